This design comes from an exercise in tuning for small area on the open sky130 flow, not from production work.
At most, simulation tests tie the RTL to the original design; equivalence was not proved.
The runs stand in the order in which they began. Some may have run side by side, so a run need not build on the results above it, and the first need not be the original design.
The series may have gaps, and a smaller design here may also do less where the tests do not look.
For run 1, only the layout was checked, not whether the RTL still works.
Power figures rest on the tool's default switching activity, not on a simulated workload.

**run.sh**
```bash
#!/bin/bash
# synth_recipe.tcl (not shown) runs the flow's synth.tcl, then flattens the netlist and writes it again
# the make line also repeats each setting of config.mk as NAME=value (left out here)
make -C /OpenROAD-flow-scripts/flow DESIGN_CONFIG=/design/flow/config.mk WORK_HOME=/design/flow/orfs CLKGATE_MAP_FILE= SYNTH_SCRIPT=/design/flow/synth_recipe.tcl finish
```
**config.mk**
```make
export PLATFORM = sky130hd
export DESIGN_NAME = pixel_window
export DESIGN_NICKNAME = pixel_window
export VERILOG_FILES = /design/flow/design.v
export SDC_FILE = /design/flow/constraint.sdc
export NUM_CORES = 4
export LEC_CHECK = 0
export CAP_MARGIN = 20
export CORE_MARGIN = 2
export CORE_UTILIZATION = 40
export SLEW_MARGIN = 20
```
**constraint.sdc**
```tcl
create_clock -name core_clock -period 5.0 [get_ports {clk}]
set_input_delay 1.0000 -clock core_clock [delete_from_list [all_inputs] [get_ports {clk}]]
set_output_delay 1.0000 -clock core_clock [all_outputs]
set_load 0.01 [all_outputs]
```
**design.v**
```verilog
`default_nettype none
package pw_data_pkg;
   typedef logic [8-1:0] pixel_t;
   typedef logic [4*8-1:0] pixel_group_u;
   typedef logic [3*3*8-1:0] feature_t;
endpackage
`default_nettype wire
`default_nettype none
package pw_ctrl_pkg;
   typedef logic [3-1:0] group_idx_t;
   typedef logic [3:0] group_count_t;
   typedef logic [$clog2(4)-1:0] bank_slot_t;
   typedef logic [1:0] col_count_t;
endpackage
`default_nettype wire
`timescale 1ns/1ps
`default_nettype none
module window_loader (
   input  logic                      clk,
   input  logic                      rst_n,
   input  logic                      frame_start,
   input  pw_ctrl_pkg::group_count_t num_groups,
   input  logic                      col_valid,
   input  logic                      rd_en,
   output logic [4-1:0]      wr_en,
   output pw_ctrl_pkg::group_idx_t   wr_group,
   output logic                      rd_fire,
   output pw_ctrl_pkg::bank_slot_t   oldest_slot,
   output logic                      window_ready
);
   localparam pw_ctrl_pkg::col_count_t full_cols = pw_ctrl_pkg::col_count_t'(3);
   pw_ctrl_pkg::group_idx_t group_cnt;
   pw_ctrl_pkg::bank_slot_t write_slot;
   pw_ctrl_pkg::col_count_t loaded_cnt;
   logic       col_last;
   logic       load;
   assign col_last = col_valid &&
                     (pw_ctrl_pkg::group_count_t'(group_cnt) == num_groups - pw_ctrl_pkg::group_count_t'(1));
   assign load = col_valid && !frame_start;
   always_ff @(posedge clk or negedge rst_n) begin
      if (!rst_n) begin
         group_cnt  <= '0;
         write_slot <= '0;
         loaded_cnt <= '0;
      end else if (frame_start) begin
         group_cnt  <= '0;
         write_slot <= '0;
         loaded_cnt <= '0;
      end else if (col_valid) begin
         if (col_last) begin
            group_cnt  <= '0;
            write_slot <= write_slot + pw_ctrl_pkg::bank_slot_t'(1);
            if (loaded_cnt != full_cols) begin
               loaded_cnt <= loaded_cnt + pw_ctrl_pkg::col_count_t'(1);
            end
         end else begin
            group_cnt <= group_cnt + pw_ctrl_pkg::group_idx_t'(1);
         end
      end
   end
   always_ff @(posedge clk or negedge rst_n) begin
      if (!rst_n) begin
         window_ready <= 1'b0;
      end else if (frame_start) begin
         window_ready <= 1'b0;
      end else if (col_last && loaded_cnt == full_cols - pw_ctrl_pkg::col_count_t'(1)) begin
         window_ready <= 1'b1;
      end
   end
   assign wr_en    = load ? (4'(1) << write_slot) : '0;
   assign wr_group = group_cnt;
   assign oldest_slot = (loaded_cnt == full_cols) ? write_slot + pw_ctrl_pkg::bank_slot_t'(1) : '0;
   assign rd_fire = rd_en && window_ready;
endmodule
`default_nettype wire
`timescale 1ns/1ps
`default_nettype none
module column_bank (
   input  logic                      clk,
   input  logic                      wr_en,
   input  pw_ctrl_pkg::group_idx_t   wr_group,
   input  pw_data_pkg::pixel_group_u wr_data,
   input  logic                      rd_en,
   input  pw_ctrl_pkg::group_idx_t   rd_group,
   output pw_data_pkg::pixel_group_u rd_data
);
   logic [4*8-1:0] mem [8];
   always_ff @(posedge clk) begin
      if (wr_en) begin
         mem[wr_group] <= wr_data;
      end
   end
   always_ff @(posedge clk) begin
      if (rd_en) begin
         rd_data <= mem[rd_group];
      end
   end
endmodule
`default_nettype wire
`timescale 1ns/1ps
`default_nettype none
module column_bank_array (
   input  logic                                              clk,
   input  logic [4-1:0]                              wr_en,
   input  pw_ctrl_pkg::group_idx_t                           wr_group,
   input  pw_data_pkg::pixel_group_u                         data0,
   input  pw_data_pkg::pixel_group_u                         data1,
   input  pw_data_pkg::pixel_group_u                         data2,
   input  logic                                              rd_fire,
   input  pw_ctrl_pkg::group_idx_t                           rd_group,
   output pw_data_pkg::pixel_group_u [3*4-1:0] bank_data
);
   pw_data_pkg::pixel_group_u row_data [3];
   assign row_data[0] = data0;
   assign row_data[1] = data1;
   assign row_data[2] = data2;
   for (genvar r = 0; r < 3; r++) begin : g_row
      for (genvar b = 0; b < 4; b++) begin : g_bank
         column_bank u_bank (
            .clk      (clk),
            .wr_en    (wr_en[b]),
            .wr_group (wr_group),
            .wr_data  (row_data[r]),
            .rd_en    (rd_fire),
            .rd_group (rd_group),
            .rd_data  (bank_data[r*4 + b])
         );
      end
   end
endmodule
`default_nettype wire
`timescale 1ns/1ps
`default_nettype none
module window_assembler (
   input  logic                                              clk,
   input  logic                                              rst_n,
   input  logic                                              frame_start,
   input  logic                                              rd_fire,
   input  pw_ctrl_pkg::bank_slot_t                           oldest_slot,
   input  pw_data_pkg::pixel_group_u [3*4-1:0] bank_data,
   output logic                                              out_valid,
   output pw_data_pkg::feature_t                             feature1,
   output pw_data_pkg::feature_t                             feature2,
   output pw_data_pkg::feature_t                             feature3,
   output pw_data_pkg::feature_t                             feature4
);
   logic       fire_d;
   pw_ctrl_pkg::bank_slot_t slot_d;
   pw_data_pkg::feature_t   feat_next [4];
   pw_data_pkg::feature_t   feat_q    [4];
   always_ff @(posedge clk or negedge rst_n) begin
      if (!rst_n) begin
         fire_d    <= 1'b0;
         out_valid <= 1'b0;
      end else if (frame_start) begin
         fire_d    <= 1'b0;
         out_valid <= 1'b0;
      end else begin
         fire_d    <= rd_fire;
         out_valid <= fire_d;
      end
   end
   always_ff @(posedge clk) begin
      if (rd_fire) begin
         slot_d <= oldest_slot;
      end
   end
   for (genvar c = 0; c < 3; c++) begin : g_col
      pw_ctrl_pkg::bank_slot_t src;
      assign src = slot_d + pw_ctrl_pkg::bank_slot_t'(c);
      for (genvar r = 0; r < 3; r++) begin : g_row
         pw_data_pkg::pixel_group_u word;
         assign word = bank_data[r*4 + src];
         for (genvar k = 0; k < 4; k++) begin : g_lane
            assign feat_next[k][(r*3 + c)*8 +: 8] =
                   word[k*8 +: 8];
         end
      end
   end
   always_ff @(posedge clk) begin
      if (fire_d) begin
         for (int k = 0; k < 4; k++) begin
            feat_q[k] <= feat_next[k];
         end
      end
   end
   assign feature1 = feat_q[0];
   assign feature2 = feat_q[1];
   assign feature3 = feat_q[2];
   assign feature4 = feat_q[3];
endmodule
`default_nettype wire
`timescale 1ns/1ps
`default_nettype none
module pixel_window (
   input  logic                      clk,
   input  logic                      rst_n,
   input  logic                      frame_start,
   input  pw_ctrl_pkg::group_count_t num_groups,
   input  logic                      col_valid,
   input  pw_data_pkg::pixel_group_u data0,
   input  pw_data_pkg::pixel_group_u data1,
   input  pw_data_pkg::pixel_group_u data2,
   input  logic                      rd_en,
   input  pw_ctrl_pkg::group_idx_t   rd_group,
   output logic                      window_ready,
   output logic                      out_valid,
   output pw_data_pkg::feature_t     feature1,
   output pw_data_pkg::feature_t     feature2,
   output pw_data_pkg::feature_t     feature3,
   output pw_data_pkg::feature_t     feature4
);
   logic [4-1:0]                   wr_en;
   pw_ctrl_pkg::group_idx_t                             wr_group;
   logic                                   rd_fire;
   pw_ctrl_pkg::bank_slot_t                             oldest_slot;
   pw_data_pkg::pixel_group_u [3*4-1:0]  bank_data;
   window_loader u_loader (
      .clk          (clk),
      .rst_n        (rst_n),
      .frame_start  (frame_start),
      .num_groups   (num_groups),
      .col_valid    (col_valid),
      .rd_en        (rd_en),
      .wr_en        (wr_en),
      .wr_group     (wr_group),
      .rd_fire      (rd_fire),
      .oldest_slot  (oldest_slot),
      .window_ready (window_ready)
   );
   column_bank_array u_banks (
      .clk       (clk),
      .wr_en     (wr_en),
      .wr_group  (wr_group),
      .data0     (data0),
      .data1     (data1),
      .data2     (data2),
      .rd_fire   (rd_fire),
      .rd_group  (rd_group),
      .bank_data (bank_data)
   );
   window_assembler u_assembler (
      .clk         (clk),
      .rst_n       (rst_n),
      .frame_start (frame_start),
      .rd_fire     (rd_fire),
      .oldest_slot (oldest_slot),
      .bank_data   (bank_data),
      .out_valid   (out_valid),
      .feature1    (feature1),
      .feature2    (feature2),
      .feature3    (feature3),
      .feature4    (feature4)
   );
endmodule
`default_nettype wire
```
==> results.toml, run 1 <==
[placed_design]
dp_worst_setup_slack_ns = 1.051
port_buffers = 397
gp_congestion = 0.7490
place_hpwl_um = 204200
dpl_cell_area_um2 = 154900

[drt]
avgRoutedWirePerCell_um = 30.41
avgViaCountPerCell = 5.589
via_count = 63672
ant_nets = 0
drt_iter0_markers = 6415
drc = 0
wl_um = 346400
drtPass1Iterations = 7

[clock_tree]
numCtsBuffers = 388
cts_htree_levels = 5
cts_resized = 0
cts_tree = "done"
clkTransAtPathRegs_ns = 0.06
post-cts-setup-buffers = 0
cts_buffer_depth = 4
cts_root_buf = "clkbuf_16"
numClockSinks = 3756
clk_latency_ns = 0.95
hold_buffers = 0

[worst_setup_path]
crit_family = "buffers and inverters"
ff2ff_path_depth = 4
cp_num_buf_inv = 1
rrSetupSlack_ns = 2.17
endpoint = "feature4[6]"
cp_num_cells = 1
crit_arrival_ns = 2.15
cp.required_ns = 4.00
crit_slowest_cell = "clkdlybuf4s50_1"
path_cells = "clkdlybuf4s50_1"
cp_max_fo = 1
startpoint_type = "register"
critPathMaxStageDelay_ns = 0.62
cp-startpoint = "u_assembler.feat_q[3][6]"
rr_startpoint = "u_loader.group_cnt[1]"
worstReg2RegEnd = "u_banks.g_row[2].g_bank[1].u_bank.mem[2][0]"
worst-setup-path-type = "register to primary output"
crit_path_end_kind = "primary output"

[synthesis]
synth-seq-area-share_pct = 78.84
ys_warn_count = 8
avgSynthCellArea_um2 = 25.64
netlist_area_um2 = 143000
yosysUniqueCellTypes = 28
synth_nets = 5693
syn-instance-count = 5577
synth-seq-cells = 3756

[hold_path]
hp-class = "input pin to async pin"

[sta]
setup_viol_count_final = 0
maxSlewViolCount = 0
grt_setup_unrepaired = "no"
fmax_ghz = 0.3173
slew_headroom_pct = 24.77
finalCriticalPeriod_ns = 3.152
finalHoldViolCount = 0
min_period_over_period_pct = 63.03
worst_slew_pin_slew_ns = 1.125
setup_ws_ns = 1.848
clock_skew_ns = 0.06367
hold_slack_ns = 0.3840

[finish]
fin_area_um2 = 166800
area_growth_pct = 16.67
final_nets = 6423
drive_gt1_share_pct = 34.88

[pwr]
pwr_density_cell_nw_per_um2 = 388.7
pwr-share-clk_pct = 43.1
sequentialPowerShare_pct = 53.6
power.leakage_nw = 51.03
p_int_mw = 51.57
p_comb_share_pct = 3.3
power_switching_mw = 13.28
sw_frac_of_total_pct = 20.47
max-vdd-ir-drop_mv = 0.2669

[floorplanning]
dieArea_um2 = 362300
initial_core_util_pct = 40.18
core_area_um2 = 355900
die_y_um = 601.9
row_count = 219
die_w_um = 601.9
num_io_pins = 398

[grt]
grt.overflow.total = 0
grt.total_usage_pct = 18.87
grt_pass1_vias = 65524
antenna_found_initial = 64
grt_pass1_wl_um = 491500
grt_max_degree = 96

[job]
max_cap_violations = 0

[status]
status = "complete, no violations"
synthesized netlist by cell type, drive strengths merged:
master  instances  share of area (%)
nand2          10              0.026
nor3            2             0.0070
inv             7              0.018
buf           171               0.81
nand3           4              0.014
clkbuf        111               0.29
a21oi           1              0.011
or3             2             0.0087
o22ai           1             0.0044
dfrtp          10               0.17
mux4         1056                 17
nor2           39               0.10
o32ai           1             0.0061
a211oi          1             0.0087
a22o            1             0.0061
mux2i           1             0.0070
nor2b           5              0.022
xor2            4              0.024
edfxtp       3746                 79
nand3b          4              0.021
ha              8              0.070
and2            3              0.013
mux2          387                3.0
or4             1             0.0053
o21a            1             0.0053
cell usage in the layout, fill, tap and decap left out, drive strengths merged:
master and n:
clkinvlp 9, edfxtp 3746, nand2 10, a21oi 1, nand3b 4, mux2 387, clkbuf 465, mux4 1056
xor2 4, o21a 1, dfrtp 10, o32ai 1, nor2 39, ha 8, bufinv 30, a211oi 1
or4 1, nor3 2, and2 3, diode 10, buf 301, inv 32, nand3 4, mux2i 1
o22ai 1, nor2b 5, clkdlybuf4s50 321, or3 2, a22o 1, clkinv 185
logic make-up after synthesis:
kind of cell | after synthesis | share of synthesized area, %
compound gates | 6 | 0.04201
xor+xnor | 4 | 0.02450
fa+ha+maj | 8 | 0.07000
buf+inv | 289 | 1.121
flops | 3756 | 78.84
mux | 1444 | 19.69
simple gates | 70 | 0.2196
layout make-up:
cell class	count	area (um2)
fill	28570	189100
sequential	3756	112700
multi-input combinational	1532	28900
clock buffer	465	10060
timing repair buffer	622	6979
tap	4751	5944
clock inverter	249	2161
inverter	7	26.28
antenna	10	25.02
worst min-delay path by stage:
stage | startpoint | to | slack (ns) | depth (start not counted)
after global placement | u_loader.window_ready | u_loader.window_ready | 0.55 | 1
final | rst_n | u_loader.write_slot[1] | 0.38 | 1
after detailed placement | u_loader.window_ready | u_loader.window_ready | 0.53 | 1
after CTS | rst_n | u_loader.write_slot[1] | 0.33 | 1
after floorplan | u_loader.write_slot[1] | u_loader.write_slot[1] | 0.55 | 2
after global routing | rst_n | u_assembler.out_valid | 0.38 | 1
power by group through the flow:
stage | clock [mW] | sequential (mW) | combinational, mW
after global routing | 29.8 | 34.7 | 2.28
after CTS | 28.6 | 34.8 | 2.20
after detailed placement | 0 | 35.4 | 2.19
after global placement | 0 | 35.4 | 2.14
after floorplan | 0 | 35.4 | 1.26
final | 28.0 | 34.7 | 2.12
metrics by stage:
step / setup TNS [ns] / util [%] / std cells / power, mW
after floorplan: -3019.45 / - / 5577 / 36.68
after global routing: 0 / 46.87 / 11385 / 66.79
after CTS: 0 / 46.95 / 11380 / 65.54
after detailed placement: 0 / 43.52 / 10666 / 37.62
final: 0 / 46.87 / 11392 / 64.85
after global placement: 0 / 43.53 / 10666 / 37.57
sequential cells by signal (all words and copies together), names as in the netlist:
name and cells:
u_assembler.fire_d 1, u_assembler.slot_d 2, u_loader.window_ready 1, u_assembler.out_valid 1, u_loader.loaded_cnt 2, u_banks.g_row.g_bank.u_bank.mem 3072
u_loader.group_cnt 3, u_loader.write_slot 2, u_banks.g_row.g_bank.u_bank.rd_data 384, u_assembler.feat_q 288
per-layer routing:
| metal | GRT usage [%] | vias to the layer above | wire, um |
|---|---|---|---|
| li1 | - | 25813 | - |
| met1 | 26.47 | 35207 | 145400 |
| met2 | 30.84 | 2165 | 170700 |
| met3 | 3.501 | 459 | 22580 |
| met4 | 4.230 | 28 | 7591 |
| met5 | 0 | - | 179 |
==> inputs of run 2 (changes only) <==
==> design.v (replaced) <==
`default_nettype none
package pw_data_pkg;
   typedef logic [8-1:0] pixel_t;
   typedef logic [4*8-1:0] pixel_group_u;
   typedef logic [3*3*8-1:0] feature_t;
endpackage
`default_nettype wire
`default_nettype none
package pw_ctrl_pkg;
   typedef logic [3-1:0] group_idx_t;
   typedef logic [3:0] group_count_t;
   typedef logic [$clog2(4)-1:0] bank_slot_t;
   typedef logic [1:0] col_count_t;
endpackage
`default_nettype wire
`timescale 1ns/1ps
`default_nettype none
module window_loader (
   input  logic                      clk,
   input  logic                      rst_n,
   input  logic                      frame_start,
   input  pw_ctrl_pkg::group_count_t num_groups,
   input  logic                      col_valid,
   input  logic                      rd_en,
   output logic                      load,
   output logic                      col_last,
   output pw_ctrl_pkg::group_idx_t   wr_group,
   output logic                      rd_fire,
   output logic                      window_ready
);
   localparam pw_ctrl_pkg::col_count_t full_cols = pw_ctrl_pkg::col_count_t'(3);
   pw_ctrl_pkg::group_idx_t group_cnt;
   pw_ctrl_pkg::col_count_t loaded_cnt;
   assign col_last = col_valid &&
                     (pw_ctrl_pkg::group_count_t'(group_cnt) == num_groups - pw_ctrl_pkg::group_count_t'(1));
   assign load = col_valid && !frame_start;
   always_ff @(posedge clk or negedge rst_n) begin
      if (!rst_n) begin
         group_cnt  <= '0;
         loaded_cnt <= '0;
      end else if (frame_start) begin
         group_cnt  <= '0;
         loaded_cnt <= '0;
      end else if (col_valid) begin
         if (col_last) begin
            group_cnt <= '0;
            if (loaded_cnt != full_cols) begin
               loaded_cnt <= loaded_cnt + pw_ctrl_pkg::col_count_t'(1);
            end
         end else begin
            group_cnt <= group_cnt + pw_ctrl_pkg::group_idx_t'(1);
         end
      end
   end
   always_ff @(posedge clk or negedge rst_n) begin
      if (!rst_n) begin
         window_ready <= 1'b0;
      end else if (frame_start) begin
         window_ready <= 1'b0;
      end else if (col_last && loaded_cnt == full_cols - pw_ctrl_pkg::col_count_t'(1)) begin
         window_ready <= 1'b1;
      end
   end
   assign wr_group = group_cnt;
   assign rd_fire  = rd_en && window_ready;
endmodule
`default_nettype wire
`timescale 1ns/1ps
`default_nettype none
module column_bank (
   input  logic                                                       clk,
   input  logic [8-1:0]                                  wr_en,
   input  logic [8-1:0][3*4*8-1:0] wr_data,
   output logic [8-1:0][3*4*8-1:0] col_data
);
   for (genvar g = 0; g < 8; g++) begin : g_word
      always_ff @(posedge clk) begin
         if (wr_en[g]) begin
            col_data[g] <= wr_data[g];
         end
      end
   end
endmodule
`default_nettype wire
`timescale 1ns/1ps
`default_nettype none
module column_bank_array (
   input  logic                                              clk,
   input  logic                                              rst_n,
   input  logic                                              load,
   input  logic                                              col_last,
   input  pw_ctrl_pkg::group_idx_t                           wr_group,
   input  pw_data_pkg::pixel_group_u                         data0,
   input  pw_data_pkg::pixel_group_u                         data1,
   input  pw_data_pkg::pixel_group_u                         data2,
   output logic [3-1:0][8-1:0][3*4*8-1:0] win_data
);
   localparam int W = 3*4*8;
   logic [W-1:0]                  in_word;
   pw_ctrl_pkg::group_idx_t       in_group;
   logic                          in_valid;
   logic                          in_last;
   logic                          commit;
   logic [8-1:0]     fill_en;
   logic [8-1:0][W-1:0] fill_wdata;
   logic [8-1:0][W-1:0] fill_data;
   always_ff @(posedge clk) begin
      in_word  <= {data2, data1, data0};
      in_group <= wr_group;
   end
   always_ff @(posedge clk or negedge rst_n) begin
      if (!rst_n) begin
         in_valid <= 1'b0;
         in_last  <= 1'b0;
         commit   <= 1'b0;
      end else begin
         in_valid <= load;
         in_last  <= load && col_last;
         commit   <= in_last;
      end
   end
   for (genvar g = 0; g < 8; g++) begin : g_fill
      assign fill_en[g]    = in_valid && (in_group == pw_ctrl_pkg::group_idx_t'(g));
      assign fill_wdata[g] = in_word;
   end
   column_bank u_fill (
      .clk      (clk),
      .wr_en    (fill_en),
      .wr_data  (fill_wdata),
      .col_data (fill_data)
   );
   column_bank u_newest (
      .clk      (clk),
      .wr_en    ({8{commit}}),
      .wr_data  (fill_data),
      .col_data (win_data[2])
   );
   column_bank u_middle (
      .clk      (clk),
      .wr_en    ({8{commit}}),
      .wr_data  (win_data[2]),
      .col_data (win_data[1])
   );
   column_bank u_oldest (
      .clk      (clk),
      .wr_en    ({8{commit}}),
      .wr_data  (win_data[1]),
      .col_data (win_data[0])
   );
endmodule
`default_nettype wire
`timescale 1ns/1ps
`default_nettype none
module window_assembler (
   input  logic                                              clk,
   input  logic                                              rst_n,
   input  logic                                              frame_start,
   input  logic                                              rd_fire,
   input  pw_ctrl_pkg::group_idx_t                           rd_group,
   input  logic [3-1:0][8-1:0][3*4*8-1:0] win_data,
   output logic                                              out_valid,
   output pw_data_pkg::feature_t                             feature1,
   output pw_data_pkg::feature_t                             feature2,
   output pw_data_pkg::feature_t                             feature3,
   output pw_data_pkg::feature_t                             feature4
);
   logic                    fire_d;
   pw_ctrl_pkg::group_idx_t grp_d;
   logic [8-1:0] sel_q;
   pw_data_pkg::feature_t   feat [4];
   always_ff @(posedge clk or negedge rst_n) begin
      if (!rst_n) begin
         fire_d    <= 1'b0;
         out_valid <= 1'b0;
      end else if (frame_start) begin
         fire_d    <= 1'b0;
         out_valid <= 1'b0;
      end else begin
         fire_d    <= rd_fire;
         out_valid <= fire_d;
      end
   end
   always_ff @(posedge clk) begin
      grp_d <= rd_group;
      for (int g = 0; g < 8; g++) begin
         sel_q[g] <= (grp_d == pw_ctrl_pkg::group_idx_t'(g));
      end
   end
   for (genvar c = 0; c < 3; c++) begin : g_col
      logic [3*4*8-1:0] word;
      always_comb begin
         word = '0;
         for (int g = 0; g < 8; g++) begin
            word = word | (win_data[c][g] & {(3*4*8){sel_q[g]}});
         end
      end
      for (genvar r = 0; r < 3; r++) begin : g_row
         for (genvar k = 0; k < 4; k++) begin : g_lane
            assign feat[k][(r*3 + c)*8 +: 8] =
                   word[(r*4 + k)*8 +: 8];
         end
      end
   end
   assign feature1 = feat[0];
   assign feature2 = feat[1];
   assign feature3 = feat[2];
   assign feature4 = feat[3];
endmodule
`default_nettype wire
`timescale 1ns/1ps
`default_nettype none
module pixel_window (
   input  logic                      clk,
   input  logic                      rst_n,
   input  logic                      frame_start,
   input  pw_ctrl_pkg::group_count_t num_groups,
   input  logic                      col_valid,
   input  pw_data_pkg::pixel_group_u data0,
   input  pw_data_pkg::pixel_group_u data1,
   input  pw_data_pkg::pixel_group_u data2,
   input  logic                      rd_en,
   input  pw_ctrl_pkg::group_idx_t   rd_group,
   output logic                      window_ready,
   output logic                      out_valid,
   output pw_data_pkg::feature_t     feature1,
   output pw_data_pkg::feature_t     feature2,
   output pw_data_pkg::feature_t     feature3,
   output pw_data_pkg::feature_t     feature4
);
   logic                    load;
   logic                    col_last;
   pw_ctrl_pkg::group_idx_t wr_group;
   logic                    rd_fire;
   logic [3-1:0][8-1:0][3*4*8-1:0] win_data;
   window_loader u_loader (
      .clk          (clk),
      .rst_n        (rst_n),
      .frame_start  (frame_start),
      .num_groups   (num_groups),
      .col_valid    (col_valid),
      .rd_en        (rd_en),
      .load         (load),
      .col_last     (col_last),
      .wr_group     (wr_group),
      .rd_fire      (rd_fire),
      .window_ready (window_ready)
   );
   column_bank_array u_banks (
      .clk      (clk),
      .rst_n    (rst_n),
      .load     (load),
      .col_last (col_last),
      .wr_group (wr_group),
      .data0    (data0),
      .data1    (data1),
      .data2    (data2),
      .win_data (win_data)
   );
   window_assembler u_assembler (
      .clk         (clk),
      .rst_n       (rst_n),
      .frame_start (frame_start),
      .rd_fire     (rd_fire),
      .rd_group    (rd_group),
      .win_data    (win_data),
      .out_valid   (out_valid),
      .feature1    (feature1),
      .feature2    (feature2),
      .feature3    (feature3),
      .feature4    (feature4)
   );
endmodule
`default_nettype wire
==> flow/run.sh (new file) <==
#!/bin/bash
# Standard ORFS layout with three changes:
#  - port buffers use the smallest plain buffer (repair_design still resizes them as needed)
#  - CTS without dummy loads, with larger sink clusters on clkbuf_16
# Full make output goes to standard.log in the work folder; ORFS step logs stay under orfs/logs.
set -euo pipefail
cd "$(dirname "$0")/.."
bash standard.sh \
  "BUFFER_PORTS_ARGS=-buffer_cell sky130_fd_sc_hd__buf_1" \
  "CTS_ARGS=-sink_clustering_enable -repair_clock_nets -dont_use_dummy_load -buf_list sky130_fd_sc_hd__clkbuf_16 -sink_clustering_size 30 -sink_clustering_max_diameter 80" \
  finish > standard.log 2>&1
==> standard.sh (new file) <==
#!/bin/bash
# synth_recipe.tcl (not shown) runs the flow's synth.tcl, then flattens the netlist and writes it again
# the make line also repeats each setting of config.mk as NAME=value (left out here)
make -C /OpenROAD-flow-scripts/flow DESIGN_CONFIG=/design/flow/config.mk WORK_HOME=/design/flow/orfs CLKGATE_MAP_FILE= SYNTH_SCRIPT=/design/flow/synth_recipe.tcl "${@:-finish}"
removed: run.sh
==> run 2 against run 1 <==
  * Still clean
  * Clock power shrank 54%
  * Setup slack got worse by 0.97 ns
  * Flip-flop and latch count down 563
  * Power fell by 32%
  * Global-route usage decreased by 2.6 points
  * Critical path depth rose by 3
  * First-iteration DRC count shrank 13%
  * Fmax down 24%
  * Final cell count shrank 22%
  * Synthesized cell count down 11%
  * Critical endpoint is now feature3[45]
  * Highest routed layer unchanged
==> results.toml, run 2 <==
[status]
status = "complete, no violations"

[sta]
clock_skew_ns = 0.1116
maxSlewViolCount = 0
finalCriticalPeriod_ns = 4.124
fmax_ghz = 0.2425
min_period_over_period_pct = 82.49
setup_viol_count_final = 0
worst_slew_pin_slew_ns = 1.060
finalHoldViolCount = 0
grt_setup_unrepaired = "no"
setup_tns_ns = 0
setup_ws_ns = 0.8757
slew_headroom_pct = 29.30

[floorplanning]
num_io_pins = 398
die_w_um = 520.1
row_count = 189
initial_core_util_pct = 40.20
core_area_um2 = 265100
dieArea_um2 = 270500
die_y_um = 520.1

[worst_setup_path]
path_cells = "buf_4 > a22oi_1 > nand4_1 > buf_1"
crit_slowest_cell = "dfxtp_4"
cp_num_buf_inv = 2
rrSetupSlack_ns = 2.67
cp-startpoint = "u_assembler.sel_q[1]"
critPathMaxStageDelay_ns = 0.97
startpoint_type = "register"
crit_family = "flip-flops"
cp_max_fo = 39
cp.required_ns = 4.00
worst-setup-path-type = "register to primary output"
rr_startpoint = "u_banks.commit"
crit_arrival_ns = 3.12
crit_path_end_kind = "primary output"

[clock_tree]
hold_buffers = 0
cts_root_buf = "clkbuf_16"
clk_latency_ns = 0.86
cts_tree = "done"
cts_resized = 0
clkTransAtPathRegs_ns = 0.10
cts_buffer_depth = 4
numClockSinks = 3193
post-cts-setup-buffers = 0
numCtsBuffers = 148
cts_htree_levels = 4

[synthesis]
ys.flop_type = "edfxtp_1"
synth_nets = 5061
synth_top_area_share_pct = 86.57
synth_top_area_cell = "edfxtp_1"
yosysMostFrequentCell = "edfxtp_1"
synth-edff-count = 3072
synth-seq-area-share_pct = 88.90
yosys-top-cells-count = "edfxtp_1 (3,072), a22oi_1 (1,152), nand4_1 (288), clkbuf_1 (227), dfxtp_1 (110)"
async_reset_ff_share_pct = 0.3445
ys_warn_count = 5
avgSynthCellArea_um2 = 21.53
synth-seq-cells = 3193
syn-instance-count = 4949
yosysUniqueCellTypes = 31
ys_top_cells_by_area = "edfxtp_1 (87%), a22oi_1 (8.1%), dfxtp_1 (2.1%)"
netlist_area_um2 = 106600

[finish]
drive_gt1_share_pct = 6.063
final_cell_mix = "edfxtp_1 (3,072), a22oi_1 (1,152), buf_1 (397)"
fin_util_pct = 44.18
area_growth_pct = 9.907
final_nets = 5507
final_common_cell = "edfxtp_1"

[placed_design]
port_buffers = 397
place_hpwl_um = 128600
dp_worst_setup_slack_ns = 1.736
gp_congestion = 0.7580

[grt]
grt_pass1_wl_um = 326500
grt.total_usage_pct = 16.30
antenna_found_initial = 19
grt.overflow.total = 0
grt_max_degree = 161
grt_pass1_vias = 49274

[drt]
avgRoutedWirePerCell_um = 25.44
drtPass1Iterations = 25
drt_iter0_markers = 5613
avgViaCountPerCell = 5.506
drc = 0
wl_um = 227200
via_count = 49182
ant_nets = 0

[pwr]
power.leakage_nw = 34.56
pwr_density_cell_nw_per_um2 = 377.0
max-vdd-ir-drop_mv = 0.3219

[hold_path]
hp-class = "input pin to async pin"

[job]
max_cap_violations = 0
## run 2: cell count changes in the layout (fill, tap and decap cells not counted), moves of 243 or more
cell	before	now
mux2_2	387	2
nand4_1	0	288
clkdlybuf4s50_1	321	0
a22oi_1	0	1152
buf_1	0	397
edfxtp_1	3746	3072
mux4_2	1056	0
clkbuf_16	391	148
## run 2: power breakdown
| group | internal [mW] | total [mW] | switching (mW) | leakage (nW) |
|---|---|---|---|---|
| clock | 5.32 | 12.8 | 7.47 | 1.82 |
| sequential | 29.5 | 29.7 | 0.255 | 28.8 |
| combinational | 0.450 | 1.64 | 1.19 | 3.96 |
| total | 35.2 | 44.2 | 8.91 | 34.6 |
## run 2: per-layer routing
layer,GRT usage (%),vias up,wire [um]
met5,0,-,32
met4,4.627,4,5860
met3,3.003,293,13890
met2,26.84,1573,110500
met1,22.21,25734,96900
li1,-,21578,-
## run 2: cell type report
type	count	area, um2
Tap cell	3533	4420
Timing Repair Buffer	553	3307
Inverter	3	11.26
Clock buffer	148	3704
Multi-Input combinational cell	1496	10900
Sequential cell	3193	94760
Antenna cell	6	15.01
Fill cell	22393	148000
## run 2: kinds of logic (layout without fill, tap and decap cells)
family | Yosys count | count (layout) | share of synthesized area (%)
adder cells (fa/ha/maj) | 4 | 4 | 0.04697
XOR/XNOR | 4 | 4 | 0.04697
buffers and inverters | 260 | 704 | 0.9288
other | 0 | 6 | 0
AO/OA/AOI/OAI | 1157 | 1157 | 8.156
flip-flops | 3193 | 3193 | 88.90
AND/OR/NAND/NOR | 329 | 329 | 1.902
multiplexers | 2 | 2 | 0.02113
## run 2: per-stage QoR
step | hold slack, ns | cell area [um2] | cells | power (mW)
3_3_place_gp | 0.3357 | 113400 | 8777 | 31.98
2_1_floorplan | 0.3312 | 106600 | 4949 | 31.30
4_1_cts | 0.04346 | 117100 | 8926 | 44.59
5_1_grt | 0.09256 | 117100 | 8932 | 45.56
6_report | 0.1134 | 117100 | 8932 | 44.16
3_5_place_dp | 0.3389 | 113400 | 8778 | 32.01
## run 2: path summary, 6_finish.rpt
kind,depth (start not counted),to
max in group asynchronous,1,u_banks.commit
worst min register to register,0,u_banks.u_newest.col_data[381]
worst max-delay path,4,feature3[45]
worst min-delay path,1,u_assembler.fire_d
min in group core_clock,1,u_banks.in_word[57]
worst max register to register,2,u_banks.u_oldest.col_data[524]
==> inputs of run 3 (changes only) <==
==> run.sh (new file) <==
#!/bin/bash
# synth_recipe.tcl (not shown) runs the flow's synth.tcl, then flattens the netlist and writes it again
# the make line also repeats each setting of config.mk as NAME=value (left out here)
make -C /OpenROAD-flow-scripts/flow DESIGN_CONFIG=/design/flow/config.mk WORK_HOME=/design/flow/orfs CLKGATE_MAP_FILE= SYNTH_SCRIPT=/design/flow/synth_recipe.tcl finish
removed: flow/run.sh
removed: standard.sh
==> run 3 against run 2 <==
  * Utilization grew 3.5 points
  * Critical path type unchanged
  * Register-to-register slack got worse by 0.18 ns
  * Area after synthesis unchanged
  * Clock power increased by 82%
  * Critical path depth up 1
  * Sequential share of layout area decreased by 5.9 points
  * Flip-flop and latch count unchanged
==> results.toml, run 3 <==
[status]
status = "complete, no violations"

[synthesis]
synth-edff-count = 3072
avgSynthCellArea_um2 = 21.53
netlist_area_um2 = 106600
synth_nets = 5061
ys_warn_count = 5
yosysUniqueCellTypes = 31
ys.flop_type = "edfxtp_1"
ys_top_cells_by_area = "edfxtp_1 (87%), a22oi_1 (8.1%), dfxtp_1 (2.1%)"
synth-seq-cells = 3193
yosys-top-cells-count = "edfxtp_1 (3,072), a22oi_1 (1,152), nand4_1 (288), clkbuf_1 (227), dfxtp_1 (110)"
syn-instance-count = 4949
synth-seq-area-share_pct = 88.90
async_reset_ff_share_pct = 0.3445
yosysMostFrequentCell = "edfxtp_1"
synth_top_area_cell = "edfxtp_1"
synth_top_area_share_pct = 86.57

[pwr]
pwr_density_cell_nw_per_um2 = 435.9
power.leakage_nw = 38.87
max-vdd-ir-drop_mv = 0.3980
p_int_mw = 43.87
p_comb_share_pct = 3.7
power_switching_mw = 11.21
p_total_mw = 55.07
sequentialPowerShare_pct = 54.0
sw_frac_of_total_pct = 20.35
pwr-share-clk_pct = 42.3

[placed_design]
gp_congestion = 0.7511
port_buffers = 397
place_hpwl_um = 127100
dp.cells = 8783

[clock_tree]
hold_buffers = 0
cts_resized = 0
cts_buffer_depth = 4
clk_latency_ns = 0.87
clkTransAtPathRegs_ns = 0.06
numClockSinks = 3193
cts_root_buf = "clkbuf_16"
cts_htree_levels = 5
post-cts-setup-buffers = 0
cts_tree = "done"
numCtsBuffers = 326

[drt]
top_layer_used = "met4"
ant_nets = 0
via_count = 50587
avgRoutedWirePerCell_um = 24.56
wl_met3_um = 14300
drc = 0
dr_wl_met2_um = 110000
avgViaCountPerCell = 5.396
drtPass1Iterations = 24
drt_iter0_markers = 5348
wl_um = 230300
drt-met1-wl_um = 99290

[sta]
finalHoldViolCount = 0
hold_slack_ns = 0.3596
fmax_ghz = 0.2347
grt_setup_unrepaired = "no"
maxSlewViolCount = 0
finalCriticalPeriod_ns = 4.260
worst_slew_pin_slew_ns = 1.061
min_period_over_period_pct = 85.21
setup_tns_ns = 0
setup_viol_count_final = 0
slew_headroom_pct = 29.28
clock_skew_ns = 0.05916

[finish]
multi_input_area_um2 = 10900
layoutNonFillerInstCount = 9375
final_cell_mix = "edfxtp_1 (3,072), a22oi_1 (1,152), clkdlybuf4s50_1 (397)"
fillers = 21467
final_nets = 5690
drive_gt1_share_pct = 11.03
ff_latch_area_um2 = 94760
area_growth_pct = 18.57
final_common_cell = "edfxtp_1"

[worst_setup_path]
crit_path_end_kind = "primary output"
crit_slowest_cell = "dfxtp_4"
crit_top_cell = "buf_12"
cp_num_buf_inv = 3
startpoint_type = "register"
crit_arrival_ns = 3.26
path_cells = "buf_12 > buf_12 > a22oi_1 > nand4_1 > clkdlybuf4s50_1"
crit_family = "buffers and inverters"
cp_max_fo = 37
cp.required_ns = 4.00
worst-setup-path-type = "register to primary output"
critPathMaxStageDelay_ns = 0.69

[grt]
antenna_found_initial = 13
grt_max_degree = 160
grt.overflow.total = 0
grt.total_usage_pct = 16.53
grt_pass1_wl_um = 333600
grt_pass1_vias = 51863

[floorplanning]
die_y_um = 520.1
initial_core_util_pct = 40.20
die_w_um = 520.1
row_count = 189
num_io_pins = 398
core_area_um2 = 265100
dieArea_um2 = 270500

[hold_path]
hp-class = "register to register"

[job]
max_cap_violations = 0
==> run 3: cell counts after synthesis <==
Identical to the previous run, type by type.
==> run 3: metrics by stage <==
step                area (um2)  utilization (%)  setup WS (ns)
detailed placement      116000            43.77          1.530
finish                  126300            47.66         0.7397
floorplan               106600                -         -11.25
global placement        116000            43.75          1.461
global route            126300            47.66         0.5302
CTS                     126300            47.66         0.5858
==> run 3: area by class of cell <==
cell class,instances,share of cell area [%]
antenna,5,0.009903
clock buffer,441,7.047
clock inverter,146,1.101
inverter,3,0.008913
multi-input combinational,1496,8.624
sequential,3193,75.00
tap,3533,3.499
timing repair buffer,558,4.708
==> run 3: cells by family (layout without fill, tap and decap cells) <==
kind of cell,count (synthesis),count (layout),share of synthesized area (%)
xor+xnor,4,4,0.04697
other cells,0,5,0
fa+ha+maj,4,4,0.04697
simple gates,329,329,1.902
buf+inv,260,1148,0.9288
flops,3193,3193,88.90
compound gates,1157,1157,8.156
mux,2,2,0.02113
==> run 3: worst register-to-register path: stages, from the launching register on <==
cell and delay (ns):
dfrtp_4 0.79, buf_16 0.31, buf_4 0.39, buf_12 0.51
==> run 3: path summary, 6_finish.rpt <==
kind	startpoint	depth (start not counted)	slack, ns	end
hold / removal	u_banks.in_last	0	0.36	u_banks.commit
max in group asynchronous	rst_n	1	4.15	u_banks.commit
min in group asynchronous	rst_n	1	0.47	u_banks.commit
setup / recovery	u_assembler.sel_q[0]	5	0.74	feature1[51]
hold reg to reg	u_banks.in_last	0	0.36	u_banks.commit
setup reg to reg	u_banks.commit	3	2.49	u_banks.u_middle.col_data[229]
==> run 3: power by group through the flow <==
stage	registers, mW	logic, mW	clock network, mW
after floorplan	30.6	0.739	0
after global placement	30.3	2.04	0
after detailed placement	30.3	2.06	0
after CTS	29.8	2.07	23.8
after global routing	29.8	2.16	24.9
final	29.8	2.03	23.3
==> run 3: per-layer routing <==
metal	vias to the layer above	global-route usage, %
met4	0	5.299
met5	-	0
li1	22268	-
met1	26210	22.54
met2	1709	26.70
met3	400	3.344
==> inputs of run 4 (changes only) <==
--- a/design.v
+++ b/design.v
@@ -25,5 +25,4 @@
    output logic                      load,
    output logic                      col_last,
-   output pw_ctrl_pkg::group_idx_t   wr_group,
    output logic                      rd_fire,
    output logic                      window_ready
@@ -62,5 +61,4 @@
       end
    end
-   assign wr_group = group_cnt;
    assign rd_fire  = rd_en && window_ready;
 endmodule
@@ -90,5 +88,4 @@
    input  logic                                              load,
    input  logic                                              col_last,
-   input  pw_ctrl_pkg::group_idx_t                           wr_group,
    input  pw_data_pkg::pixel_group_u                         data0,
    input  pw_data_pkg::pixel_group_u                         data1,
@@ -97,55 +94,40 @@
 );
    localparam int W = 3*4*8;
-   logic [W-1:0]                  in_word;
-   pw_ctrl_pkg::group_idx_t       in_group;
-   logic                          in_valid;
-   logic                          in_last;
-   logic                          commit;
-   logic [8-1:0]     fill_en;
-   logic [8-1:0][W-1:0] fill_wdata;
-   logic [8-1:0][W-1:0] fill_data;
-   always_ff @(posedge clk) begin
-      in_word  <= {data2, data1, data0};
-      in_group <= wr_group;
-   end
-   always_ff @(posedge clk or negedge rst_n) begin
-      if (!rst_n) begin
-         in_valid <= 1'b0;
-         in_last  <= 1'b0;
-         commit   <= 1'b0;
+   localparam int G = 8;
+   logic [W-1:0]         in_word1, in_word2;
+   logic                 in_valid1, in_valid2;
+   logic                 in_last1, in_last2;
+   logic [G-1:1][W-1:0]  fill_data;
+   logic [G-1:0][W-1:0]  next_col;
+   always_ff @(posedge clk) begin
+      in_word1 <= {data2, data1, data0};
+      in_word2 <= in_word1;
+   end
+   always_ff @(posedge clk or negedge rst_n) begin
+      if (!rst_n) begin
+         in_valid1 <= 1'b0;
+         in_last1  <= 1'b0;
+         in_valid2 <= 1'b0;
+         in_last2  <= 1'b0;
       end else begin
-         in_valid <= load;
-         in_last  <= load && col_last;
-         commit   <= in_last;
-      end
-   end
-   for (genvar g = 0; g < 8; g++) begin : g_fill
-      assign fill_en[g]    = in_valid && (in_group == pw_ctrl_pkg::group_idx_t'(g));
-      assign fill_wdata[g] = in_word;
-   end
-   column_bank u_fill (
-      .clk      (clk),
-      .wr_en    (fill_en),
-      .wr_data  (fill_wdata),
-      .col_data (fill_data)
-   );
-   column_bank u_newest (
-      .clk      (clk),
-      .wr_en    ({8{commit}}),
-      .wr_data  (fill_data),
-      .col_data (win_data[2])
-   );
-   column_bank u_middle (
-      .clk      (clk),
-      .wr_en    ({8{commit}}),
-      .wr_data  (win_data[2]),
-      .col_data (win_data[1])
-   );
-   column_bank u_oldest (
-      .clk      (clk),
-      .wr_en    ({8{commit}}),
-      .wr_data  (win_data[1]),
-      .col_data (win_data[0])
-   );
+         in_valid1 <= load;
+         in_last1  <= load && col_last;
+         in_valid2 <= in_valid1;
+         in_last2  <= in_last1;
+      end
+   end
+   assign next_col = {in_word2, fill_data};
+   always_ff @(posedge clk) begin
+      if (in_valid2) begin
+         fill_data <= next_col[G-1:1];
+      end
+   end
+   always_ff @(posedge clk) begin
+      if (in_last2) begin
+         win_data[2] <= next_col;
+         win_data[1] <= win_data[2];
+         win_data[0] <= win_data[1];
+      end
+   end
 endmodule
 `default_nettype wire
@@ -157,4 +139,5 @@
    input  logic                                              frame_start,
    input  logic                                              rd_fire,
+   input  pw_ctrl_pkg::group_count_t                         num_groups,
    input  pw_ctrl_pkg::group_idx_t                           rd_group,
    input  logic [3-1:0][8-1:0][3*4*8-1:0] win_data,
@@ -182,5 +165,5 @@
    end
    always_ff @(posedge clk) begin
-      grp_d <= rd_group;
+      grp_d <= rd_group - pw_ctrl_pkg::group_idx_t'(num_groups);
       for (int g = 0; g < 8; g++) begin
          sel_q[g] <= (grp_d == pw_ctrl_pkg::group_idx_t'(g));
@@ -230,5 +213,4 @@
    logic                    load;
    logic                    col_last;
-   pw_ctrl_pkg::group_idx_t wr_group;
    logic                    rd_fire;
    logic [3-1:0][8-1:0][3*4*8-1:0] win_data;
@@ -242,5 +224,4 @@
       .load         (load),
       .col_last     (col_last),
-      .wr_group     (wr_group),
       .rd_fire      (rd_fire),
       .window_ready (window_ready)
@@ -251,5 +232,4 @@
       .load     (load),
       .col_last (col_last),
-      .wr_group (wr_group),
       .data0    (data0),
       .data1    (data1),
@@ -262,4 +242,5 @@
       .frame_start (frame_start),
       .rd_fire     (rd_fire),
+      .num_groups  (num_groups),
       .rd_group    (rd_group),
       .win_data    (win_data),
==> flow/run.sh (new file) <==
#!/bin/bash
# Standard ORFS layout with three changes:
#  - port buffers use the smallest plain buffer (repair_design still resizes them as needed)
#  - CTS without dummy loads, with larger sink clusters on clkbuf_16
# Full make output goes to standard.log in the work folder; ORFS step logs stay under orfs/logs.
set -euo pipefail
cd "$(dirname "$0")/.."
bash standard.sh \
  "BUFFER_PORTS_ARGS=-buffer_cell sky130_fd_sc_hd__buf_1" \
  "CTS_ARGS=-sink_clustering_enable -repair_clock_nets -dont_use_dummy_load -buf_list sky130_fd_sc_hd__clkbuf_16 -sink_clustering_size 30 -sink_clustering_max_diameter 80" \
  finish > standard.log 2>&1
==> standard.sh (new file) <==
#!/bin/bash
# synth_recipe.tcl (not shown) runs the flow's synth.tcl, then flattens the netlist and writes it again
# the make line also repeats each setting of config.mk as NAME=value (left out here)
make -C /OpenROAD-flow-scripts/flow DESIGN_CONFIG=/design/flow/config.mk WORK_HOME=/design/flow/orfs CLKGATE_MAP_FILE= SYNTH_SCRIPT=/design/flow/synth_recipe.tcl "${@:-finish}"
removed: run.sh
==> run 4 against run 3 <==
  * Critical path depth fell by 1
  * Combinational power increased by 86%
  * Highest routed layer is now met5
  * Clock skew grew 0.062 ns
  * Largest cell class unchanged
==> results.toml, run 4 <==
[finish]
regMostFlops = "u_banks.win_data"
reg_top3 = "u_banks.win_data: 2304 flops, u_banks.fill_data: 672 flops"
final_common_cell = "edfxtp_1"
largest_reg_flops = 2304
fin_util_pct = 44.14
final_nets = 5508
multi_input_area_um2 = 10850
ff_latch_area_um2 = 93770
fillers = 22329
final_cell_mix = "edfxtp_1 (2,976), a22oi_1 (1,152), buf_1 (397)"
drive_gt1_share_pct = 6.009
area_growth_pct = 9.747

[sta]
clock_skew_ns = 0.1208
slew_headroom_pct = 24.19
finalCriticalPeriod_ns = 4.120
finalHoldViolCount = 0
hold_slack_ns = 0.1337
setup_tns_ns = 0
min_period_over_period_pct = 82.39
worst_slew_pin_slew_ns = 1.137
fmax_ghz = 0.2427
maxSlewViolCount = 0
grt_setup_unrepaired = "no"
setup_viol_count_final = 0

[worst_setup_path]
path_cells = "buf_12 > a22oi_1 > nand4_1 > buf_1"
worst-setup-path-type = "register to primary output"
cp.required_ns = 4.00
critPathMaxStageDelay_ns = 1.01
startpoint_type = "register"
cp-startpoint = "u_assembler.sel_q[4]"
rr_startpoint = "u_banks.in_last2"
crit_path_end_kind = "primary output"
cp_max_fo = 62
crit_family = "flip-flops"
rrSetupSlack_ns = 2.51
cp_num_buf_inv = 2
crit_arrival_ns = 3.12
endpoint = "feature2[59]"
cp_num_cells = 4
crit_slowest_cell = "dfxtp_4"
ff2ff_path_depth = 1
worstReg2RegEnd = "u_banks.win_data[1548]"

[synthesis]
ys_warn_count = 4
synth-seq-cells = 3191
yosysUniqueCellTypes = 31
synth-simple-area-share_pct = 1.869
synth_comb_area_leader = "compound AO/OA/AOI/OAI gates"
ys.flop_type = "edfxtp_1"
synth-compound-area-share_pct = 8.259
synth-edff-count = 2976
syn-instance-count = 4943
ys_top_cells_by_area = "edfxtp_1 (85%), a22oi_1 (8.2%), dfxtp_1 (3.8%)"
yosysMostFrequentCell = "edfxtp_1"
async_reset_ff_share_pct = 0.3761
synth-seq-area-share_pct = 88.78
netlist_area_um2 = 105600
synthXorXnorAreaFrac_pct = 0.04148
synth_top_area_share_pct = 84.65
synth_top_area_cell = "edfxtp_1"
avgSynthCellArea_um2 = 21.36
synth_mux_area_share_pct = 0.03081
yosys-top-cells-count = "edfxtp_1 (2,976), a22oi_1 (1,152), nand4_1 (288), clkbuf_1 (240), dfxtp_1 (203)"
synth_nets = 5057
synth_fa_ha_area_share_pct = 0.07822

[status]
status = "complete, no violations"

[floorplanning]
initial_core_util_pct = 40.22
die_w_um = 517.8
die_y_um = 517.8
num_io_pins = 398
core_area_um2 = 262500
row_count = 188
dieArea_um2 = 268100

[drt]
wl_um = 204000
via_count = 48140
drt_iter0_markers = 5047
drtPass1Iterations = 6
drc = 0
avgRoutedWirePerCell_um = 22.89
avgViaCountPerCell = 5.401
ant_nets = 0

[clock_tree]
cts_root_buf = "clkbuf_16"
post-cts-setup-buffers = 0
cts_tree = "done"
cts_htree_levels = 4
numCtsBuffers = 142
cts_buffer_depth = 3
clkTransAtPathRegs_ns = 0.10
cts_resized = 0
clk_latency_ns = 0.84
hold_buffers = 0
numClockSinks = 3191

[pwr]
max-vdd-ir-drop_mv = 0.3462
power.leakage_nw = 34.68
pwr_density_cell_nw_per_um2 = 393.3

[grt]
grt_max_degree = 181
grt.overflow.total = 0
antenna_found_initial = 9
grt_pass1_wl_um = 304600
grt_pass1_vias = 48674
grt.total_usage_pct = 14.73

[placed_design]
place_hpwl_um = 122800
port_buffers = 397
gp_congestion = 0.7682

[job]
max_cap_violations = 0

[hold_path]
hp-class = "input pin to async pin"
==> run 4: power breakdown <==
group          switching, mW  internal [mW]  total (mW)
combinational           2.66           1.11        3.78
sequential             0.253           29.1        29.3
clock                   7.39           5.09        12.5
total                   10.3           35.3        45.6
==> run 4: cell type report <==
| cell class | count | share of cell area [%] |
|---|---|---|
| Clock buffer | 142 | 3.067 |
| Timing Repair Buffer | 564 | 2.807 |
| Sequential cell | 3191 | 80.93 |
| Antenna cell | 6 | 0.01296 |
| Multi-Input combinational cell | 1487 | 9.366 |
| Inverter | 8 | 0.02592 |
| Tap cell | 3515 | 3.796 |
==> run 4: worst min path at each step <==
stage,end,slack (ns),cells after the start
floorplan,u_banks.in_word2[0],0.31,0
global placement,u_banks.in_word2[14],0.31,0
detailed placement,u_banks.in_word2[10],0.31,0
CTS,u_assembler.out_valid,0.06,1
global route,u_assembler.out_valid,0.12,1
finish,u_assembler.out_valid,0.13,1
==> run 4: cells by family after synthesis <==
logic type,after synthesis
adder cells (fa/ha/maj),6
AO/OA/AOI/OAI,1159
flip-flops,3191
multiplexers,3
AND/OR/NAND/NOR,314
buffers and inverters,265
XOR/XNOR,5
==> run 4: stage by stage <==
step / power (mW) / std cells / instance area, um2 / worst slack, ns
6_report: 45.57 / 8913 / 115900 / 0.8805
5_1_grt: 47.19 / 8909 / 115900 / 0.6760
4_1_cts: 46.11 / 8907 / 115900 / 0.7180
3_5_place_dp: 33.80 / 8765 / 112300 / 1.737
3_3_place_gp: 33.77 / 8764 / 112300 / 1.722
2_1_floorplan: 31.98 / 4943 / 105600 / -11.25
==> run 4: per-layer routing <==
metal  global-route usage (%)  share of wire [%]  vias to the layer above
met5                        0              0.010                        -
met4                    4.415                2.5                        4
met3                    2.665                5.5                      239
met2                    23.48                 47                     1275
met1                    20.70                 45                    25139
li1                         -                  -                    21483
==> inputs of run 5 (changes only) <==
--- a/design.v
+++ b/design.v
@@ -98,4 +98,5 @@
    logic                 in_valid1, in_valid2;
    logic                 in_last1, in_last2;
+   logic                 in_hold2, in_keep2;
    logic [G-1:1][W-1:0]  fill_data;
    logic [G-1:0][W-1:0]  next_col;
@@ -110,4 +111,6 @@
          in_valid2 <= 1'b0;
          in_last2  <= 1'b0;
+         in_hold2  <= 1'b1;
+         in_keep2  <= 1'b1;
       end else begin
          in_valid1 <= load;
@@ -115,18 +118,17 @@
          in_valid2 <= in_valid1;
          in_last2  <= in_last1;
+         in_hold2  <= !in_valid1;
+         in_keep2  <= !in_last1;
       end
    end
    assign next_col = {in_word2, fill_data};
    always_ff @(posedge clk) begin
-      if (in_valid2) begin
-         fill_data <= next_col[G-1:1];
-      end
-   end
-   always_ff @(posedge clk) begin
-      if (in_last2) begin
-         win_data[2] <= next_col;
-         win_data[1] <= win_data[2];
-         win_data[0] <= win_data[1];
-      end
+      fill_data <= (next_col[G-1:1] & {((G-1)*W){in_valid2}}) |
+                   (fill_data       & {((G-1)*W){in_hold2}});
+   end
+   always_ff @(posedge clk) begin
+      win_data[2] <= (next_col    & {(G*W){in_last2}}) | (win_data[2] & {(G*W){in_keep2}});
+      win_data[1] <= (win_data[2] & {(G*W){in_last2}}) | (win_data[1] & {(G*W){in_keep2}});
+      win_data[0] <= (win_data[1] & {(G*W){in_last2}}) | (win_data[0] & {(G*W){in_keep2}});
    end
 endmodule
==> run 5 against run 4 <==
  * Still clean on timing, DRC and antenna
  * Power increased by 3.0%
  * Combinational power increased by 7.7%
  * Setup slack improved by 0.072 ns
  * Synthesized cell count increased by 74%
  * Fmax increased by 1.8%
  * Clock skew decreased by 0.020 ns
  * First-iteration DRC count increased by 63%
  * Critical path depth unchanged
  * Hold slack improved by 0.079 ns
  * Final cell count increased by 34%
  * Utilization decreased by 1.1 points
  * Critical path type unchanged
  * Critical endpoint is now feature3[9]
  * Highest routed layer unchanged
==> results.toml, run 5 <==
[worst_setup_path]
rr_startpoint = "u_banks.in_keep2"
critPathMaxStageDelay_ns = 1.09
crit_arrival_ns = 3.05
ff2ff_path_depth = 2
crit_slowest_cell = "dfxtp_4"
rrSetupSlack_ns = 2.42
startpoint_type = "register"
crit_path_end_kind = "primary output"
cp.required_ns = 4.00
worst-setup-path-type = "register to primary output"
cp_max_fo = 42
worstReg2RegEnd = "u_banks.win_data[243]"
path_cells = "buf_4 > a22oi_1 > nand4_1 > buf_1"

[synthesis]
synth_top_area_share_pct = 60.61
yosysUniqueCellTypes = 31
synth_top_area_cell = "dfxtp_1"
synth-seq-area-share_pct = 60.94
synth_nets = 8699
syn-instance-count = 8585
avgSynthCellArea_um2 = 12.23
synth-seq-cells = 3193
netlist_area_um2 = 105000
ys_top_cells_by_area = "dfxtp_1 (61%), a22o_1 (25%), a22oi_1 (8.2%)"
yosys-top-cells-count = "dfxtp_1 (3,179), a22o_1 (2,976), a22oi_1 (1,152), buf_2 (498), clkbuf_1 (336)"
ys.flop_type = "dfxtp_1"
ys_warn_count = 4
async_reset_ff_share_pct = 0.4385
yosysMostFrequentCell = "dfxtp_1"
synth-edff-count = 0

[finish]
area_growth_pct = 7.260
reg_top3 = "u_banks.win_data: 2304 flops, u_banks.fill_data: 672 flops"
largest_reg_flops = 2304
final_common_cell = "dfxtp_1"
final_nets = 8515
drive_gt1_share_pct = 4.167
regMostFlops = "u_banks.win_data"
final_cell_mix = "dfxtp_1 (3,171), a22o_1 (2,976), a22oi_1 (1,152)"
fillers = 24071

[sta]
maxSlewViolCount = 0
min_period_over_period_pct = 80.95
slew_headroom_pct = 26.15
fmax_ghz = 0.2471
clock_skew_ns = 0.1009
grt_setup_unrepaired = "no"
finalHoldViolCount = 0
setup_tns_ns = 0
setup_viol_count_final = 0
finalCriticalPeriod_ns = 4.048
worst_slew_pin_slew_ns = 1.108
hold_slack_ns = 0.2129

[pwr]
max-vdd-ir-drop_mv = 0.3135
power_switching_mw = 11.97
pwr_density_cell_nw_per_um2 = 416.6
pwr-share-clk_pct = 27.5
sequentialPowerShare_pct = 63.8
sw_frac_of_total_pct = 25.50
p_comb_share_pct = 8.7
p_int_mw = 34.95
power.leakage_nw = 42.11

[drt]
drc = 0
drt_iter0_markers = 8205
ant_nets = 0
wl_um = 280400
avgViaCountPerCell = 6.238
via_count = 74356
avgRoutedWirePerCell_um = 23.52
drtPass1Iterations = 6

[clock_tree]
numClockSinks = 3193
clkTransAtPathRegs_ns = 0.11
cts_root_buf = "clkbuf_16"
cts_tree = "done"
clk_latency_ns = 0.81
cts_resized = 0
cts_htree_levels = 4
numCtsBuffers = 145
hold_buffers = 0
post-cts-setup-buffers = 0
cts_buffer_depth = 3

[grt]
grt_pass1_wl_um = 434200
grt_pass1_vias = 70847
grt_max_degree = 212
antenna_found_initial = 20
grt.overflow.total = 0
grt.total_usage_pct = 19.99

[floorplanning]
die_w_um = 516.4
row_count = 188
num_io_pins = 398
dieArea_um2 = 266600
initial_core_util_pct = 40.11
core_area_um2 = 261800
die_y_um = 516.4

[job]
max_cap_violations = 0

[placed_design]
port_buffers = 397
gp_congestion = 0.8039
place_hpwl_um = 166800

[hold_path]
hp-class = "input pin to async pin"

[status]
status = "complete, no violations"
-- run 5: logic make-up (layout without fill, tap and decap cells) --
group           count (synthesis)  in the layout  synth area share (%)
fa+ha+maj                       6              6               0.07865
compound gates               4133           4133                 33.10
simple gates                  315            315                 1.871
other cells                     0              6                     0
xor+xnor                        6              6               0.06316
mux                             2              2               0.02145
buf+inv                       930            744                 3.921
flops                        3193           3193                 60.94
-- run 5: worst max-delay path by stage --
stage | start | end | slack [ns] | cells past startpoint
final | u_assembler.sel_q[3] | feature3[9] | 0.95 | 4
after global routing | u_assembler.sel_q[3] | feature2[18] | 0.79 | 4
after CTS | u_assembler.sel_q[3] | feature3[9] | 0.83 | 4
after detailed placement | u_assembler.sel_q[3] | feature3[9] | 1.75 | 4
after global placement | u_assembler.sel_q[3] | feature3[9] | 1.78 | 4
after floorplan | num_groups[0] | u_loader.loaded_cnt[0] | 2.78 | 6
-- run 5: worst max-delay path, delay by kind of cell, from the launching register on --
kind	cells	cell delay [ns]
DFF	1	1.09
and+or+nand+nor	1	0.13
buffers and inverters	2	0.85
AOI/OAI and AO/OA	1	0.16
-- run 5: power by group through the flow --
stage | registers [mW] | logic (mW) | clock network (mW)
floorplan | 29.6 | 2.95 | 0
finish | 29.9 | 4.07 | 12.9
global placement | 30.4 | 3.99 | 0
CTS | 29.9 | 4.10 | 13.3
detailed placement | 30.4 | 4.08 | 0
global route | 30.2 | 4.42 | 14.2
-- run 5: final cells by class --
cell class	instances	area (um2)	share of cell area, %
Clock buffer	145	3628	3.222
Tap cell	3515	4398	3.905
Timing Repair Buffer	588	3612	3.207
Antenna cell	6	15.01	0.01333
Multi-Input combinational cell	4462	36890	32.76
Inverter	11	41.29	0.03666
Sequential cell	3193	64040	56.86
-- run 5: through the flow --
step,setup WS [ns],area (um2),power (mW),std cells,util [%]
finish,0.9524,112600,46.92,11920,43.02
global route,0.7853,112600,48.82,11918,43.02
CTS,0.8271,112600,47.30,11914,43.01
detailed placement,1.750,109000,34.52,11769,41.63
global placement,1.777,109000,34.39,11769,41.63
floorplan,2.775,105000,32.53,8585,-
-- run 5: layer usage --
metal  vias up  global-route usage (%)  part of all wire, %
met5         -                       0                0.024
met4         8                   4.670                  2.0
met3       336                   2.974                  5.7
met2      2286                   30.47                   44
met1     38003                   29.57                   48
li1      33723                       -                    -
==> inputs of run 6 (changes only) <==
--- a/config.mk
+++ b/config.mk
@@ -8,4 +8,5 @@
 export CAP_MARGIN = 20
 export CORE_MARGIN = 2
-export CORE_UTILIZATION = 40
+export CORE_UTILIZATION = 60
+export PLACE_DENSITY = 0.75
 export SLEW_MARGIN = 20
==> run 6 against run 5 <==
  * Synthesized cell count stayed put
  * Non-clock buffer count is 50 lower
  * Critical path depth stayed put
  * Utilization is 21 points higher
  * Largest cell class unchanged
  * Sequential power hardly changed
  * Critical path type unchanged
  * Register-to-register slack better by 0.03 ns
  * Highest routed layer unchanged
  * Flip-flop and latch count stayed put
  * Power is 1.9% lower
==> results.toml, run 6 <==
[clock_tree]
clkTransAtPathRegs_ns = 0.11
numCtsBuffers = 133
cts_buffer_depth = 3
cts_tree = "done"
cts_root_buf = "clkbuf_16"
hold_buffers = 0
cts_htree_levels = 4
clk_latency_ns = 0.82
numClockSinks = 3193
cts_resized = 0
post-cts-setup-buffers = 0

[synthesis]
syn-instance-count = 8585
synth_nets = 8699
yosysMostFrequentCell = "dfxtp_1"
synth-edff-count = 0
yosys-top-cells-count = "dfxtp_1 (3,179), a22o_1 (2,976), a22oi_1 (1,152), buf_2 (498), clkbuf_1 (336)"
ys.flop_type = "dfxtp_1"
synth_top_area_share_pct = 60.61
avgSynthCellArea_um2 = 12.23
synth-simple-area-share_pct = 1.871
ys_top_cells_by_area = "dfxtp_1 (61%), a22o_1 (25%), a22oi_1 (8.2%)"
netlist_area_um2 = 105000
synth-compound-area-share_pct = 33.10
synth-seq-cells = 3193
synth_fa_ha_area_share_pct = 0.07864
synthXorXnorAreaFrac_pct = 0.06315
synth-seq-area-share_pct = 60.94
synth_mux_area_share_pct = 0.02145
synth_comb_area_leader = "compound AO/OA/AOI/OAI gates"
yosysUniqueCellTypes = 31
ys_warn_count = 4
synth_top_area_cell = "dfxtp_1"
async_reset_ff_share_pct = 0.4385

[sta]
finalHoldViolCount = 0
setup_viol_count_final = 0
clock_skew_ns = 0.05790
finalCriticalPeriod_ns = 4.190
min_period_over_period_pct = 83.80
fmax_ghz = 0.2387
hold_slack_ns = 0.2132
slew_headroom_pct = 24.50
grt_setup_unrepaired = "no"
maxSlewViolCount = 0
setup_tns_ns = 0
worst_slew_pin_slew_ns = 1.133

[worst_setup_path]
cp_max_fo = 79
worst-setup-path-type = "register to primary output"
startpoint_type = "register"
cp.required_ns = 4.00
worstReg2RegEnd = "u_banks.win_data[1987]"
crit_arrival_ns = 3.19
rr_startpoint = "u_banks.in_keep2"
ff2ff_path_depth = 2
rrSetupSlack_ns = 2.45
crit_path_end_kind = "primary output"

[drt]
drtPass1Iterations = 8
via_count = 74619
avgRoutedWirePerCell_um = 24.13
wl_um = 257300
avgViaCountPerCell = 6.997
drc = 0
drt_iter0_markers = 8296
ant_nets = 0

[placed_design]
gp_congestion = 0.8040
port_buffers = 397
place_hpwl_um = 150500
dpl_cell_area_um2 = 107200

[finish]
fillers = 13473
fin_area_um2 = 110600
final_nets = 8453
largest_reg_flops = 2304
area_growth_pct = 5.286
final_cell_mix = "dfxtp_1 (3,171), a22o_1 (2,976), a22oi_1 (1,152)"
reg_top3 = "u_banks.win_data: 2304 flops, u_banks.fill_data: 672 flops"
drive_gt1_share_pct = 3.454
regMostFlops = "u_banks.win_data"
final_common_cell = "dfxtp_1"

[floorplanning]
row_count = 153
core_area_um2 = 173800
die_w_um = 422.3
num_io_pins = 398
die_y_um = 422.3
initial_core_util_pct = 60.41
dieArea_um2 = 178400

[hold_path]
hp-class = "input pin to async pin"

[grt]
grt.total_usage_pct = 27.51
grt.overflow.total = 0
grt_pass1_vias = 70589
grt_pass1_wl_um = 407900
grt_max_degree = 198
antenna_found_initial = 7

[pwr]
power.leakage_nw = 41.73
max-vdd-ir-drop_mv = 0.2729
pwr_density_cell_nw_per_um2 = 416.3

[status]
status = "complete, no violations"

[job]
max_cap_violations = 0
-- run 6: cell counts after synthesis --
Identical to the previous run, type by type.
-- run 6: logic make-up after synthesis --
kind of cell	after synthesis
DFF	3193
AOI/OAI and AO/OA	4133
buffers and inverters	930
muxes	2
xor gates and xnor gates	6
and+or+nand+nor	315
adders and majority gates	6
-- run 6: per-stage QoR --
stage | util, % | instances | power [mW] | setup slack (ns)
2_1_floorplan | - | 8585 | 32.53 | 2.775
3_5_place_dp | 61.68 | 10529 | 34.32 | 1.754
4_1_cts | 63.60 | 10662 | 46.19 | 0.8171
5_1_grt | 63.60 | 10663 | 47.75 | 0.7558
3_3_place_gp | 61.68 | 10529 | 34.13 | 1.767
6_report | 63.60 | 10665 | 46.03 | 0.8100
-- run 6: metal layers --
layer	vias up	part of all wire [%]	track usage, %
met5	-	0.011	0
met4	6	3.1	9.375
met3	350	5.7	3.337
met2	2598	46	42.56
met1	38073	46	39.90
li1	33592	-	-
-- run 6: report_power, final --
part / leakage (nW) / internal, mW / switching [mW]
sequential: 26.1 / 27.8 / 2.15
clock: 1.64 / 4.80 / 7.38
combinational: 14.0 / 1.94 / 1.99
total: 41.7 / 34.5 / 11.5
-- run 6: worst max-delay path: stages (launching register included) --
cell and delay (ns):
dfxtp_4 1.08, buf_12 0.50, a22oi_1 0.14, nand4_1 0.31, buf_1 0.21
-- run 6: how the worst max path moves through the flow --
stage                              start                      to  slack, ns  depth (start not counted)
detailed placement  u_assembler.sel_q[7]            feature1[19]       1.75                          4
global placement    u_assembler.sel_q[7]            feature1[19]       1.77                          4
CTS                 u_assembler.sel_q[7]            feature1[19]       0.82                          4
floorplan                  num_groups[0]  u_loader.loaded_cnt[0]       2.78                          6
finish              u_assembler.sel_q[7]            feature1[19]       0.81                          4
global route        u_assembler.sel_q[7]            feature1[19]       0.76                          4
-- run 6: layout make-up --
cell class	count	area (um2)	share of cell area, %
Sequential cell	3193	64040	57.93
Multi-Input combinational cell	4462	36890	33.37
Timing Repair Buffer	538	3337	3.018
Clock buffer	133	3328	3.010
Tap cell	2325	2909	2.631
Inverter	11	41.29	0.03735
Antenna cell	3	7.507	0.006791
==> inputs of run 7 (changes only) <==
--- a/design.v
+++ b/design.v
@@ -122,5 +122,5 @@
       end
    end
-   assign next_col = {in_word2, fill_data};
+   assign next_col = {~in_word2, fill_data};
    always_ff @(posedge clk) begin
       fill_data <= (next_col[G-1:1] & {((G-1)*W){in_valid2}}) |
@@ -152,5 +152,5 @@
    logic                    fire_d;
    pw_ctrl_pkg::group_idx_t grp_d;
-   logic [8-1:0] sel_q;
+   logic [8-1:0] sel_q;    
    pw_data_pkg::feature_t   feat [4];
    always_ff @(posedge clk or negedge rst_n) begin
@@ -169,5 +169,5 @@
       grp_d <= rd_group - pw_ctrl_pkg::group_idx_t'(num_groups);
       for (int g = 0; g < 8; g++) begin
-         sel_q[g] <= (grp_d == pw_ctrl_pkg::group_idx_t'(g));
+         sel_q[g] <= (grp_d != pw_ctrl_pkg::group_idx_t'(g));
       end
    end
@@ -175,8 +175,9 @@
       logic [3*4*8-1:0] word;
       always_comb begin
-         word = '0;
+         word = '1;
          for (int g = 0; g < 8; g++) begin
-            word = word | (win_data[c][g] & {(3*4*8){sel_q[g]}});
-         end
+            word = word & (win_data[c][g] | {(3*4*8){sel_q[g]}});
+         end
+         word = ~word;
       end
       for (genvar r = 0; r < 3; r++) begin : g_row
--- a/config.mk
+++ b/config.mk
@@ -8,5 +8,4 @@
 export CAP_MARGIN = 20
 export CORE_MARGIN = 2
-export CORE_UTILIZATION = 60
-export PLACE_DENSITY = 0.75
+export CORE_UTILIZATION = 40
 export SLEW_MARGIN = 20
==> run 7 against run 6 <==
  * Still clean on timing, DRC and antenna
  * Sequential share of layout area down 0.37 points
  * Combinational power up 79%
  * Hold slack better by 0.011 ns
  * Via count up 0.37%
  * Sequential power about the same
  * Synthesized cell count up 2.2%
  * Flip-flop and latch count unchanged
  * Final cell count up 12%
  * Cell area up 0.64%
  * Fmax down 2.0%
==> results.toml, run 7 <==
[status]
status = "complete, no violations"

[pwr]
p_total_mw = 49.90
max-vdd-ir-drop_mv = 0.3971
pwr_density_cell_nw_per_um2 = 448.4
power.leakage_nw = 43.01
p_int_mw = 36.14
sw_frac_of_total_pct = 27.57
sequentialPowerShare_pct = 59.9
power_switching_mw = 13.76
pwr-share-clk_pct = 26.0
p_comb_share_pct = 14.1

[clock_tree]
cts_tree = "done"
clk_latency_ns = 0.81
cts_root_buf = "clkbuf_16"
cts_buffer_depth = 3
numCtsBuffers = 146
cts_resized = 0
post-cts-setup-buffers = 0
hold_buffers = 0
clkTransAtPathRegs_ns = 0.10
numClockSinks = 3193
cts_htree_levels = 4

[drt]
avgViaCountPerCell = 6.259
via_count = 74893
wl_um = 284100
ant_nets = 0
drt_iter0_markers = 7527
drc = 0
drtPass1Iterations = 6
avgRoutedWirePerCell_um = 23.75

[placed_design]
port_buffers = 397
gp_congestion = 0.8054
dp.cells = 11813
place_hpwl_um = 165700

[finish]
layoutNonFillerInstCount = 11965
final_cell_mix = "dfxtp_1 (3,171), a22o_1 (2,784), o22ai_1 (1,152)"
fin_util_pct = 42.88
final_common_cell = "dfxtp_1"
drive_gt1_share_pct = 3.775
regMostFlops = "u_banks.win_data"
largest_reg_flops = 2304
area_growth_pct = 6.577
reg_top3 = "u_banks.win_data: 2304 flops, u_banks.fill_data: 672 flops"
final_nets = 8673

[floorplanning]
die_w_um = 514.9
row_count = 187
core_area_um2 = 259500
initial_core_util_pct = 40.23
num_io_pins = 398
die_y_um = 514.9
dieArea_um2 = 265100

[synthesis]
ys_top_cells_by_area = "dfxtp_1 (61%), a22o_1 (23%), o22ai_1 (6.9%)"
yosysUniqueCellTypes = 35
ys_warn_count = 4
yosys-top-cells-count = "dfxtp_1 (3,179), a22o_1 (2,784), o22ai_1 (1,152), buf_2 (547), or4_1 (288)"
avgSynthCellArea_um2 = 11.90
syn-instance-count = 8776
ys.flop_type = "dfxtp_1"
synth_nets = 8890
synth_top_area_cell = "dfxtp_1"
synth-seq-cells = 3193
netlist_area_um2 = 104400
synth_top_area_share_pct = 60.96
synth-edff-count = 0
yosysMostFrequentCell = "dfxtp_1"
synth-seq-area-share_pct = 61.30
async_reset_ff_share_pct = 0.4385

[worst_setup_path]
crit_slowest_cell = "dfxtp_4"
cp_max_fo = 40
worst-setup-path-type = "register to primary output"
startpoint_type = "register"
cp_num_buf_inv = 2
cp.required_ns = 4.00
crit_family = "flip-flops"
path_cells = "buf_4 > o22ai_1 > or4_1 > buf_1"
critPathMaxStageDelay_ns = 1.07
crit_path_end_kind = "primary output"
crit_arrival_ns = 3.28

[sta]
setup_viol_count_final = 0
finalHoldViolCount = 0
clock_skew_ns = 0.1178
fmax_ghz = 0.2339
slew_headroom_pct = 15.10
finalCriticalPeriod_ns = 4.276
maxSlewViolCount = 0
worst_slew_pin_slew_ns = 1.274
grt_setup_unrepaired = "no"
min_period_over_period_pct = 85.52
setup_tns_ns = 0

[grt]
grt_max_degree = 248
grt_pass1_vias = 70706
antenna_found_initial = 13
grt_pass1_wl_um = 437400
grt.overflow.total = 0
grt.total_usage_pct = 20.32

[job]
max_cap_violations = 0

[hold_path]
hp-class = "input pin to async pin"
[run 7: layout make-up]
type	instances	area, um2
inverter	13	58.81
tap	3402	4257
timing repair buffer	553	3437
clock buffer	146	3654
antenna	6	15.01
sequential	3193	64040
fill	23987	148200
multi-input combinational	4652	35810
[run 7: metal layers]
layer  track usage, %  vias to the layer above  share of wire, %
li1                 -                    34117                 -
met1            29.99                    38119                48
met2            30.94                     2320                44
met3            2.875                      325               5.6
met4            5.257                       12               2.2
met5                0                        -             0.023
[run 7: power groups by stage]
stage,clock [mW],sequential [mW],combinational [mW]
floorplan,0,29.6,4.69
finish,13.0,29.9,7.04
global route,14.2,30.2,7.63
detailed placement,0,30.4,7.07
global placement,0,30.4,7.00
CTS,13.3,29.9,7.11
[run 7: cells by family (layout without fill, tap and decap cells)]
kind of cell | after synthesis | count (layout) | synth area share [%]
AO/OA/AOI/OAI | 4133 | 4133 | 31.22
other | 0 | 6 | 0
flip-flops | 3193 | 3193 | 61.30
AND/OR/NAND/NOR | 505 | 505 | 2.912
XOR/XNOR | 6 | 6 | 0.06353
buffers and inverters | 931 | 712 | 4.406
adder cells (fa/ha/maj) | 6 | 6 | 0.07910
multiplexers | 2 | 2 | 0.02157
[run 7: through the flow]
step | setup WS, ns | hold slack (ns) | instance area [um2]
after floorplan | 2.647 | 0.3096 | 104400
after global placement | 1.505 | 0.3108 | 107600
after detailed placement | 1.520 | 0.3121 | 107600
after CTS | 0.6175 | 0.1549 | 111300
after global routing | 0.5764 | 0.1826 | 111300
final | 0.7240 | 0.2242 | 111300
[run 7: final timing paths]
| path | from | to | slack, ns | depth (start not counted) |
|---|---|---|---|---|
| setup reg to reg | u_banks.in_last2 | u_banks.win_data[241] | 2.13 | 3 |
| hold reg to reg | u_banks.in_word1[92] | u_banks.in_word2[92] | 0.27 | 0 |
| min in group core_clock | data1[8] | u_banks.in_word1[40] | 0.24 | 1 |
| setup / recovery | u_assembler.sel_q[3] | feature4[13] | 0.72 | 4 |
| max in group asynchronous | rst_n | u_banks.in_last2 | 4.21 | 1 |
| hold / removal | rst_n | u_assembler.out_valid | 0.22 | 1 |
==> inputs of run 8 (changes only) <==
--- a/config.mk
+++ b/config.mk
@@ -8,4 +8,5 @@
 export CAP_MARGIN = 20
 export CORE_MARGIN = 2
-export CORE_UTILIZATION = 40
+export CORE_UTILIZATION = 60
+export PLACE_DENSITY = 0.75
 export SLEW_MARGIN = 20
==> run 8 against run 7 <==
  * Register-to-register slack gained 0.16 ns
  * Largest power group unchanged
  * Area after synthesis is the same
  * First-iteration DRC count grew 12%
  * Critical endpoint is now feature2[2]
  * Still clean on timing, DRC and antenna
==> results.toml, run 8 <==
[pwr]
power.leakage_nw = 42.55
p_comb_share_pct = 13.9
pwr-share-clk_pct = 25.1
p_total_mw = 48.94
sequentialPowerShare_pct = 61.0
power_switching_mw = 13.28
sw_frac_of_total_pct = 27.13
p_int_mw = 35.66
max-vdd-ir-drop_mv = 0.3376
pwr_density_cell_nw_per_um2 = 448.6

[grt]
antenna_found_initial = 7
grt.total_usage_pct = 28.11
grt_pass1_vias = 70696
grt.overflow.total = 0
grt_pass1_wl_um = 411900
grt_max_degree = 250

[clock_tree]
numCtsBuffers = 134
cts_htree_levels = 4
cts_buffer_depth = 3
cts_resized = 0
hold_buffers = 0
cts_tree = "done"
post-cts-setup-buffers = 0
clkTransAtPathRegs_ns = 0.11
clk_latency_ns = 0.85
cts_root_buf = "clkbuf_16"
numClockSinks = 3193

[finish]
final_common_cell = "dfxtp_1"
area_growth_pct = 4.493
final_nets = 8605
drive_gt1_share_pct = 3.004
final_cell_mix = "dfxtp_1 (3,171), a22o_1 (2,784), o22ai_1 (1,152)"
largest_reg_flops = 2304
fin_util_pct = 62.90
regMostFlops = "u_banks.win_data"
reg_top3 = "u_banks.win_data: 2304 flops, u_banks.fill_data: 672 flops"
layoutNonFillerInstCount = 10817

[worst_setup_path]
path_cells = "buf_4 > o22ai_1 > or4_1 > buf_1"
crit_slowest_cell = "dfxtp_4"
worst-setup-path-type = "register to primary output"
critPathMaxStageDelay_ns = 1.01
rr_startpoint = "u_banks.in_valid2"
cp.required_ns = 4.00
crit_path_end_kind = "primary output"
cp_max_fo = 54
crit_arrival_ns = 3.37
cp-startpoint = "u_assembler.sel_q[6]"
startpoint_type = "register"

[synthesis]
avgSynthCellArea_um2 = 11.90
yosys-top-cells-count = "dfxtp_1 (3,179), a22o_1 (2,784), o22ai_1 (1,152), buf_2 (547), or4_1 (288)"
async_reset_ff_share_pct = 0.4385
netlist_area_um2 = 104400
synth-seq-area-share_pct = 61.30
syn-instance-count = 8776
synth_top_area_share_pct = 60.96
synth_top_area_cell = "dfxtp_1"
ys_top_cells_by_area = "dfxtp_1 (61%), a22o_1 (23%), o22ai_1 (6.9%)"
ys_warn_count = 4
synth-edff-count = 0
synth_nets = 8890
yosysUniqueCellTypes = 35
yosysMostFrequentCell = "dfxtp_1"
synth-seq-cells = 3193
ys.flop_type = "dfxtp_1"

[sta]
worst_slew_pin_slew_ns = 1.189
slew_headroom_pct = 20.72
min_period_over_period_pct = 87.45
setup_tns_ns = 0
grt_setup_unrepaired = "no"
fmax_ghz = 0.2287
setup_viol_count_final = 0
maxSlewViolCount = 0
finalHoldViolCount = 0
finalCriticalPeriod_ns = 4.373
clock_skew_ns = 0.06768

[drt]
drtPass1Iterations = 6
via_count = 75447
ant_nets = 0
drt-met1-wl_um = 117000
wl_met3_um = 15950
wl_um = 262800
drt_iter0_markers = 8428
dr_wl_met2_um = 119900
avgRoutedWirePerCell_um = 24.29
avgViaCountPerCell = 6.975
top_layer_used = "met5"
drc = 0

[floorplanning]
die_y_um = 421.1
row_count = 153
die_w_um = 421.1
core_area_um2 = 173400
initial_core_util_pct = 60.19
dieArea_um2 = 177400
num_io_pins = 398

[placed_design]
port_buffers = 397
dp.cells = 10680
place_hpwl_um = 150400
gp_congestion = 0.8171

[job]
max_cap_violations = 0

[hold_path]
hp-class = "input pin to async pin"

[status]
status = "complete, no violations"
[run 8: per-layer routing]
layer | vias up | global-route usage (%)
li1 | 33953 | -
met1 | 38157 | 40.25
met2 | 2887 | 43.39
met3 | 446 | 3.521
met4 | 4 | 11.04
met5 | - | 0
[run 8: power groups by stage]
stage	combinational, mW	sequential, mW	clock (mW)
6_report	6.82	29.9	12.3
5_1_grt	7.33	30.1	13.3
4_1_cts	6.83	29.8	12.5
3_5_place_dp	6.79	30.4	0
3_3_place_gp	6.67	30.3	0
2_1_floorplan	4.69	29.6	0
[run 8: final cells by class]
class,instances,area [um2]
Antenna cell,3,7.507
Tap cell,2325,2909
Multi-Input combinational cell,4652,35810
Clock buffer,134,3353
Fill cell,13643,64350
Sequential cell,3193,64040
Inverter,13,58.81
Timing Repair Buffer,497,2917
[run 8: kinds of logic (layout without fill, tap and decap cells)]
group | Yosys count | in the layout | share of synthesized area (%)
other | 0 | 3 | 0
AO/OA/AOI/OAI | 4133 | 4133 | 31.22
buffers and inverters | 931 | 644 | 4.406
adder cells (fa/ha/maj) | 6 | 6 | 0.07910
AND/OR/NAND/NOR | 505 | 505 | 2.912
XOR/XNOR | 6 | 6 | 0.06353
multiplexers | 2 | 2 | 0.02157
flip-flops | 3193 | 3193 | 61.30
[run 8: path summary, 6_finish.rpt]
path	end	cells past startpoint	slack [ns]
min	u_assembler.fire_d	1	0.19
min reg2reg	u_banks.in_word2[51]	0	0.24
min in group core_clock	u_banks.in_word1[39]	1	0.24
max in group asynchronous	u_banks.in_valid2	1	4.22
max reg2reg	u_banks.fill_data[128]	3	2.29
max	feature2[2]	4	0.63
[run 8: metrics by stage]
| stage | area (um2) | worst slack (ns) | hold slack, ns |
|---|---|---|---|
| global placement | 105700 | 1.533 | 0.3107 |
| global route | 109100 | 0.5629 | 0.2057 |
| floorplan | 104400 | 2.647 | 0.3096 |
| finish | 109100 | 0.6273 | 0.1878 |
| CTS | 109100 | 0.5916 | 0.1682 |
| detailed placement | 105700 | 1.504 | 0.3121 |
[run 8: worst max-delay path: cells and delay by family, from the launching register on]
family          cells  cell delay, ns
buf+inv             2            0.69
simple gates        1            0.72
flops               1            1.01
compound gates      1            0.10
==> inputs of run 9 (changes only) <==
==> flow/run.sh (replaced) <==
#!/bin/bash
# Standard ORFS layout with two changes:
#  - port buffers use the smallest plain buffer (repair_design still resizes them as needed)
#  - CTS without dummy loads; sink clusters of up to 20 flip-flops on clkbuf_8,
#    the tree above them on clkbuf_16
# Full make output goes to standard.log in the work folder; ORFS step logs stay under orfs/logs.
set -euo pipefail
cd "$(dirname "$0")/.."
bash standard.sh \
  "BUFFER_PORTS_ARGS=-buffer_cell sky130_fd_sc_hd__buf_1" \
  "CTS_ARGS=-sink_clustering_enable -repair_clock_nets -dont_use_dummy_load -buf_list sky130_fd_sc_hd__clkbuf_16 -sink_clustering_buffer sky130_fd_sc_hd__clkbuf_8 -sink_clustering_size 20 -sink_clustering_max_diameter 50" \
  finish > standard.log 2>&1
==> run 9 against run 8 <==
  * Still clean on timing, DRC and antenna
  * Via count up 0.23%
  * Clock skew increased by 0.0051 ns
  * Hold slack gained 0.028 ns
  * Clock power fell by 6%
  * Largest cell class unchanged
  * Highest routed layer unchanged
==> results.toml, run 9 <==
[worst_setup_path]
endpoint = "feature2[10]"
crit_path_end_kind = "primary output"
worst-setup-path-type = "register to primary output"
cp_max_fo = 45
startpoint_type = "register"
crit_arrival_ns = 3.38
cp.required_ns = 4.00
ff2ff_path_depth = 3
rrSetupSlack_ns = 2.30
worstReg2RegEnd = "u_banks.fill_data[37]"
cp-startpoint = "u_assembler.sel_q[2]"
rr_startpoint = "u_banks.in_valid2"

[finish]
reg_top3 = "u_banks.win_data: 2304 flops, u_banks.fill_data: 672 flops"
largest_reg_flops = 2304
final_nets = 8683
final_common_cell = "dfxtp_1"
area_growth_pct = 4.260
fin_util_pct = 62.76
regMostFlops = "u_banks.win_data"
drive_gt1_share_pct = 3.887
layoutNonFillerInstCount = 10895
final_cell_mix = "dfxtp_1 (3,171), a22o_1 (2,784), o22ai_1 (1,152)"

[grt]
grt_pass1_vias = 71300
grt_pass1_wl_um = 413800
antenna_found_initial = 8
grt.overflow.total = 0
grt_max_degree = 250
grt.total_usage_pct = 28.22

[sta]
finalCriticalPeriod_ns = 4.381
setup_tns_ns = 0
finalHoldViolCount = 0
slew_headroom_pct = 22.46
maxSlewViolCount = 0
min_period_over_period_pct = 87.61
clock_skew_ns = 0.07281
setup_ws_ns = 0.6194
fmax_ghz = 0.2283
setup_viol_count_final = 0
grt_setup_unrepaired = "no"
hold_slack_ns = 0.2162
worst_slew_pin_slew_ns = 1.163

[clock_tree]
post-cts-setup-buffers = 0
cts_tree = "done"
cts_htree_levels = 4
cts_resized = 0
numCtsBuffers = 212
clk_latency_ns = 0.84
clkTransAtPathRegs_ns = 0.11
cts_root_buf = "clkbuf_16"
cts_buffer_depth = 3
numClockSinks = 3193
hold_buffers = 0

[synthesis]
synth_nets = 8890
synth-seq-area-share_pct = 61.30
ys.flop_type = "dfxtp_1"
synth-seq-cells = 3193
syn-instance-count = 8776
ys_top_cells_by_area = "dfxtp_1 (61%), a22o_1 (23%), o22ai_1 (6.9%)"
avgSynthCellArea_um2 = 11.90
synth_top_area_cell = "dfxtp_1"
ys_warn_count = 4
synth-edff-count = 0
yosysUniqueCellTypes = 35
synth_top_area_share_pct = 60.96
netlist_area_um2 = 104400
yosysMostFrequentCell = "dfxtp_1"
async_reset_ff_share_pct = 0.4385
yosys-top-cells-count = "dfxtp_1 (3,179), a22o_1 (2,784), o22ai_1 (1,152), buf_2 (547), or4_1 (288)"

[drt]
drtPass1Iterations = 6
wl_um = 263600
avgViaCountPerCell = 6.941
dr_wl_met2_um = 120000
ant_nets = 0
avgRoutedWirePerCell_um = 24.19
drc = 0
wl_met3_um = 17000
top_layer_used = "met5"
drt-met1-wl_um = 117100
drt_iter0_markers = 8105
via_count = 75624

[pwr]
max-vdd-ir-drop_mv = 0.3214
pwr_density_cell_nw_per_um2 = 443.5
power.leakage_nw = 42.51

[floorplanning]
dieArea_um2 = 177400
core_area_um2 = 173400
row_count = 153
initial_core_util_pct = 60.19
die_w_um = 421.1
num_io_pins = 398
die_y_um = 421.1

[placed_design]
port_buffers = 397
dp.cells = 10680
gp_congestion = 0.8171
place_hpwl_um = 150400
dp_worst_setup_slack_ns = 1.504

[hold_path]
hp-class = "input pin to async pin"

[job]
max_cap_violations = 0

[status]
status = "complete, no violations"
[run 9: cell families after synthesis]
family / count (synthesis) / share of synthesized area [%]
AOI/OAI and AO/OA: 4133 / 31.22
DFF: 3193 / 61.30
buffers and inverters: 931 / 4.406
and+or+nand+nor: 505 / 2.912
xor gates and xnor gates: 6 / 0.06353
adders and majority gates: 6 / 0.07910
muxes: 2 / 0.02157
[run 9: metal layers]
metal | vias up | track usage, %
met4 | 4 | 10.87
met5 | - | 0
li1 | 34080 | -
met2 | 2968 | 43.51
met3 | 483 | 4.098
met1 | 38089 | 40.17
[run 9: area by class of cell]
class                   instances  area [um2]
multi-input cells            4652       35810
flip-flops and latches       3193       64040
well taps                    2325        2909
fillers                     13683       64590
clock buffers                 212        3109
diodes                          3       7.507
repair buffers                497        2917
inverters                      13       58.81
[run 9: through the flow]
step | total power, mW | area, um2
CTS | 48.47 | 108800
detailed placement | 37.14 | 105700
global placement | 36.95 | 105700
finish | 48.28 | 108800
floorplan | 34.26 | 104400
global route | 50.22 | 108800
[run 9: worst min-delay path by stage]
stage / to / slack, ns
finish: u_assembler.fire_d / 0.22
global route: u_banks.in_word1[22] / 0.21
detailed placement: u_banks.in_word2[11] / 0.31
floorplan: u_banks.in_word2[0] / 0.31
CTS: u_assembler.fire_d / 0.18
global placement: u_banks.in_word2[42] / 0.31
[run 9: critical path: stages (launching register included)]
cell,delay (ns)
dfxtp_4,0.69
buf_4,0.64
o22ai_1,0.20
or4_1,0.71
buf_1,0.20
[run 9: power breakdown]
group | internal, mW | switching (mW)
clock network | 4.13 | 7.47
logic | 3.06 | 3.77
registers | 27.8 | 2.09
total | 35.0 | 13.3

==> port drivers added, routing unchanged <==
The flow's constraints put no driver on any port. The routed layouts listed below were extracted and timed again, unchanged, in two steps. Step 1 (the two cells are an assumption about what drives the block):
set clk [get_ports {clk}]
set_driving_cell -lib_cell sky130_fd_sc_hd__clkbuf_16 $clk
set_driving_cell -lib_cell sky130_fd_sc_hd__buf_2 [delete_from_list [all_inputs] $clk]
Step 2, shift: input delay + t, output delay - t, t = (earliest + latest rising clock arrival at the registers) / 2. This alone moves slack from input paths to output paths. Three values: ideal, step 1, step 2; two values: the first two.
run	shift t [ns]	slack for setup (ns)	worst data-port slew with drivers (ns)
run 1	1.026	1.848 / 1.738 / 1.126	0.31
run 2	0.910	0.876 / 0.785 / 1.695	0.24
run 3	0.930	0.740 / 0.650 / 1.580	0.17
run 4	0.885	0.880 / 0.792 / 1.678	0.14
run 5	0.868	0.952 / 0.856 / 1.723	0.14
run 6	0.887	0.810 / 0.719 / 1.607	0.12
run 7	0.865	0.724 / 0.630 / 1.495	0.15
run 8	0.889	0.627 / 0.536 / 1.425	0.16
run 9	0.878	0.619 / 0.529 / 1.407	0.13
After both steps setup and hold are still met in every run listed. The setup slack of run 1, which loses most, moves by -0.110 ns with the drivers and by -0.722 ns with both steps.
